What follows belongs to an exercise in optimizing a design on an open flow for small area, a short achievable clock period and few clock cycles; a production flow would make more cautious choices.
Function was checked by simulation only, so behaviour that the tests miss may differ from the original.
Order is by start time. A run may have started before the one above it ended, and the first run may already hold edits.
Some runs may be left out. An edit can pass the tests and still lose a function that they never use.
Power figures rest on the tool's default switching activity, not on a simulated workload.

## design.v

```verilog
`default_nettype none
package pos_list_pkg;
   localparam int CAPACITY_DEF   = 64;
   localparam int ELEM_WIDTH_DEF = 32;
   localparam int FUNC_W = 3;
   localparam int POS_W  = 7;
   localparam int VAL_W  = 32;
   localparam int STAT_W = 2;
   localparam int LEN_W  = 7;
   localparam logic [FUNC_W-1:0] FN_ADD_FRONT = 3'd0;
   localparam logic [FUNC_W-1:0] FN_ADD_REAR  = 3'd1;
   localparam logic [FUNC_W-1:0] FN_REM_FRONT = 3'd2;
   localparam logic [FUNC_W-1:0] FN_REM_REAR  = 3'd3;
   localparam logic [FUNC_W-1:0] FN_INS_AT    = 3'd4;
   localparam logic [FUNC_W-1:0] FN_DEL_AT    = 3'd5;
   localparam logic [STAT_W-1:0] ST_OK        = 2'd0;
   localparam logic [STAT_W-1:0] ST_UNDERFLOW = 2'd1;
   localparam logic [STAT_W-1:0] ST_RANGE     = 2'd2;
   localparam logic [STAT_W-1:0] ST_FULL      = 2'd3;
endpackage
`default_nettype wire
`default_nettype none
module pos_list_store
#(
   parameter int DEPTH = pos_list_pkg::CAPACITY_DEF,
   parameter int WIDTH = pos_list_pkg::ELEM_WIDTH_DEF,
   parameter int AW    = $clog2(DEPTH)
) (
   input  wire logic             clock,
   input  wire logic             wr_en,
   input  wire logic [AW-1:0]    wr_addr,
   input  wire logic [WIDTH-1:0] wr_data,
   input  wire logic             rd_en,
   input  wire logic [AW-1:0]    rd_addr,
   output logic      [WIDTH-1:0] rd_data
);
   logic [WIDTH-1:0] mem [DEPTH];
   logic [WIDTH-1:0] rd_data_ff;
   always_ff @(posedge clock) begin
      if (wr_en) begin
         mem[wr_addr] <= wr_data;
      end
   end
   always_ff @(posedge clock) begin
      if (rd_en) begin
         rd_data_ff <= mem[rd_addr];
      end
   end
   assign rd_data = rd_data_ff;
endmodule
`default_nettype wire
`default_nettype none
module pos_list_ctrl
#(
   parameter int DEPTH = pos_list_pkg::CAPACITY_DEF,
   parameter int WIDTH = pos_list_pkg::ELEM_WIDTH_DEF,
   parameter int AW    = $clog2(DEPTH)
) (
   input  wire logic              clock,
   input  wire logic              reset,
   input  wire logic              start,
   output logic                   busy,
   input  wire logic [pos_list_pkg::FUNC_W-1:0] req_func,
   input  wire logic [pos_list_pkg::POS_W-1:0]  req_position,
   input  wire logic [pos_list_pkg::VAL_W-1:0]  req_item_value,
   output logic                   rsp_strobe,
   output logic [pos_list_pkg::VAL_W-1:0]       rsp_removed_value,
   output logic [pos_list_pkg::STAT_W-1:0]      rsp_status,
   output logic [pos_list_pkg::LEN_W-1:0]       rsp_length,
   output logic                   rsp_is_empty,
   output logic                   mem_wr_en,
   output logic [AW-1:0]          mem_wr_addr,
   output logic [WIDTH-1:0]       mem_wr_data,
   output logic                   mem_rd_en,
   output logic [AW-1:0]          mem_rd_addr,
   input  wire logic [WIDTH-1:0]  mem_rd_data
);
   localparam int CW   = $clog2(DEPTH + 1);
   localparam int CMPW = ((CW > pos_list_pkg::POS_W) ? CW : pos_list_pkg::POS_W) + 1;
   localparam logic [1:0] S_IDLE  = 2'd0;
   localparam logic [1:0] S_MOVE  = 2'd1;
   localparam logic [1:0] S_DRAIN = 2'd2;
   localparam logic [1:0] S_PUT   = 2'd3;
   logic [1:0]        state_ff, state_in;
   logic [CW-1:0]     count_ff, count_in;
   logic [AW-1:0]     rd_ptr_ff, rd_ptr_in;
   logic [AW-1:0]     stop_ff, stop_in;
   logic [AW-1:0]     idx_ff, idx_in;
   logic [WIDTH-1:0]  val_ff, val_in;
   logic              ins_ff, ins_in;
   logic              pend_ff, pend_in;
   logic              cap_ff, cap_in;
   logic [AW-1:0]     pdst_ff, pdst_in;
   logic [WIDTH-1:0]  rem_ff, rem_in;
   logic              strobe_ff, strobe_in;
   logic [WIDTH-1:0]  out_rem_ff, out_rem_in;
   logic [pos_list_pkg::STAT_W-1:0] out_stat_ff, out_stat_in;
   logic [CW-1:0]     out_len_ff, out_len_in;
   logic              accept;
   logic              full;
   logic              empty;
   logic [CMPW-1:0]   pos_x;
   logic [CMPW-1:0]   cnt_x;
   logic [WIDTH-1:0]  in_val;
   logic [pos_list_pkg::STAT_W-1:0] chk_stat;
   logic              do_ins;
   logic              do_del;
   logic [AW-1:0]     op_idx;
   assign accept = start && (state_ff == S_IDLE);
   assign busy   = (state_ff != S_IDLE);
   assign full   = (count_ff == CW'(DEPTH));
   assign empty  = (count_ff == '0);
   assign pos_x  = CMPW'(req_position);
   assign cnt_x  = CMPW'(count_ff);
   assign in_val = WIDTH'(64'(req_item_value));
   always_comb begin
      chk_stat = pos_list_pkg::ST_OK;
      do_ins   = 1'b0;
      do_del   = 1'b0;
      op_idx   = '0;
      unique case (req_func)
         pos_list_pkg::FN_ADD_FRONT: begin
            if (full) chk_stat = pos_list_pkg::ST_FULL;
            else      do_ins   = 1'b1;
         end
         pos_list_pkg::FN_ADD_REAR: begin
            op_idx = AW'(count_ff);
            if (full) chk_stat = pos_list_pkg::ST_FULL;
            else      do_ins   = 1'b1;
         end
         pos_list_pkg::FN_REM_FRONT: begin
            if (empty) chk_stat = pos_list_pkg::ST_UNDERFLOW;
            else       do_del   = 1'b1;
         end
         pos_list_pkg::FN_REM_REAR: begin
            op_idx = AW'(count_ff - 1'b1);
            if (empty) chk_stat = pos_list_pkg::ST_UNDERFLOW;
            else       do_del   = 1'b1;
         end
         pos_list_pkg::FN_INS_AT: begin
            op_idx = AW'(pos_x - 1'b1);
            if ((pos_x == '0) || (pos_x > cnt_x + 1'b1)) chk_stat = pos_list_pkg::ST_RANGE;
            else if (full)                               chk_stat = pos_list_pkg::ST_FULL;
            else                                         do_ins   = 1'b1;
         end
         pos_list_pkg::FN_DEL_AT: begin
            op_idx = AW'(pos_x - 1'b1);
            if ((pos_x == '0) || (pos_x > cnt_x)) chk_stat = pos_list_pkg::ST_RANGE;
            else                                  do_del   = 1'b1;
         end
         default: begin
            chk_stat = pos_list_pkg::ST_OK;
         end
      endcase
   end
   always_comb begin
      if (state_ff == S_PUT) begin
         mem_wr_en   = 1'b1;
         mem_wr_addr = idx_ff;
         mem_wr_data = val_ff;
      end else begin
         mem_wr_en   = pend_ff && !cap_ff;
         mem_wr_addr = pdst_ff;
         mem_wr_data = mem_rd_data;
      end
   end
   assign mem_rd_en   = (state_ff == S_MOVE);
   assign mem_rd_addr = rd_ptr_ff;
   always_comb begin
      state_in    = state_ff;
      count_in    = count_ff;
      rd_ptr_in   = rd_ptr_ff;
      stop_in     = stop_ff;
      idx_in      = idx_ff;
      val_in      = val_ff;
      ins_in      = ins_ff;
      pend_in     = 1'b0;
      cap_in      = 1'b0;
      pdst_in     = pdst_ff;
      rem_in      = (pend_ff && cap_ff) ? mem_rd_data : rem_ff;
      strobe_in   = 1'b0;
      out_rem_in  = out_rem_ff;
      out_stat_in = out_stat_ff;
      out_len_in  = out_len_ff;
      unique case (state_ff)
         S_IDLE: begin
            if (accept) begin
               idx_in = op_idx;
               val_in = in_val;
               if (do_ins) begin
                  ins_in = 1'b1;
                  if (CW'(op_idx) == count_ff) begin
                     state_in = S_PUT;
                  end else begin
                     state_in  = S_MOVE;
                     rd_ptr_in = AW'(count_ff - 1'b1);
                     stop_in   = op_idx;
                  end
               end else if (do_del) begin
                  ins_in    = 1'b0;
                  state_in  = S_MOVE;
                  rd_ptr_in = op_idx;
                  stop_in   = AW'(count_ff - 1'b1);
               end else begin
                  strobe_in   = 1'b1;
                  out_rem_in  = '0;
                  out_stat_in = chk_stat;
                  out_len_in  = count_ff;
               end
            end
         end
         S_MOVE: begin
            pend_in = 1'b1;
            cap_in  = !ins_ff && (rd_ptr_ff == idx_ff);
            pdst_in = ins_ff ? rd_ptr_ff + 1'b1 : rd_ptr_ff - 1'b1;
            if (rd_ptr_ff == stop_ff) begin
               state_in = S_DRAIN;
            end else begin
               rd_ptr_in = ins_ff ? rd_ptr_ff - 1'b1 : rd_ptr_ff + 1'b1;
            end
         end
         S_DRAIN: begin
            if (ins_ff) begin
               state_in = S_PUT;
            end else begin
               state_in    = S_IDLE;
               count_in    = count_ff - 1'b1;
               strobe_in   = 1'b1;
               out_rem_in  = (pend_ff && cap_ff) ? mem_rd_data : rem_ff;
               out_stat_in = pos_list_pkg::ST_OK;
               out_len_in  = count_ff - 1'b1;
            end
         end
         S_PUT: begin
            state_in    = S_IDLE;
            count_in    = count_ff + 1'b1;
            strobe_in   = 1'b1;
            out_rem_in  = '0;
            out_stat_in = pos_list_pkg::ST_OK;
            out_len_in  = count_ff + 1'b1;
         end
         default: begin
            state_in = S_IDLE;
         end
      endcase
   end
   always_ff @(posedge clock) begin
      if (reset) begin
         state_ff  <= S_IDLE;
         count_ff  <= '0;
         pend_ff   <= 1'b0;
         strobe_ff <= 1'b0;
      end else begin
         state_ff  <= state_in;
         count_ff  <= count_in;
         pend_ff   <= pend_in;
         strobe_ff <= strobe_in;
      end
   end
   always_ff @(posedge clock) begin
      rd_ptr_ff   <= rd_ptr_in;
      stop_ff     <= stop_in;
      idx_ff      <= idx_in;
      val_ff      <= val_in;
      ins_ff      <= ins_in;
      cap_ff      <= cap_in;
      pdst_ff     <= pdst_in;
      rem_ff      <= rem_in;
      out_rem_ff  <= out_rem_in;
      out_stat_ff <= out_stat_in;
      out_len_ff  <= out_len_in;
   end
   assign rsp_strobe        = strobe_ff;
   assign rsp_removed_value = pos_list_pkg::VAL_W'(64'(out_rem_ff));
   assign rsp_status        = out_stat_ff;
   assign rsp_length        = pos_list_pkg::LEN_W'(out_len_ff);
   assign rsp_is_empty      = (out_len_ff == '0);
endmodule
`default_nettype wire
`default_nettype none
module positional_list_engine
#(
   parameter int CAPACITY   = pos_list_pkg::CAPACITY_DEF,
   parameter int ELEM_WIDTH = pos_list_pkg::ELEM_WIDTH_DEF
) (
   input  wire logic              clock,
   input  wire logic              reset,
   input  wire logic              start,
   output logic                   busy,
   input  wire logic [pos_list_pkg::FUNC_W-1:0] req_func,
   input  wire logic [pos_list_pkg::POS_W-1:0]  req_position,
   input  wire logic [pos_list_pkg::VAL_W-1:0]  req_item_value,
   output logic                   rsp_strobe,
   output logic [pos_list_pkg::VAL_W-1:0]       rsp_removed_value,
   output logic [pos_list_pkg::STAT_W-1:0]      rsp_status,
   output logic [pos_list_pkg::LEN_W-1:0]       rsp_length,
   output logic                   rsp_is_empty
);
   localparam int AW = $clog2(CAPACITY);
   logic                  mem_wr_en;
   logic [AW-1:0]         mem_wr_addr;
   logic [ELEM_WIDTH-1:0] mem_wr_data;
   logic                  mem_rd_en;
   logic [AW-1:0]         mem_rd_addr;
   logic [ELEM_WIDTH-1:0] mem_rd_data;
   pos_list_ctrl #(
      .DEPTH (CAPACITY),
      .WIDTH (ELEM_WIDTH),
      .AW    (AW)
   ) u_ctrl (
      .clock             (clock),
      .reset             (reset),
      .start             (start),
      .busy              (busy),
      .req_func          (req_func),
      .req_position      (req_position),
      .req_item_value    (req_item_value),
      .rsp_strobe        (rsp_strobe),
      .rsp_removed_value (rsp_removed_value),
      .rsp_status        (rsp_status),
      .rsp_length        (rsp_length),
      .rsp_is_empty      (rsp_is_empty),
      .mem_wr_en         (mem_wr_en),
      .mem_wr_addr       (mem_wr_addr),
      .mem_wr_data       (mem_wr_data),
      .mem_rd_en         (mem_rd_en),
      .mem_rd_addr       (mem_rd_addr),
      .mem_rd_data       (mem_rd_data)
   );
   pos_list_store #(
      .DEPTH (CAPACITY),
      .WIDTH (ELEM_WIDTH),
      .AW    (AW)
   ) u_store (
      .clock   (clock),
      .wr_en   (mem_wr_en),
      .wr_addr (mem_wr_addr),
      .wr_data (mem_wr_data),
      .rd_en   (mem_rd_en),
      .rd_addr (mem_rd_addr),
      .rd_data (mem_rd_data)
   );
endmodule
`default_nettype wire
```

## run.sh

```bash
#!/bin/bash
# synth_recipe.tcl (not shown) runs the flow's synth.tcl, then flattens the netlist and writes it again
# the make line also repeats each setting of config.mk as NAME=value (left out here)
make -C /OpenROAD-flow-scripts/flow DESIGN_CONFIG=/design/flow/config.mk WORK_HOME=/design/flow/orfs CLKGATE_MAP_FILE= SYNTH_SCRIPT=/design/flow/synth_recipe.tcl finish
```

## config.mk

```make
export PLATFORM = sky130hd
export DESIGN_NAME = positional_list_engine
export DESIGN_NICKNAME = positional_list_engine
export VERILOG_FILES = /design/flow/design.v
export SDC_FILE = /design/flow/constraint.sdc
export NUM_CORES = 4
export LEC_CHECK = 0
export CAP_MARGIN = 20
export CORE_MARGIN = 2
export CORE_UTILIZATION = 30
export PLACE_DENSITY = 0.5
export SLEW_MARGIN = 20
```

## constraint.sdc

```tcl
create_clock -name core_clock -period 5.0 [get_ports {clock}]
set_input_delay 1.0000 -clock core_clock [delete_from_list [all_inputs] [get_ports {clock}]]
set_output_delay 1.0000 -clock core_clock [all_outputs]
set_load 0.01 [all_outputs]
```

==> results of run 1 <==
cell type report:
cell class                      count  area [um2]
Inverter                           27       101.3
Clock inverter                    111        1032
Tap cell                         3762        4707
Sequential cell                  2222       66280
Multi-Input combinational cell   1301       19080
Timing Repair Buffer              268        2833
Clock buffer                      296        5923
Fill cell                       26075      184700
Antenna cell                        2       5.005
kinds of logic after synthesis:
| family | synth area share [%] |
|---|---|
| mux | 17.51 |
| buf+inv | 1.175 |
| compound gates | 1.235 |
| simple gates | 2.008 |
| flops | 77.31 |
| fa+ha+maj | 0.3065 |
| xor+xnor | 0.4597 |
worst max-delay path, stage by stage, from the launching register on:
cell,delay [ns]
dfxtp_1,0.66
inv_2,0.18
nor3_4,0.26
nand3_1,0.13
xnor2_1,0.21
ha_1,0.32
nand4_1,0.14
o221ai_1,0.19
a31oi_1,0.06
a22o_2,0.34
a211oi_4,0.50
buf_4,0.27
mux2_2,0.34
metrics by stage:
stage	area, um2	utilization [%]	total power [mW]
6_report	99970	35.11	50.62
5_1_grt	99960	35.11	52.54
3_5_place_dp	92990	32.66	35.09
4_1_cts	99940	35.10	51.23
2_1_floorplan	85740	-	30.35
3_3_place_gp	92920	32.64	35.00
where the power goes:
part / internal (mW) / switching (mW)
Sequential: 22.3 / 0.400
Clock: 9.07 / 7.04
Combinational: 4.84 / 6.93
Total: 36.2 / 14.4
layout by cell type, fill, tap and decap left out, types with 46 or more instances in the layout:
cell type | synthesis | final
clkbuf_1 | 93 | 65
buf_4 | 14 | 132
clkbuf_16 | 0 | 222
edfxtp_1 | 2178 | 2178
nor2_4 | 0 | 65
a22oi_1 | 73 | 72
buf_12 | 0 | 48
clkdlybuf4s50_1 | 0 | 88
mux4_2 | 640 | 640
nand2_1 | 187 | 153
clkinv_1 | 0 | 46
registers in the layout (all words and copies together), names as in the netlist:
name and count:
u_ctrl.cap_ff 1, u_ctrl.count_ff 7, u_ctrl.idx_ff 6, u_ctrl.ins_ff 1, u_ctrl.out_len_ff 7, u_ctrl.out_rem_ff 32
u_ctrl.out_stat_ff 2, u_ctrl.pdst_ff 6, u_ctrl.pend_ff 1, u_ctrl.rd_ptr_ff 6, u_ctrl.rem_ff 32, u_ctrl.state_ff 2
u_ctrl.stop_ff 6, u_ctrl.strobe_ff 1, u_ctrl.val_ff 32, u_store.mem 2048, u_store.rd_data_ff 32
worst max-delay path by stage:
stage / from / end / slack, ns / depth (start not counted)
final: u_ctrl.count_ff[2] / u_ctrl.stop_ff[2] / 1.12 / 12
after global routing: u_ctrl.count_ff[3] / u_ctrl.stop_ff[2] / 0.85 / 11
after CTS: u_ctrl.count_ff[2] / u_ctrl.stop_ff[2] / 1.11 / 12
after detailed placement: req_position[0] / u_ctrl.out_rem_ff[2] / 0.78 / 11
after global placement: req_position[0] / u_ctrl.out_rem_ff[2] / 0.79 / 11
after floorplan: req_position[0] / u_ctrl.out_len_ff[0] / 0.24 / 9
routing by layer:
| layer | share of wire, % | track usage (%) |
|---|---|---|
| met3 | 5.9 | 2.727 |
| met1 | 45 | 22.57 |
| met4 | 2.0 | 3.534 |
| met5 | 0 | 0 |
| met2 | 47 | 24.74 |
==> flow_summary_export.csv, run 1 <==
group,metric,value,unit
yosys,yosysWarnings,2,
worst_setup_path,r2r_slack,1.12,ns
route,drt-total-wl,230200,um
route,antenna_left,0,
worst_setup_path,r2r-start,"u_ctrl.count_ff[2]",
cells_and_area,nets,4105,
worst_setup_path,cp.required,5.57,ns
cells_and_area,layout-drive-gt1-share,30.01,%
yosys,synth.distinct_cells,55,
yosys,synthCells,3748,
route,drt-pass1-iter-count,6,
power_and_ir_drop,leakagePower,30.64,nW
clock_network,clock-sinks,2222,
placement,numPlacedInstances,7580,
grt,grt_start_max_net_pins,136,
sta,finalCritPeriodShare,77.53,%
placement,gp_congestion,0.7997,
sta,fmax,0.2580,GHz
placement,portBuffers,88,
route,drt_iter0_drc,4408,
clock_network,cts_hold_buf,0,
sta,whs,0.4673,ns
clock_network,root_buffer,"clkbuf_16",
grt,overflow,0,
worst_hold_path,hold_end,"u_ctrl.rem_ff[8]",
worst_hold_path,min_from,"u_ctrl.rem_ff[8]",
worst_setup_path,cp-end-kind,"flop",
status,outcome,"finished clean",
worst_hold_path,hp-class,"reg -> reg",
grt,antenna_found_initial,10,
yosys,synth_area_leaders,"edfxtp_1 (76%), mux4_2 (17%), dfxtp_1 (1.0%)",
worst_setup_path,setup.worst_path.start_class,"flop",
sta,finalSetupViolCount,0,
clock_network,clkSlewWorstSetupHoldPaths,0.06,ns
floorplan,fp.dieArea,290100,um2
floorplan,die_y,538.6,um
route,vias,40404,
sta,fin_worst_skew,0.03992,ns
yosys,synthArstFlopShare,0,%
floorplan,num_rows,196,
worst_setup_path,path_max_fanout,10,
worst_hold_path,whs_path_depth,1,
cells_and_area,syn_to_final_growth,16.60,%
worst_setup_path,rr_endpoint,"u_ctrl.stop_ff[2]",
placement,dp_slack,0.7824,ns
yosys,syn-cell-area,85740,um2
floorplan,start_util,30.11,%
sta,finalMaxSlewViolations,0,
power_and_ir_drop,power_density,506.4,nW/um2
placement,dp_hpwl,126800,um
sta,setup_ws,1.123,ns
sta,setup_tns,0,ns
clock_network,cts_tree,"done",
clock_network,cts_resized,0,
sta,hold_viol_final,0,
power_and_ir_drop,peakVddDrop,304.6,uV
sta,rsz0062_at_grt,"no",
worst_setup_path,r2r_cells,12,
flow_run,maxCapViolations,0,
yosys,synth_top_area_cell,"edfxtp_1",
clock_network,cts_htree_levels,4,
sta,post-route-min-period,3.877,ns
sta,tightest_slew,1.003,ns
worst_setup_path,cp.arrival,4.45,ns
yosys,yosysTopAreaCellShare,76.28,%
cells_and_area,stdcell_count,7989,
floorplan,fp.coreArea,284700,um2
yosys,synth_seq_area_share,77.31,%
yosys,yosysMostFrequentCell,"edfxtp_1",
floorplan,die_x,538.6,um
route,wl_per_cell,28.82,um
grt,grt_pass1_wl,323800,um
clock_network,clock_latency,0.86,ns
clock_network,cts_inserted_buffers,219,
yosys,postSynthAreaPerCell,22.88,um2
route,route.detailed.drc,0,
yosys,synth_flop_cell,"edfxtp_1",
sta,slew_headroom,33.13,%
worst_setup_path,worst-setup-path-type,"reg -> reg",
yosys,synth_nets,3814,
yosys,ys_top_cells_by_count,"edfxtp_1 (2178), mux4_2 (640), nand2_1 (187)",
grt,track_usage,15.66,%
yosys,synth_edf_count,2178,
grt,grt_pass1_vias,41416,
clock_network,postCtsSetupBuffers,0,
yosys,synth_seq_cells,2222,
floorplan,io_pins,89,
route,avgViaCountPerCell,5.057,
clock_network,clock_path_buffers,3,
Testbench counts, summed over its fixed seeds: cycles 64,443.
==> run 2, diff against run 1 <==
==> design.v (replaced) <==
`default_nettype none
package pos_list_pkg;
   localparam int CAPACITY_DEF   = 64;
   localparam int ELEM_WIDTH_DEF = 32;
   localparam int FUNC_W = 3;
   localparam int POS_W  = 7;
   localparam int VAL_W  = 32;
   localparam int STAT_W = 2;
   localparam int LEN_W  = 7;
   localparam logic [FUNC_W-1:0] FN_ADD_FRONT = 3'd0;
   localparam logic [FUNC_W-1:0] FN_ADD_REAR  = 3'd1;
   localparam logic [FUNC_W-1:0] FN_REM_FRONT = 3'd2;
   localparam logic [FUNC_W-1:0] FN_REM_REAR  = 3'd3;
   localparam logic [FUNC_W-1:0] FN_INS_AT    = 3'd4;
   localparam logic [FUNC_W-1:0] FN_DEL_AT    = 3'd5;
   localparam logic [STAT_W-1:0] ST_OK        = 2'd0;
   localparam logic [STAT_W-1:0] ST_UNDERFLOW = 2'd1;
   localparam logic [STAT_W-1:0] ST_RANGE     = 2'd2;
   localparam logic [STAT_W-1:0] ST_FULL      = 2'd3;
endpackage
`default_nettype wire
`default_nettype none
module pos_list_store
#(
   parameter int DEPTH = pos_list_pkg::CAPACITY_DEF,
   parameter int WIDTH = pos_list_pkg::ELEM_WIDTH_DEF
) (
   input  wire logic             clock,
   input  wire logic             ins,
   input  wire logic             del,
   input  wire logic [DEPTH-1:0] ge,
   input  wire logic [WIDTH-1:0] wr_data,
   output logic      [WIDTH-1:0] rd_data
);
   logic [WIDTH-1:0] mem [DEPTH];
   logic [DEPTH-1:0] eq;
   always_comb begin
      for (int i = 0; i < DEPTH; i++) begin
         eq[i] = ge[i] && ((i == 0) ? 1'b1 : !ge[(i > 0) ? i - 1 : 0]);
      end
   end
   always_comb begin
      rd_data = '0;
      for (int i = 0; i < DEPTH; i++) begin
         rd_data = rd_data | (mem[i] & {WIDTH{eq[i]}});
      end
   end
   always_ff @(posedge clock) begin
      for (int i = 0; i < DEPTH; i++) begin
         if (ins && ge[i]) begin
            if (eq[i])      mem[i] <= wr_data;
            else if (i > 0) mem[i] <= mem[(i > 0) ? i - 1 : 0];
         end else if (del && ge[i]) begin
            if (i < DEPTH - 1) mem[i] <= mem[(i < DEPTH - 1) ? i + 1 : i];
         end
      end
   end
endmodule
`default_nettype wire
`default_nettype none
module pos_list_ctrl
#(
   parameter int DEPTH = pos_list_pkg::CAPACITY_DEF,
   parameter int WIDTH = pos_list_pkg::ELEM_WIDTH_DEF
) (
   input  wire logic              clock,
   input  wire logic              reset,
   input  wire logic              start,
   output logic                   busy,
   input  wire logic [pos_list_pkg::FUNC_W-1:0] req_func,
   input  wire logic [pos_list_pkg::POS_W-1:0]  req_position,
   input  wire logic [pos_list_pkg::VAL_W-1:0]  req_item_value,
   output logic                   rsp_strobe,
   output logic [pos_list_pkg::VAL_W-1:0]       rsp_removed_value,
   output logic [pos_list_pkg::STAT_W-1:0]      rsp_status,
   output logic [pos_list_pkg::LEN_W-1:0]       rsp_length,
   output logic                   rsp_is_empty,
   output logic                   st_ins,
   output logic                   st_del,
   output logic [DEPTH-1:0]       st_ge,
   output logic [WIDTH-1:0]       st_wr_data,
   input  wire logic [WIDTH-1:0]  st_rd_data
);
   localparam int CW = $clog2(DEPTH + 1);
   logic                            a_valid;
   logic [pos_list_pkg::FUNC_W-1:0] a_func;
   logic [pos_list_pkg::POS_W-1:0]  a_pos;
   logic [WIDTH-1:0]                a_val;
   logic [CW-1:0]                   count_ff, count_in;
   logic                            b_valid;
   logic                            b_ins, b_del;
   logic [DEPTH-1:0]                b_ge;
   logic [WIDTH-1:0]                b_val;
   logic [pos_list_pkg::STAT_W-1:0] b_stat;
   logic [CW-1:0]                   b_len;
   logic                            c_strobe;
   logic [WIDTH-1:0]                c_rem;
   logic [pos_list_pkg::STAT_W-1:0] c_stat;
   logic [CW-1:0]                   c_len;
   logic                            c_empty;
   assign busy = 1'b0;
   always_ff @(posedge clock) begin
      if (reset) a_valid <= 1'b0;
      else       a_valid <= start;
      a_func <= req_func;
      a_pos  <= req_position;
      a_val  <= req_item_value;
   end
   logic                            full, empty;
   logic                            pos_zero, pos_gt_n, pos_gt_n1;
   logic                            do_ins, do_del;
   logic [pos_list_pkg::STAT_W-1:0] chk_stat;
   logic                            sel_front, sel_n, sel_n1, sel_p;
   logic [DEPTH-1:0]                ge_in;
   assign full      = (count_ff == CW'(DEPTH));
   assign empty     = (count_ff == '0);
   assign pos_zero  = (a_pos == '0);
   assign pos_gt_n  = ({1'b0, a_pos} > {1'b0, count_ff});
   assign pos_gt_n1 = ({1'b0, a_pos} > {1'b0, count_ff} + 8'd1);
   always_comb begin
      chk_stat = pos_list_pkg::ST_OK;
      do_ins   = 1'b0;
      do_del   = 1'b0;
      case (a_func)
         pos_list_pkg::FN_ADD_FRONT, pos_list_pkg::FN_ADD_REAR: begin
            if (full) chk_stat = pos_list_pkg::ST_FULL;
            else      do_ins   = 1'b1;
         end
         pos_list_pkg::FN_REM_FRONT, pos_list_pkg::FN_REM_REAR: begin
            if (empty) chk_stat = pos_list_pkg::ST_UNDERFLOW;
            else       do_del   = 1'b1;
         end
         pos_list_pkg::FN_INS_AT: begin
            if (pos_zero || pos_gt_n1) chk_stat = pos_list_pkg::ST_RANGE;
            else if (full)             chk_stat = pos_list_pkg::ST_FULL;
            else                       do_ins   = 1'b1;
         end
         pos_list_pkg::FN_DEL_AT: begin
            if (pos_zero || pos_gt_n) chk_stat = pos_list_pkg::ST_RANGE;
            else                      do_del   = 1'b1;
         end
         default: ;
      endcase
   end
   assign sel_front = (a_func == pos_list_pkg::FN_ADD_FRONT) ||
                      (a_func == pos_list_pkg::FN_REM_FRONT);
   assign sel_n     = (a_func == pos_list_pkg::FN_ADD_REAR);
   assign sel_n1    = (a_func == pos_list_pkg::FN_REM_REAR);
   assign sel_p     = (a_func == pos_list_pkg::FN_INS_AT) ||
                      (a_func == pos_list_pkg::FN_DEL_AT);
   always_comb begin
      for (int i = 0; i < DEPTH; i++) begin
         ge_in[i] = sel_front ||
                    (sel_n  && (CW'(i) >= count_ff)) ||
                    (sel_n1 && (CW'(i + 1) >= count_ff)) ||
                    (sel_p  && (8'(i + 1) >= {1'b0, a_pos}));
      end
   end
   always_comb begin
      count_in = count_ff;
      if (a_valid && do_ins) count_in = count_ff + 1'b1;
      if (a_valid && do_del) count_in = count_ff - 1'b1;
   end
   always_ff @(posedge clock) begin
      if (reset) begin
         count_ff <= '0;
         b_valid  <= 1'b0;
         c_strobe <= 1'b0;
      end else begin
         count_ff <= count_in;
         b_valid  <= a_valid;
         c_strobe <= b_valid;
      end
   end
   always_ff @(posedge clock) begin
      b_ins   <= a_valid && do_ins;
      b_del   <= a_valid && do_del;
      b_ge    <= ge_in;
      b_val   <= a_val;
      b_stat  <= chk_stat;
      b_len   <= count_in;
      c_rem   <= b_del ? st_rd_data : '0;
      c_stat  <= b_stat;
      c_len   <= b_len;
      c_empty <= (b_len == '0);
   end
   assign st_ins     = b_ins;
   assign st_del     = b_del;
   assign st_ge      = b_ge;
   assign st_wr_data = b_val;
   assign rsp_strobe        = c_strobe;
   assign rsp_removed_value = c_rem;
   assign rsp_status        = c_stat;
   assign rsp_length        = pos_list_pkg::LEN_W'(c_len);
   assign rsp_is_empty      = c_empty;
endmodule
`default_nettype wire
`default_nettype none
module positional_list_engine
#(
   parameter int CAPACITY   = pos_list_pkg::CAPACITY_DEF,
   parameter int ELEM_WIDTH = pos_list_pkg::ELEM_WIDTH_DEF
) (
   input  wire logic              clock,
   input  wire logic              reset,
   input  wire logic              start,
   output logic                   busy,
   input  wire logic [pos_list_pkg::FUNC_W-1:0] req_func,
   input  wire logic [pos_list_pkg::POS_W-1:0]  req_position,
   input  wire logic [pos_list_pkg::VAL_W-1:0]  req_item_value,
   output logic                   rsp_strobe,
   output logic [pos_list_pkg::VAL_W-1:0]       rsp_removed_value,
   output logic [pos_list_pkg::STAT_W-1:0]      rsp_status,
   output logic [pos_list_pkg::LEN_W-1:0]       rsp_length,
   output logic                   rsp_is_empty
);
   logic                  st_ins;
   logic                  st_del;
   logic [CAPACITY-1:0]   st_ge;
   logic [ELEM_WIDTH-1:0] st_wr_data;
   logic [ELEM_WIDTH-1:0] st_rd_data;
   pos_list_ctrl #(
      .DEPTH (CAPACITY),
      .WIDTH (ELEM_WIDTH)
   ) u_ctrl (
      .clock             (clock),
      .reset             (reset),
      .start             (start),
      .busy              (busy),
      .req_func          (req_func),
      .req_position      (req_position),
      .req_item_value    (req_item_value),
      .rsp_strobe        (rsp_strobe),
      .rsp_removed_value (rsp_removed_value),
      .rsp_status        (rsp_status),
      .rsp_length        (rsp_length),
      .rsp_is_empty      (rsp_is_empty),
      .st_ins            (st_ins),
      .st_del            (st_del),
      .st_ge             (st_ge),
      .st_wr_data        (st_wr_data),
      .st_rd_data        (st_rd_data)
   );
   pos_list_store #(
      .DEPTH (CAPACITY),
      .WIDTH (ELEM_WIDTH)
   ) u_store (
      .clock   (clock),
      .ins     (st_ins),
      .del     (st_del),
      .ge      (st_ge),
      .wr_data (st_wr_data),
      .rd_data (st_rd_data)
   );
endmodule
`default_nettype wire
==> flow_summary_export.csv, run 2 <==
group,metric,value,unit
sta,hold_viol_final,0,
yosys,postSynthAreaPerCell,10.62,um2
yosys,ys_top_cells_by_count,"nor2_1 (2056), edfxtp_1 (2048), a21oi_1 (1995)",
floorplan,die_x,642.0,um
cells_and_area,syn_to_final_growth,16.86,%
sta,post-route-min-period,4.358,ns
yosys,synth_seq_cells,2249,
yosys,yosysMostFrequentCell,"nor2_1",
sta,finalSetupViolCount,0,
floorplan,io_pins,89,
worst_setup_path,cp-end-kind,"flop",
route,vias,125249,
power_and_ir_drop,peakVddDrop,267.2,uV
cells_and_area,multi_input_area,53240,um2
worst_setup_path,crit_path_start,"u_ctrl.b_ge[12]",
cells_and_area,fin_area,142700,um2
cells_and_area,largest_register_ffs,2048,
status,outcome,"finished clean",
yosys,synthArstFlopShare,0,%
route,drt-total-wl,998600,um
grt,grt_pass1_vias,107607,
floorplan,num_rows,234,
placement,dp_slack,1.133,ns
sta,whs,0.3073,ns
floorplan,start_util,30.09,%
flow_run,maxCapViolations,0,
cells_and_area,stdcell_count,17137,
sta,finalCritPeriodShare,87.15,%
yosys,synth_edf_count,2048,
grt,antenna_found_initial,121,
clock_network,root_buffer,"clkbuf_16",
power_and_ir_drop,leakagePower,51.50,nW
placement,portBuffers,87,
cells_and_area,reg.largest.list,"u_store.mem (2048), u_ctrl.b_ge (64)",
route,avgViaCountPerCell,7.309,
cells_and_area,final_cell_mix,"nor2_1 (2054), edfxtp_1 (2048), a21oi_1 (1995)",
cells_and_area,final_util,35.16,%
floorplan,fp.coreArea,405800,um2
clock_network,clock_latency,1.04,ns
grt,track_usage,46.30,%
power_and_ir_drop,power_density,397.3,nW/um2
clock_network,cts_htree_levels,5,
worst_setup_path,cp.required,5.78,ns
worst_setup_path,r2r_cells,6,
clock_network,cts_hold_buf,0,
route,antenna_left,0,
yosys,yosysWarnings,3,
worst_setup_path,path_cells,"nor2b_4 > buf_4 > a221oi_1 > nand3_1 > nor4_1 > a21boi_0",
grt,overflow,0,
sta,finalMaxSlewViolations,0,
cells_and_area,max_flop_register,"u_store.mem",
route,route.detailed.drc,0,
worst_hold_path,min_from,"u_ctrl.a_val[24]",
route,drt-pass1-iter-count,13,
grt,grt_pass1_wl,1233000,um
clock_network,clock_path_buffers,4,
sta,setup_ws,0.6424,ns
yosys,syn-cell-area,122100,um2
clock_network,cts_tree,"done",
worst_setup_path,path_max_fanout,18,
worst_setup_path,setup.worst_path.start_class,"flop",
yosys,yosysTopAreaCellShare,50.36,%
worst_setup_path,cp.arrival,5.14,ns
clock_network,cts_resized,0,
yosys,synth_flop_cell,"edfxtp_1",
floorplan,fp.dieArea,412200,um2
sta,rsz0062_at_grt,"no",
worst_setup_path,r2r-start,"u_ctrl.b_ge[12]",
clock_network,postCtsSetupBuffers,0,
cells_and_area,n_fill_cell,40696,
sta,fin_worst_skew,0.05081,ns
cells_and_area,final_common_cell,"nor2_1",
placement,numPlacedInstances,16426,
sta,tightest_slew,1.331,ns
sta,setup_tns,0,ns
worst_hold_path,hp-class,"reg -> reg",
sta,fmax,0.2295,GHz
placement,gp_congestion,1.027,
placement,dp_hpwl,628800,um
worst_setup_path,cpPeakStageDelay,1.19,ns
yosys,synth_nets,11566,
worst_setup_path,worst-setup-path-type,"reg -> reg",
clock_network,clock-sinks,2249,
placement,placed_area,132800,um2
yosys,synthCells,11501,
yosys,synth_top_area_cell,"edfxtp_1",
grt,grt_start_max_net_pins,65,
cells_and_area,nets,11368,
route,drt_iter0_drc,27771,
power_and_ir_drop,total_power,56.70,mW
yosys,synth.distinct_cells,67,
worst_hold_path,whs_path_depth,0,
clock_network,clkSlewWorstSetupHoldPaths,0.05,ns
yosys,synth_seq_area_share,53.66,%
route,wl_per_cell,58.27,um
clock_network,cts_inserted_buffers,297,
cells_and_area,area.sequential,65820,um2
floorplan,die_y,642.0,um
yosys,synth_area_leaders,"edfxtp_1 (50%), mux2i_1 (16%), a21oi_1 (8.2%)",
cells_and_area,layout-drive-gt1-share,11.85,%
worst_setup_path,critPathSlowestCell,"nor2b_4",
sta,slew_headroom,11.10,%
[run 2: changes by cell type after synthesis, moves of 205 or more]
| cell | delta |
|---|---|
| buf_1 | +310 |
| mux4_2 | -640 |
| a221oi_1 | +205 |
| clkbuf_1 | +725 |
| nor2_1 | +1967 |
| a21oi_1 | +1978 |
| a22oi_1 | +560 |
| mux2i_1 | +1930 |
[run 2: critical path: cells and delay by family, from the launching register on]
| kind | cells | cell delay, ns |
|---|---|---|
| and+or+nand+nor | 3 | 1.39 |
| AOI/OAI and AO/OA | 2 | 1.04 |
| DFF | 1 | 0.87 |
| buffers and inverters | 1 | 0.73 |
[run 2: cell type report]
| type | instances | share of cell area [%] |
|---|---|---|
| Multi-Input combinational cell | 8065 | 37.31 |
| Tap cell | 5428 | 4.759 |
| Sequential cell | 2249 | 46.13 |
| Clock buffer | 401 | 5.728 |
| Timing Repair Buffer | 672 | 4.911 |
| Antenna cell | 167 | 0.2929 |
| Clock inverter | 137 | 0.8207 |
| Inverter | 18 | 0.04735 |
[run 2: worst paths after layout]
path / to / slack, ns
setup / recovery: u_ctrl.c_rem[26] / 0.64
hold reg to reg: u_ctrl.b_val[24] / 0.31
hold / removal: u_ctrl.b_val[24] / 0.31
setup reg to reg: u_ctrl.c_rem[26] / 0.64
[run 2: kinds of logic (layout without fill, tap and decap cells)]
family	Yosys count	after routing	synth area share, %
AOI/OAI and AO/OA	3254	3254	16.16
xor gates and xnor gates	8	8	0.05738
adders and majority gates	20	20	0.2049
buffers and inverters	1187	1228	3.666
DFF	2249	2249	53.66
muxes	2015	2015	16.59
other	1	168	0.003071
and+or+nand+nor	2767	2767	9.662
[run 2: report_power, final]
part	leakage, nW	total [mW]	internal, mW	switching [mW]
combinational	26.7	11.7	3.02	8.64
clock	4.57	22.0	12.3	9.67
sequential	20.2	23.1	21.2	1.86
total	51.5	56.7	36.5	20.2
[run 2: metal layers]
metal | vias up | part of all wire (%) | GRT usage (%)
li1 | 43111 | - | -
met1 | 63133 | 36 | 56.07
met2 | 14757 | 39 | 62.68
met3 | 4190 | 15 | 20.44
met4 | 58 | 9.8 | 37.93
met5 | - | 0.10 | 1.700
Testbench counts for the RTL of run 2, summed over its fixed seeds: cycles 4,816.
==> run 3, diff against run 2 <==
==> design.v (replaced) <==
`default_nettype none
package pos_list_pkg;
   localparam int CAPACITY_DEF   = 64;
   localparam int ELEM_WIDTH_DEF = 32;
   localparam int FUNC_W = 3;
   localparam int POS_W  = 7;
   localparam int VAL_W  = 32;
   localparam int STAT_W = 2;
   localparam int LEN_W  = 7;
   localparam logic [FUNC_W-1:0] FN_ADD_FRONT = 3'd0;
   localparam logic [FUNC_W-1:0] FN_ADD_REAR  = 3'd1;
   localparam logic [FUNC_W-1:0] FN_REM_FRONT = 3'd2;
   localparam logic [FUNC_W-1:0] FN_REM_REAR  = 3'd3;
   localparam logic [FUNC_W-1:0] FN_INS_AT    = 3'd4;
   localparam logic [FUNC_W-1:0] FN_DEL_AT    = 3'd5;
   localparam logic [STAT_W-1:0] ST_OK        = 2'd0;
   localparam logic [STAT_W-1:0] ST_UNDERFLOW = 2'd1;
   localparam logic [STAT_W-1:0] ST_RANGE     = 2'd2;
   localparam logic [STAT_W-1:0] ST_FULL      = 2'd3;
endpackage
`default_nettype wire
`default_nettype none
module pos_list_store
#(
   parameter int DEPTH = pos_list_pkg::CAPACITY_DEF,
   parameter int WIDTH = pos_list_pkg::ELEM_WIDTH_DEF,
   parameter int AW    = $clog2(DEPTH)
) (
   input  wire logic             clock,
   input  wire logic             wr_en,
   input  wire logic [AW-1:0]    addr,
   input  wire logic [WIDTH-1:0] wr_data,
   output logic      [WIDTH-1:0] rd_data
);
   logic [WIDTH-1:0] mem [DEPTH];
   logic [DEPTH-1:0] sel;
   always_comb begin
      for (int i = 0; i < DEPTH; i++) begin
         sel[i] = (addr == AW'(i));
      end
   end
   always_comb begin
      rd_data = '0;
      for (int i = 0; i < DEPTH; i++) begin
         rd_data = rd_data | (mem[i] & {WIDTH{sel[i]}});
      end
   end
   always_ff @(posedge clock) begin
      for (int i = 0; i < DEPTH; i++) begin
         if (wr_en && sel[i]) mem[i] <= wr_data;
      end
   end
endmodule
`default_nettype wire
`default_nettype none
module pos_list_ctrl
#(
   parameter int DEPTH = pos_list_pkg::CAPACITY_DEF,
   parameter int WIDTH = pos_list_pkg::ELEM_WIDTH_DEF,
   parameter int AW    = $clog2(DEPTH)
) (
   input  wire logic              clock,
   input  wire logic              reset,
   input  wire logic              start,
   output logic                   busy,
   input  wire logic [pos_list_pkg::FUNC_W-1:0] req_func,
   input  wire logic [pos_list_pkg::POS_W-1:0]  req_position,
   input  wire logic [pos_list_pkg::VAL_W-1:0]  req_item_value,
   output logic                   rsp_strobe,
   output logic [pos_list_pkg::VAL_W-1:0]       rsp_removed_value,
   output logic [pos_list_pkg::STAT_W-1:0]      rsp_status,
   output logic [pos_list_pkg::LEN_W-1:0]       rsp_length,
   output logic                   rsp_is_empty,
   output logic                   st_wr_en,
   output logic [AW-1:0]          st_addr,
   output logic [WIDTH-1:0]       st_wr_data,
   input  wire logic [WIDTH-1:0]  st_rd_data
);
   localparam int CW = $clog2(DEPTH + 1);
   logic                            accept;
   logic [CW-1:0]                   count_ff, count_in;
   logic                            c_valid, c_ins, c_del;
   logic [DEPTH-1:0]                c_sw, c_sl, c_sr, c_wsel;
   logic [WIDTH-1:0]                c_val;
   logic [pos_list_pkg::STAT_W-1:0] c_stat;
   logic [CW-1:0]                   c_len;
   logic                            d_valid, d_ins, d_del;
   logic [AW-1:0]                   d_slot;
   logic [WIDTH-1:0]                d_val;
   logic [pos_list_pkg::STAT_W-1:0] d_stat;
   logic [CW-1:0]                   d_len;
   logic                            o_strobe;
   logic [WIDTH-1:0]                o_rem;
   logic [pos_list_pkg::STAT_W-1:0] o_stat;
   logic [CW-1:0]                   o_len;
   logic                            o_empty;
   logic [AW-1:0]                   perm [DEPTH];
   logic [AW-1:0]                   w_slot;
   assign busy   = 1'b0;
   assign accept = start && !reset;
   logic                            full, empty;
   logic                            pos_zero, pos_gt_n, pos_gt_n1;
   logic                            do_ins, do_del;
   logic [pos_list_pkg::STAT_W-1:0] chk_stat;
   logic [DEPTH-1:0]                ge_p, eq_p, le_n, eq_n, lt_n1, eq_n1, eq_0;
   logic [DEPTH-1:0]                sw_in, sl_in, sr_in, wsel_in;
   logic [CW-1:0] cnt_p1_ff, cnt_m1_ff;
   logic          full_ff, empty_ff;
   assign full      = full_ff;
   assign empty     = empty_ff;
   assign pos_zero  = (req_position == '0);
   assign pos_gt_n  = (req_position > count_ff);
   assign pos_gt_n1 = (req_position > cnt_p1_ff);
   always_comb begin
      chk_stat = pos_list_pkg::ST_OK;
      do_ins   = 1'b0;
      do_del   = 1'b0;
      case (req_func)
         pos_list_pkg::FN_ADD_FRONT, pos_list_pkg::FN_ADD_REAR: begin
            if (full) chk_stat = pos_list_pkg::ST_FULL;
            else      do_ins   = 1'b1;
         end
         pos_list_pkg::FN_REM_FRONT, pos_list_pkg::FN_REM_REAR: begin
            if (empty) chk_stat = pos_list_pkg::ST_UNDERFLOW;
            else       do_del   = 1'b1;
         end
         pos_list_pkg::FN_INS_AT: begin
            if (pos_zero || pos_gt_n1) chk_stat = pos_list_pkg::ST_RANGE;
            else if (full)             chk_stat = pos_list_pkg::ST_FULL;
            else                       do_ins   = 1'b1;
         end
         pos_list_pkg::FN_DEL_AT: begin
            if (pos_zero || pos_gt_n) chk_stat = pos_list_pkg::ST_RANGE;
            else                      do_del   = 1'b1;
         end
         default: ;
      endcase
   end
   always_comb begin
      for (int j = 0; j < DEPTH; j++) begin
         ge_p[j]  = (8'(j + 1) >= {1'b0, req_position});
         eq_p[j]  = (8'(j + 1) == {1'b0, req_position});
         le_n[j]  = (8'(j) <= {1'b0, count_ff});
         eq_n[j]  = (8'(j) == {1'b0, count_ff});
         lt_n1[j] = (8'(j + 2) <= {1'b0, count_ff});
         eq_n1[j] = (8'(j + 1) == {1'b0, count_ff});
         eq_0[j]  = (j == 0);
      end
   end
   always_comb begin
      sw_in   = '0;
      sl_in   = '0;
      sr_in   = '0;
      wsel_in = '0;
      case (req_func)
         pos_list_pkg::FN_ADD_FRONT: begin
            sw_in   = eq_0;
            sl_in   = le_n & ~eq_0;
            wsel_in = eq_n;
         end
         pos_list_pkg::FN_ADD_REAR: begin
            sw_in   = eq_n;
            wsel_in = eq_n;
         end
         pos_list_pkg::FN_INS_AT: begin
            sw_in   = eq_p;
            sl_in   = ge_p & ~eq_p & le_n;
            wsel_in = eq_n;
         end
         pos_list_pkg::FN_REM_FRONT: begin
            sw_in   = eq_n1;
            sr_in   = lt_n1;
            wsel_in = eq_0;
         end
         pos_list_pkg::FN_REM_REAR: begin
            sw_in   = eq_n1;
            wsel_in = eq_n1;
         end
         pos_list_pkg::FN_DEL_AT: begin
            sw_in   = eq_n1;
            sr_in   = ge_p & lt_n1;
            wsel_in = eq_p;
         end
         default: ;
      endcase
   end
   always_comb begin
      count_in = count_ff;
      if (do_ins) count_in = cnt_p1_ff;
      if (do_del) count_in = cnt_m1_ff;
   end
   always_ff @(posedge clock) begin
      if (reset) begin
         count_ff  <= '0;
         cnt_p1_ff <= CW'(1);
         cnt_m1_ff <= '1;
         full_ff   <= 1'b0;
         empty_ff  <= 1'b1;
         c_valid   <= 1'b0;
         c_ins    <= 1'b0;
         c_del    <= 1'b0;
         c_sw     <= '0;
         c_sl     <= '0;
         c_sr     <= '0;
         c_wsel   <= '0;
      end else begin
         if (start && do_ins) begin
            count_ff  <= cnt_p1_ff;
            cnt_p1_ff <= cnt_p1_ff + 1'b1;
            cnt_m1_ff <= count_ff;
            full_ff   <= (cnt_p1_ff == CW'(DEPTH));
            empty_ff  <= 1'b0;
         end else if (start && do_del) begin
            count_ff  <= cnt_m1_ff;
            cnt_p1_ff <= count_ff;
            cnt_m1_ff <= cnt_m1_ff - 1'b1;
            full_ff   <= 1'b0;
            empty_ff  <= (cnt_m1_ff == '0);
         end
         c_valid  <= start;
         c_ins    <= start && do_ins;
         c_del    <= start && do_del;
         c_sw     <= sw_in;
         c_sl     <= sl_in;
         c_sr     <= sr_in;
         c_wsel   <= wsel_in;
      end
   end
   always_ff @(posedge clock) begin
      c_val  <= req_item_value;
      c_stat <= chk_stat;
      c_len  <= count_in;
   end
   always_comb begin
      w_slot = '0;
      for (int j = 0; j < DEPTH; j++) begin
         w_slot = w_slot | (perm[j] & {AW{c_wsel[j]}});
      end
   end
   logic [DEPTH-1:0] m_sw, m_sl, m_sr;
   assign m_sw = c_sw & {DEPTH{c_ins || c_del}};
   assign m_sl = c_sl & {DEPTH{c_ins}};
   assign m_sr = c_sr & {DEPTH{c_del}};
   always_ff @(posedge clock) begin
      for (int j = 0; j < DEPTH; j++) begin
         if (reset) begin
            perm[j] <= AW'(j);
         end else begin
            perm[j] <= (perm[j] & {AW{!(m_sw[j] || m_sl[j] || m_sr[j])}})
                     | (perm[(j > 0) ? j - 1 : 0] & {AW{m_sl[j] && (j > 0)}})
                     | (perm[(j < DEPTH - 1) ? j + 1 : j] & {AW{m_sr[j] && (j < DEPTH - 1)}})
                     | (w_slot & {AW{m_sw[j]}});
         end
      end
   end
   always_ff @(posedge clock) begin
      if (reset) begin
         d_valid <= 1'b0;
         d_ins   <= 1'b0;
         d_del   <= 1'b0;
      end else begin
         d_valid <= c_valid;
         d_ins   <= c_ins;
         d_del   <= c_del;
      end
      d_slot <= w_slot;
      d_val  <= c_val;
      d_stat <= c_stat;
      d_len  <= c_len;
   end
   assign st_wr_en   = d_ins;
   assign st_addr    = d_slot;
   assign st_wr_data = d_val;
   always_ff @(posedge clock) begin
      if (reset) o_strobe <= 1'b0;
      else       o_strobe <= d_valid;
      o_rem   <= d_del ? st_rd_data : '0;
      o_stat  <= d_stat;
      o_len   <= d_len;
      o_empty <= (d_len == '0);
   end
   assign rsp_strobe        = o_strobe;
   assign rsp_removed_value = o_rem;
   assign rsp_status        = o_stat;
   assign rsp_length        = pos_list_pkg::LEN_W'(o_len);
   assign rsp_is_empty      = o_empty;
endmodule
`default_nettype wire
`default_nettype none
module positional_list_engine
#(
   parameter int CAPACITY   = pos_list_pkg::CAPACITY_DEF,
   parameter int ELEM_WIDTH = pos_list_pkg::ELEM_WIDTH_DEF
) (
   input  wire logic              clock,
   input  wire logic              reset,
   input  wire logic              start,
   output logic                   busy,
   input  wire logic [pos_list_pkg::FUNC_W-1:0] req_func,
   input  wire logic [pos_list_pkg::POS_W-1:0]  req_position,
   input  wire logic [pos_list_pkg::VAL_W-1:0]  req_item_value,
   output logic                   rsp_strobe,
   output logic [pos_list_pkg::VAL_W-1:0]       rsp_removed_value,
   output logic [pos_list_pkg::STAT_W-1:0]      rsp_status,
   output logic [pos_list_pkg::LEN_W-1:0]       rsp_length,
   output logic                   rsp_is_empty
);
   localparam int AW = $clog2(CAPACITY);
   logic                  st_wr_en;
   logic [AW-1:0]         st_addr;
   logic [ELEM_WIDTH-1:0] st_wr_data;
   logic [ELEM_WIDTH-1:0] st_rd_data;
   pos_list_ctrl #(
      .DEPTH (CAPACITY),
      .WIDTH (ELEM_WIDTH),
      .AW    (AW)
   ) u_ctrl (
      .clock             (clock),
      .reset             (reset),
      .start             (start),
      .busy              (busy),
      .req_func          (req_func),
      .req_position      (req_position),
      .req_item_value    (req_item_value),
      .rsp_strobe        (rsp_strobe),
      .rsp_removed_value (rsp_removed_value),
      .rsp_status        (rsp_status),
      .rsp_length        (rsp_length),
      .rsp_is_empty      (rsp_is_empty),
      .st_wr_en          (st_wr_en),
      .st_addr           (st_addr),
      .st_wr_data        (st_wr_data),
      .st_rd_data        (st_rd_data)
   );
   pos_list_store #(
      .DEPTH (CAPACITY),
      .WIDTH (ELEM_WIDTH),
      .AW    (AW)
   ) u_store (
      .clock   (clock),
      .wr_en   (st_wr_en),
      .addr    (st_addr),
      .wr_data (st_wr_data),
      .rd_data (st_rd_data)
   );
endmodule
`default_nettype wire
--- a/config.mk
+++ b/config.mk
@@ -8,5 +8,7 @@
 export CAP_MARGIN = 20
+export CELL_PAD_IN_SITES_DETAIL_PLACEMENT = 1
 export CORE_MARGIN = 2
-export CORE_UTILIZATION = 30
+export CORE_UTILIZATION = 35
 export PLACE_DENSITY = 0.5
+export SETUP_SLACK_MARGIN = 2.3
 export SLEW_MARGIN = 20
==> flow_summary_export.csv, run 3 <==
group,metric,value,unit
yosys,synthArstFlopShare,0,%
floorplan,die_x,566.0,um
sta,finalCritPeriodShare,64.33,%
power_and_ir_drop,leakagePower,47.26,nW
cells_and_area,max_flop_register,"u_store.mem",
cells_and_area,n_fill_cell,31141,
cells_and_area,nets,8826,
clock_network,clock-sinks,2848,
floorplan,fp.dieArea,320300,um2
floorplan,fp.coreArea,314700,um2
worst_setup_path,worst-setup-path-type,"reg -> reg",
sta,fin_worst_skew,0.07659,ns
grt,grt_start_max_net_pins,136,
yosys,synth_seq_cells,2848,
yosys,synth_top_area_cell,"edfxtp_1",
worst_setup_path,r2r_cells,8,
cells_and_area,final_common_cell,"edfxtp_1",
sta,hold_viol_final,0,
worst_setup_path,cp.required,5.81,ns
cells_and_area,largest_register_ffs,2048,
sta,finalSetupViolCount,0,
yosys,synth_nets,8148,
yosys,ys_top_cells_by_count,"edfxtp_1 (2048), dfxtp_1 (800), clkbuf_1 (662)",
worst_hold_path,min_from,"u_ctrl.c_val[5]",
flow_run,maxCapViolations,0,
worst_setup_path,path_cells,"a22o_1 > a221oi_2 > nand4_1 > or4_4 > buf_12 > buf_6 > buf_16 > a221o_1",
route,vias,93934,
yosys,syn-cell-area,110500,um2
cells_and_area,final_cell_mix,"edfxtp_1 (2048), dfxtp_1 (678), buf_4 (564)",
power_and_ir_drop,power_density,368.4,nW/um2
route,route.detailed.drc,0,
placement,portBuffers,87,
clock_network,clock_path_buffers,4,
clock_network,cts_hold_buf,0,
yosys,synth_flop_cell,"edfxtp_1",
floorplan,num_rows,206,
worst_hold_path,whs_path_depth,0,
power_and_ir_drop,peakVddDrop,376.8,uV
placement,gp_congestion,1.047,
cells_and_area,reg.largest.list,"u_store.mem (2048), u_ctrl.perm (384)",
yosys,postSynthAreaPerCell,13.67,um2
grt,grt_pass1_wl,841400,um
clock_network,clkSlewWorstSetupHoldPaths,0.06,ns
cells_and_area,layout-drive-gt1-share,26.17,%
worst_hold_path,hold_end,"u_ctrl.d_val[5]",
grt,track_usage,38.82,%
placement,dp_hpwl,388000,um
yosys,synth.distinct_cells,84,
status,outcome,"finished clean",
yosys,yosysMostFrequentCell,"edfxtp_1",
route,drt_iter0_drc,18125,
sta,tightest_slew,1.231,ns
floorplan,die_y,566.0,um
route,drt-total-wl,667600,um
sta,fmax,0.3109,GHz
route,drt-pass1-iter-count,12,
worst_setup_path,path_max_fanout,8,
grt,overflow,0,
worst_setup_path,cpPeakStageDelay,0.66,ns
worst_setup_path,critPathSlowestCell,"a221oi_2",
floorplan,start_util,35.12,%
cells_and_area,syn_to_final_growth,27.84,%
power_and_ir_drop,total_power,52.06,mW
sta,rsz0062_at_grt,"yes",
clock_network,cts_tree,"done",
worst_setup_path,r2r_slack,1.78,ns
clock_network,root_buffer,"clkbuf_16",
clock_network,cts_inserted_buffers,318,
worst_setup_path,cp.arrival,4.02,ns
worst_hold_path,hp-class,"reg -> reg",
yosys,synth_edf_count,2048,
sta,finalMaxSlewViolations,0,
sta,setup_tns,0,ns
worst_setup_path,cp-end-kind,"flop",
clock_network,cts_htree_levels,5,
yosys,synth_area_leaders,"edfxtp_1 (56%), dfxtp_1 (14%), a22oi_1 (3.6%)",
sta,slew_headroom,17.92,%
route,avgViaCountPerCell,7.102,
route,wl_per_cell,50.47,um
grt,antenna_found_initial,74,
route,antenna_left,0,
yosys,yosysTopAreaCellShare,55.64,%
grt,grt_pass1_vias,87393,
worst_setup_path,rr_endpoint,"u_ctrl.perm[8][3]",
worst_setup_path,r2r-start,"u_ctrl.c_wsel[7]",
sta,post-route-min-period,3.216,ns
yosys,synthCells,8086,
yosys,synth_seq_area_share,70.13,%
clock_network,clock_latency,0.98,ns
worst_setup_path,setup.worst_path.start_class,"flop",
floorplan,io_pins,89,
yosys,yosysWarnings,4,
-- run 3: changes by cell type in the layout (fill, tap and decap cells not counted), moves of 122 or more --
cell | previous run | this run
mux2i_1 | 1947 | 13
nor2_1 | 2054 | 235
a21oi_1 | 1995 | 226
dfxtp_1 | 105 | 678
nand3_1 | 67 | 484
a221o_1 | 6 | 373
a222oi_1 | 0 | 242
a22oi_1 | 633 | 488
nand2_1 | 118 | 257
and2_1 | 3 | 128
nor2b_4 | 126 | 4
-- run 3: cell families after synthesis --
group / count (synthesis) / synth area share (%)
AO/OA/AOI/OAI: 2258 / 16.58
adder cells (fa/ha/maj): 17 / 0.1924
AND/OR/NAND/NOR: 2159 / 10.19
flip-flops: 2848 / 70.13
buffers and inverters: 787 / 2.759
XOR/XNOR: 1 / 0.007925
multiplexers: 15 / 0.1381
other: 1 / 0.003393
-- run 3: what timing repair did --
item,4_1_cts,5_1_grt
cloned,51,40
setup buffers,250,230
pin swaps,164,276
resized for setup,802,577
setup endpoints to repair,2675,625
-- run 3: worst max-delay path, delay by kind of cell, from the launching register on --
kind	cells	cell delay, ns
AO/OA/AOI/OAI	3	1.30
flip-flops	1	0.53
AND/OR/NAND/NOR	2	0.78
buffers and inverters	3	0.44
-- run 3: worst max path at each step --
stage,start,to,cells after the start
after floorplan,req_position[0],u_ctrl.count_ff[6],11
after global placement,u_ctrl.d_slot[0],u_ctrl.o_rem[10],7
after detailed placement,u_ctrl.d_slot[0],u_ctrl.o_rem[10],7
after CTS,u_ctrl.d_slot[0],u_ctrl.o_rem[10],9
after global routing,u_ctrl.c_wsel[7],u_ctrl.perm[8][3],8
final,u_ctrl.c_wsel[7],u_ctrl.perm[8][3],8
-- run 3: per-stage QoR --
step | setup WS (ns) | cells | hold WS [ns] | utilization [%] | cell area [um2]
finish | 1.784 | 13226 | 0.3254 | 44.90 | 141300
global route | 1.845 | 13196 | 0.3308 | 44.87 | 141200
CTS | 1.910 | 12906 | 0.3274 | 43.14 | 135800
detailed placement | 0.4154 | 12032 | 0.3142 | 37.77 | 118900
global placement | 0.4881 | 12028 | 0.3096 | 37.74 | 118800
floorplan | 2.034 | 8086 | 0.3096 | - | 110700
-- run 3: routing by layer --
metal	routed length, um	GRT usage, %	vias up
met5	354	0.04462	-
met4	74890	32.69	44
met3	78750	9.537	2780
met2	288300	59.32	8427
met1	225300	46.17	48200
li1	-	-	34483
-- run 3: power breakdown --
group | internal [mW] | switching, mW
clock | 13.7 | 10.4
combinational | 0.751 | 1.70
sequential | 25.3 | 0.176
total | 39.8 | 12.3
-- run 3: cell type report --
class                   instances  area (um2)  share of cell area (%)
diodes                         49       122.6                 0.08678
clock buffers                 428        8827                   6.247
clock inverters               145        1592                   1.126
inverters                      36       171.4                  0.1213
multi-input cells            4466       34240                   24.23
flip-flops and latches       2848       77760                   55.03
well taps                    4160        5205                   3.684
repair buffers               1094       13380                   9.469
Testbench counts for the RTL of run 3, summed over its fixed seeds: cycles 4,816.
==> run 4, diff against run 3 <==
--- a/design.v
+++ b/design.v
@@ -30,3 +30,3 @@
    input  wire logic             wr_en,
-   input  wire logic [AW-1:0]    addr,
+   input  wire logic [DEPTH-1:0] sel,
    input  wire logic [WIDTH-1:0] wr_data,
@@ -35,8 +35,2 @@
    logic [WIDTH-1:0] mem [DEPTH];
-   logic [DEPTH-1:0] sel;
-   always_comb begin
-      for (int i = 0; i < DEPTH; i++) begin
-         sel[i] = (addr == AW'(i));
-      end
-   end
    always_comb begin
@@ -74,3 +68,3 @@
    output logic                   st_wr_en,
-   output logic [AW-1:0]          st_addr,
+   output logic [DEPTH-1:0]       st_sel,
    output logic [WIDTH-1:0]       st_wr_data,
@@ -87,3 +81,3 @@
    logic                            d_valid, d_ins, d_del;
-   logic [AW-1:0]                   d_slot;
+   logic [DEPTH-1:0]                d_slot;
    logic [WIDTH-1:0]                d_val;
@@ -265,3 +259,5 @@
       end
-      d_slot <= w_slot;
+      for (int i = 0; i < DEPTH; i++) begin
+         d_slot[i] <= (w_slot == AW'(i));
+      end
       d_val  <= c_val;
@@ -271,3 +267,3 @@
    assign st_wr_en   = d_ins;
-   assign st_addr    = d_slot;
+   assign st_sel     = d_slot;
    assign st_wr_data = d_val;
@@ -309,3 +305,3 @@
    logic                  st_wr_en;
-   logic [AW-1:0]         st_addr;
+   logic [CAPACITY-1:0]   st_sel;
    logic [ELEM_WIDTH-1:0] st_wr_data;
@@ -330,3 +326,3 @@
       .st_wr_en          (st_wr_en),
-      .st_addr           (st_addr),
+      .st_sel            (st_sel),
       .st_wr_data        (st_wr_data),
@@ -341,3 +337,3 @@
       .wr_en   (st_wr_en),
-      .addr    (st_addr),
+      .sel     (st_sel),
       .wr_data (st_wr_data),
--- a/config.mk
+++ b/config.mk
@@ -8,7 +8,6 @@
 export CAP_MARGIN = 20
-export CELL_PAD_IN_SITES_DETAIL_PLACEMENT = 1
 export CORE_MARGIN = 2
-export CORE_UTILIZATION = 35
-export PLACE_DENSITY = 0.5
-export SETUP_SLACK_MARGIN = 2.3
+export CORE_UTILIZATION = 30
+export PLACE_DENSITY = 0.45
+export SETUP_SLACK_MARGIN = 2.0
 export SLEW_MARGIN = 20
==> flow_summary_export.csv, run 4 <==
group,metric,value,unit
yosys,synthCells,7745,
floorplan,fp.coreArea,365800,um2
yosys,syn-cell-area,110300,um2
sta,finalSetupViolCount,0,
cells_and_area,final_util,35.40,%
route,drt-pass1-iter-count,14,
placement,dp_slack,0.9735,ns
yosys,yosysTopAreaCellShare,55.76,%
placement,numPlacedInstances,12295,
route,route.detailed.drc,0,
cells_and_area,largest_register_ffs,2048,
worst_setup_path,r2r_cells,8,
sta,fmax,0.3118,GHz
grt,track_usage,31.44,%
worst_hold_path,whs_path_depth,0,
yosys,synth_area_leaders,"edfxtp_1 (56%), dfxtp_1 (16%), a221oi_1 (3.4%)",
power_and_ir_drop,peakVddDrop,299.2,uV
power_and_ir_drop,leakagePower,40.87,nW
sta,fin_worst_skew,0.1082,ns
clock_network,clock-sinks,2906,
grt,grt_pass1_wl,784000,um
worst_setup_path,rr_endpoint,"u_ctrl.c_sw[49]",
grt,antenna_found_initial,51,
route,drt_iter0_drc,15982,
floorplan,die_y,610.3,um
cells_and_area,nets,7891,
floorplan,num_rows,222,
clock_network,clock_latency,0.98,ns
route,antenna_left,0,
cells_and_area,layout-drive-gt1-share,14.54,%
yosys,synth_flop_cell,"edfxtp_1",
sta,finalCritPeriodShare,64.13,%
worst_setup_path,r2r_slack,1.79,ns
route,vias,84462,
sta,rsz0062_at_grt,"yes",
grt,grt_start_max_net_pins,185,
clock_network,root_buffer,"clkbuf_16",
worst_hold_path,hp-class,"reg -> reg",
cells_and_area,stdcell_count,13002,
power_and_ir_drop,power_density,410.7,nW/um2
worst_setup_path,path_max_fanout,17,
yosys,synth_edf_count,2048,
floorplan,fp.dieArea,372500,um2
flow_run,maxCapViolations,0,
power_and_ir_drop,total_power,53.18,mW
worst_setup_path,cp-end-kind,"flop",
route,wl_per_cell,46.68,um
sta,finalMaxSlewViolations,0,
placement,gp_congestion,1.016,
status,outcome,"finished clean",
yosys,synthArstFlopShare,0,%
clock_network,clock_path_buffers,4,
floorplan,io_pins,89,
cells_and_area,syn_to_final_growth,17.40,%
yosys,yosysWarnings,4,
worst_setup_path,path_cells,"buf_4 > nor2_2 > nand2_1 > nor2_1 > nand2_1 > o211ai_1 > o211ai_1 > a21oi_1",
worst_setup_path,cpPeakStageDelay,0.62,ns
clock_network,cts_inserted_buffers,330,
worst_hold_path,min_from,"u_ctrl.c_val[28]",
sta,slew_headroom,16.61,%
yosys,synth_seq_area_share,71.33,%
floorplan,start_util,30.15,%
route,avgViaCountPerCell,6.496,
sta,tightest_slew,1.251,ns
sta,hold_viol_final,0,
worst_setup_path,critPathSlowestCell,"nand2_1",
worst_setup_path,setup.worst_path.start_class,"flop",
cells_and_area,reg.largest.list,"u_store.mem (2048), u_ctrl.perm (384)",
sta,setup_ws,1.793,ns
worst_setup_path,cp.required,5.85,ns
cells_and_area,max_flop_register,"u_store.mem",
worst_setup_path,cp.arrival,4.05,ns
grt,overflow,0,
yosys,postSynthAreaPerCell,14.24,um2
route,drt-total-wl,607000,um
cells_and_area,final_cell_mix,"edfxtp_1 (2048), dfxtp_1 (714), a22oi_1 (457)",
yosys,synth_nets,7807,
yosys,synth_seq_cells,2906,
clock_network,cts_htree_levels,5,
placement,portBuffers,87,
yosys,yosysMostFrequentCell,"edfxtp_1",
yosys,synth_top_area_cell,"edfxtp_1",
worst_setup_path,r2r-start,"u_ctrl.count_ff[3]",
yosys,ys_top_cells_by_count,"edfxtp_1 (2048), dfxtp_1 (858), clkbuf_1 (585)",
grt,grt_pass1_vias,77643,
worst_hold_path,hold_end,"u_ctrl.d_val[28]",
placement,dp_hpwl,374600,um
floorplan,die_x,610.3,um
yosys,synth.distinct_cells,81,
cells_and_area,final_common_cell,"edfxtp_1",
worst_setup_path,worst-setup-path-type,"reg -> reg",
sta,post-route-min-period,3.207,ns
sta,setup_tns,0,ns
clock_network,clkSlewWorstSetupHoldPaths,0.07,ns
clock_network,cts_tree,"done",
==> run 4: changes by cell type after synthesis, moves of 42 or more <==
cell / change
and2_1: +42
a221oi_1: +172
and3_1: -121
a22oi_1: -73
nand4_1: -141
dfxtp_1: +58
a22o_1: +177
nand3_1: -385
clkbuf_1: -77
==> run 4: final cells by class <==
cell class / instances / area (um2)
Sequential cell: 2906 / 79060
Antenna cell: 80 / 200.2
Clock buffer: 443 / 9240
Tap cell: 4816 / 6026
Multi-Input combinational cell: 4147 / 29470
Inverter: 30 / 112.6
Timing Repair Buffer: 414 / 3622
Fill cell: 34973 / 236300
Clock inverter: 166 / 1759
==> run 4: timing repair <==
item                       in CTS  in global routing
setup endpoints to repair     536                137
setup buffers                   8                  5
pin swaps                       9                  8
resized for setup             104                 40
gates cloned                    4                  1
hold buffers                    0                  0
==> run 4: cell families after synthesis <==
kind of cell / share of synthesized area (%)
xor gates and xnor gates: 0.01588
buffers and inverters: 2.471
AOI/OAI and AO/OA: 18.68
adders and majority gates: 0.1928
muxes: 0.04651
and+or+nand+nor: 7.263
other: 0.003400
DFF: 71.33
==> run 4: power breakdown <==
group,switching [mW],internal [mW]
Clock,10.6,14.4
Sequential,0.503,25.8
Combinational,1.34,0.551
Total,12.4,40.8
==> run 4: worst max-delay path: cells and delay by family, from the launching register on <==
kind / cells / cell delay [ns]
and+or+nand+nor: 4 / 1.78
DFF: 1 / 0.49
buffers and inverters: 1 / 0.29
AOI/OAI and AO/OA: 3 / 0.52
==> run 4: worst max-delay path by stage <==
stage / slack, ns / endpoint / cells after the start / from
after floorplan: 2.19 / u_ctrl.c_len[4] / 10 / req_position[0]
after global routing: 1.84 / u_ctrl.c_sw[49] / 8 / u_ctrl.count_ff[3]
after detailed placement: 0.97 / u_ctrl.c_sl[32] / 9 / req_position[6]
after CTS: 2.00 / u_ctrl.perm[10][5] / 9 / u_ctrl.c_wsel[47]
final: 1.79 / u_ctrl.c_sw[49] / 8 / u_ctrl.count_ff[3]
after global placement: 0.99 / u_ctrl.c_sr[38] / 6 / req_position[6]
==> run 4: layer usage <==
| metal | GRT usage [%] | routed length, um |
|---|---|---|
| met1 | 40.04 | 231400 |
| met5 | 0.2583 | 229 |
| met3 | 5.527 | 56000 |
| met4 | 19.30 | 43910 |
| met2 | 49.73 | 275500 |
==> run 4: per-stage QoR <==
step                      instance area, um2  hold slack, ns
after floorplan                       110300          0.3096
after global placement                117500          0.3104
after detailed placement              117600          0.3120
after CTS                             129000          0.3114
after global routing                  129400          0.3062
final                                 129500          0.3181
Testbench counts for the RTL of run 4, summed over its fixed seeds: cycles 4,816.
==> run 5, diff against run 4 <==
--- a/config.mk
+++ b/config.mk
@@ -11,3 +11,3 @@
 export PLACE_DENSITY = 0.45
-export SETUP_SLACK_MARGIN = 2.0
+export SETUP_SLACK_MARGIN = 2.3
 export SLEW_MARGIN = 20
==> flow_summary_export.csv, run 5 <==
group,metric,value,unit
sta,tightest_slew,1.258,ns
sta,setup_tns,0,ns
power_and_ir_drop,power_density,399.1,nW/um2
power_and_ir_drop,p_sw,12.55,mW
worst_setup_path,cp.required,5.78,ns
grt,grt_pass1_wl,803100,um
cells_and_area,nets,8037,
sta,slew_headroom,16.14,%
yosys,ys_top_cells_by_count,"edfxtp_1 (2048), dfxtp_1 (858), clkbuf_1 (585)",
cells_and_area,layout-drive-gt1-share,20.39,%
yosys,synth_area_leaders,"edfxtp_1 (56%), dfxtp_1 (16%), a221oi_1 (3.4%)",
grt,grt_start_max_net_pins,148,
yosys,synth-compound-area-share,18.68,%
grt,grt_use_met1,41.15,%
yosys,synthArstFlopShare,0,%
clock_network,clkSlewWorstSetupHoldPaths,0.07,ns
clock_network,cts_hold_buf,0,
worst_hold_path,hp-class,"reg -> reg",
sta,rsz0062_at_grt,"yes",
grt,grt_pass1_vias,78612,
sta,fin_worst_skew,0.1259,ns
worst_setup_path,path_max_fanout,4,
grt,track_usage,32.35,%
yosys,synth_seq_area_share,71.33,%
cells_and_area,final_util,36.61,%
placement,portBuffers,87,
route,wl_per_cell,48.00,um
clock_network,clock_latency,1.00,ns
flow_run,maxCapViolations,0,
yosys,synth_top_area_cell,"edfxtp_1",
clock_network,cts_tree,"done",
floorplan,start_util,30.15,%
yosys,yosysMostFrequentCell,"edfxtp_1",
cells_and_area,syn_to_final_growth,21.44,%
yosys,synthAdderAreaFrac,0.1929,%
sta,fmax,0.3399,GHz
yosys,yosysTopAreaCellShare,55.76,%
worst_setup_path,setup.worst_path.start_class,"flop",
sta,post-route-min-period,2.942,ns
route,drt-pass1-iter-count,10,
yosys,postSynthAreaPerCell,14.24,um2
cells_and_area,max_flop_register,"u_store.mem",
yosys,synth_seq_cells,2906,
yosys,synthSimpleGateAreaFrac,7.263,%
floorplan,fp.dieArea,372500,um2
route,avgViaCountPerCell,6.588,
power_and_ir_drop,pwr-share-clk,46.4,%
cells_and_area,reg.largest.list,"u_store.mem (2048), u_ctrl.perm (384)",
power_and_ir_drop,pwr-share-comb,4.4,%
yosys,synth_nets,7807,
clock_network,cts_htree_levels,5,
cells_and_area,final_cell_mix,"edfxtp_1 (2048), dfxtp_1 (672), a22oi_1 (449)",
power_and_ir_drop,leakagePower,43.39,nW
floorplan,fp.coreArea,365800,um2
clock_network,cts_inserted_buffers,326,
clock_network,clock-sinks,2906,
yosys,synthCells,7745,
yosys,yosysWarnings,4,
grt,grt_util_met2,50.59,%
yosys,synth_mux_area_share,0.04651,%
clock_network,clock_path_buffers,4,
cells_and_area,largest_register_ffs,2048,
yosys,synth_comb_area_leader,"compound AO/OA/AOI/OAI gates",
placement,dp_hpwl,369800,um
power_and_ir_drop,pwr-share-seq,49.2,%
grt,overflow,0,
route,drt_iter0_drc,17727,
route,drt-total-wl,629700,um
worst_setup_path,worst-setup-path-type,"reg -> reg",
yosys,synth_flop_cell,"edfxtp_1",
worst_setup_path,cp.arrival,3.73,ns
sta,hold_viol_final,0,
yosys,synth_xor_xnor_area_share,0.01588,%
power_and_ir_drop,switching_share,23.49,%
sta,finalCritPeriodShare,58.85,%
route,route.detailed.drc,0,
floorplan,die_y,610.3,um
worst_setup_path,cp-end-kind,"flop",
sta,finalMaxSlewViolations,0,
floorplan,num_rows,222,
yosys,synth.distinct_cells,81,
status,outcome,"finished clean",
power_and_ir_drop,peakVddDrop,284.6,uV
yosys,synth_edf_count,2048,
clock_network,root_buffer,"clkbuf_16",
grt,antenna_found_initial,85,
placement,gp_congestion,1.011,
power_and_ir_drop,intPower,40.90,mW
floorplan,die_x,610.3,um
floorplan,io_pins,89,
yosys,syn-cell-area,110300,um2
worst_setup_path,r2r_slack,2.06,ns
sta,finalSetupViolCount,0,
cells_and_area,final_common_cell,"edfxtp_1",
cells_and_area,n_fill_cell,34747,
grt,grtUsageMet3,6.939,%
grt,busiest_layer,"met2",
route,antenna_left,0,
route,vias,86420,
run 5: changes by cell type in the layout (fill, tap and decap cells not counted), sizes merged, moves of 23 or more:
cell	previous run	this run
buf	330	438
clkdlybuf4s50	78	40
clkbuf	444	481
and2	209	243
dlygate4sd2	5	37
diode	80	52
clkinv	113	90
run 5: cells by family (layout without fill, tap and decap cells):
family                     count (synthesis)  after routing
AOI/OAI and AO/OA                       2541           2541
xor gates and xnor gates                   2              2
adders and majority gates                 17             17
buffers and inverters                    696           1164
DFF                                     2906           2906
muxes                                      5              5
other                                      1             53
and+or+nand+nor                         1577           1614
run 5: area by class of cell:
type | instances | area [um2] | area share (%)
Tap cell | 4816 | 6026 | 4.499
Sequential cell | 2906 | 79150 | 59.09
Multi-Input combinational cell | 4180 | 31700 | 23.67
Clock buffer | 471 | 9273 | 6.923
Clock inverter | 132 | 1580 | 1.180
Antenna cell | 52 | 130.1 | 0.09715
Inverter | 30 | 118.9 | 0.08874
Timing Repair Buffer | 531 | 5962 | 4.451
run 5: repair_timing:
| item | 4_1_cts | 5_1_grt |
|---|---|---|
| setup endpoints to repair | 1006 | 838 |
| resized for setup | 469 | 442 |
| gates cloned | 52 | 18 |
| setup buffers | 80 | 32 |
| pin swaps | 104 | 93 |
run 5: final timing paths:
check                         start           endpoint  depth (start not counted)
hold reg to reg    u_ctrl.c_val[20]   u_ctrl.d_val[20]                          0
hold / removal     u_ctrl.c_val[20]   u_ctrl.d_val[20]                          0
setup reg to reg  u_ctrl.perm[6][3]  u_ctrl.d_slot[40]                         10
setup / recovery  u_ctrl.perm[6][3]  u_ctrl.d_slot[40]                         10
run 5: critical path, stage by stage (launching register included):
cell and delay [ns]:
dfxtp_1 0.52, a22o_1 0.35, a221oi_2 0.37, nand4_1 0.25, or4_4 0.53, buf_12 0.17, buf_16 0.14, nor2b_4 0.13
buf_12 0.15, nand2_8 0.10, nor2_1 0.04
run 5: metal layers:
metal	part of all wire, %	vias to the layer above
met4	7.5	40
met2	45	7214
met1	37	45115
met5	0.043	-
li1	-	32385
met3	11	1666
run 5: stage by stage:
stage	area (um2)	cells	hold WS [ns]	power, mW	setup slack, ns
after floorplan	110400	7745	0.3096	27.52	2.293
after global placement	117400	12276	0.3102	28.54	0.8554
after detailed placement	117500	12278	0.3120	28.54	0.9047
after CTS	131400	13013	0.2896	53.21	2.071
after global routing	133900	13092	0.3016	54.46	2.096
final	133900	13118	0.3016	53.45	2.058
run 5: power groups by stage:
stage / Combinational, mW / Sequential, mW / Clock (mW)
after floorplan: 0.982 / 26.5 / 0
after global placement: 1.71 / 26.8 / 0
after detailed placement: 1.70 / 26.8 / 0
after CTS: 2.05 / 26.3 / 24.9
after global routing: 2.41 / 26.3 / 25.8
final: 2.37 / 26.3 / 24.8

what the ideal ports hide:
The results above use ideal ports. As a check the final layouts listed here were re-extracted and re-timed, cells and wires unchanged. Step 1 assumes that a clkbuf_16 drives the clock port and a buf_2 every other input. Step 2 times the ports against the registers' clock, not the clock port: input delays grow and output delays shrink by t, the midpoint of the rising clock arrivals with the driver on. Three values: no drivers, after step 1, after step 2; two values: the first two.
run | t, ns | setup WS [ns] | cell pins on the clock port's net
run 1 | 0.920 | 1.123 / 1.123 / 0.736 | 1
run 2 | 1.103 | 0.642 / 0.642 / 0.642 | 1
run 3 | 1.062 | 1.784 / 1.784 / 1.337 | 1
run 4 | 1.052 | 1.793 / 1.793 / 1.108 | 1
run 5 | 1.058 | 2.058 / 2.058 / 1.232 | 1
After both steps every run listed still meets setup and hold. The setup slack of run 5, which loses most, moves by 0.000 ns with the drivers and by -0.826 ns with both steps.
